Background: an optimization exercise with open tools, aiming at small area and a short achievable clock period. Do not read the settings as production practice. Only simulation tests tie the RTL to the original design; equivalence was not proved. Order is by start time. A run may have started before the one above it ended, and the first run may already hold edits. Not every run is shown, and edits may drop behaviour that the tests do not exercise.

`flow/run.sh`:
```
#!/bin/bash
# synth_recipe.tcl (not shown) runs the flow's synth.tcl, then flattens the netlist and writes it again
# the make line also repeats each setting of config.mk as NAME=value (left out here)
make -C /OpenROAD-flow-scripts/flow DESIGN_CONFIG=/design/flow/config.mk WORK_HOME=/design/flow/orfs CLKGATE_MAP_FILE= SYNTH_SCRIPT=/design/flow/synth_recipe.tcl finish
```
`flow/config.mk`:
```
export PLATFORM = sky130hd
export DESIGN_NAME = fixed_point_alu_core
export DESIGN_NICKNAME = fixed_point_alu_core
export VERILOG_FILES = /design/flow/design.v
export SDC_FILE = /design/flow/constraint.sdc
export NUM_CORES = 4
export LEC_CHECK = 0
export CAP_MARGIN = 20
export CORE_MARGIN = 2
export CORE_UTILIZATION = 40
export SLEW_MARGIN = 20
```
`flow/constraint.sdc`:
```
create_clock -name core_clock -period 12.0 [get_ports {clk_i}]
set_input_delay 2.4000 -clock core_clock [delete_from_list [all_inputs] [get_ports {clk_i}]]
set_output_delay 2.4000 -clock core_clock [all_outputs]
set_load 0.01 [all_outputs]
```
`flow/design.v`:
```
`default_nettype none
package fpa_pkg;
  localparam int FRAC_BITS = 8;
  localparam int WORD_BITS = 32;
  localparam int SAT_BITS  = (WORD_BITS < 32) ? WORD_BITS : 32;
  localparam int NUM_BITS  = 32 + FRAC_BITS;
  localparam int LATENCY   = NUM_BITS + 2;
  localparam logic signed [63:0] SAT_HI = (64'sd1 <<< (SAT_BITS - 1)) - 64'sd1;
  localparam logic signed [63:0] SAT_LO = -SAT_HI - 64'sd1;
  localparam logic [63:0]        HALF   = (64'd1 << FRAC_BITS) >> 1;
  localparam logic [63:0]        FMASK  = (64'd1 << FRAC_BITS) - 64'd1;
  localparam logic [3:0] FUNC_ADD  = 4'd0;
  localparam logic [3:0] FUNC_SUB  = 4'd1;
  localparam logic [3:0] FUNC_MUL  = 4'd2;
  localparam logic [3:0] FUNC_DIV  = 4'd3;
  localparam logic [3:0] FUNC_CMP  = 4'd4;
  localparam logic [3:0] FUNC_MIN  = 4'd5;
  localparam logic [3:0] FUNC_MAX  = 4'd6;
  localparam logic [3:0] FUNC_INC  = 4'd7;
  localparam logic [3:0] FUNC_DEC  = 4'd8;
  localparam logic [3:0] FUNC_FINT = 4'd9;
  localparam logic [3:0] FUNC_TINT = 4'd10;
  typedef struct packed {
    logic [31:0] result;
    logic        overflow;
    logic        div_by_zero;
    logic        greater;
    logic        less;
  } res_t;
  typedef struct packed {
    logic                valid;
    logic                is_div;
    logic                neg;
    res_t                res;
    logic [31:0]         rem;
    logic [NUM_BITS-1:0] num;
    logic [NUM_BITS-1:0] quo;
    logic [31:0]         den;
  } pipe_t;
  localparam int PIPE_W = 3 + 36 + 32 + 2 * NUM_BITS + 32;
  function automatic res_t saturate(input logic signed [63:0] v);
    if (v > SAT_HI)
      saturate = {SAT_HI[31:0], 1'b1, 3'b000};
    else if (v < SAT_LO)
      saturate = {SAT_LO[31:0], 1'b1, 3'b000};
    else
      saturate = {v[31:0], 1'b0, 3'b000};
  endfunction
endpackage
`default_nettype wire
`default_nettype none
module fpa_prep (
  input  logic                valid_i,
  input  logic [3:0]          func_i,
  input  logic signed [31:0]  a_i,
  input  logic signed [31:0]  b_i,
  input  logic signed [63:0]  prod_i,
  output fpa_pkg::pipe_t      pipe_o
);
  logic signed [63:0] a64, b64, mval, tval;
  logic [63:0]        pmag, pq;
  logic [31:0]        amag, bmag;
  always_comb begin
    a64  = {{32{a_i[31]}}, a_i};
    b64  = {{32{b_i[31]}}, b_i};
    pmag = prod_i[63] ? (64'd0 - prod_i) : prod_i;
    pq   = (pmag + fpa_pkg::HALF) >> fpa_pkg::FRAC_BITS;
    mval = prod_i[63] ? -$signed(pq) : $signed(pq);
    tval = (a64 + (a_i[31] ? $signed(fpa_pkg::FMASK) : 64'sd0)) >>> fpa_pkg::FRAC_BITS;
    amag = a_i[31] ? (32'd0 - a_i) : a_i;
    bmag = b_i[31] ? (32'd0 - b_i) : b_i;
  end
  always_comb begin
    pipe_o        = '0;
    pipe_o.valid  = valid_i;
    pipe_o.neg    = a_i[31] ^ b_i[31];
    pipe_o.num    = {amag, {fpa_pkg::FRAC_BITS{1'b0}}};
    pipe_o.den    = bmag;
    unique case (func_i)
      fpa_pkg::FUNC_ADD:  pipe_o.res = fpa_pkg::saturate(a64 + b64);
      fpa_pkg::FUNC_SUB:  pipe_o.res = fpa_pkg::saturate(a64 - b64);
      fpa_pkg::FUNC_MUL:  pipe_o.res = fpa_pkg::saturate(mval);
      fpa_pkg::FUNC_DIV: begin
        if (b_i == 32'sd0) pipe_o.res.div_by_zero = 1'b1;
        else               pipe_o.is_div = 1'b1;
      end
      fpa_pkg::FUNC_CMP: begin
        pipe_o.res.greater = a_i > b_i;
        pipe_o.res.less    = a_i < b_i;
      end
      fpa_pkg::FUNC_MIN:  pipe_o.res.result = (a_i < b_i) ? a_i : b_i;
      fpa_pkg::FUNC_MAX:  pipe_o.res.result = (a_i > b_i) ? a_i : b_i;
      fpa_pkg::FUNC_INC:  pipe_o.res = fpa_pkg::saturate(a64 + 64'sd1);
      fpa_pkg::FUNC_DEC:  pipe_o.res = fpa_pkg::saturate(a64 - 64'sd1);
      fpa_pkg::FUNC_FINT: pipe_o.res = fpa_pkg::saturate(a64 <<< fpa_pkg::FRAC_BITS);
      fpa_pkg::FUNC_TINT: pipe_o.res.result = tval[31:0];
      default:            pipe_o.res = '0;
    endcase
  end
endmodule
`default_nettype wire
`default_nettype none
module fpa_div_cell (
  input  logic           clk_i,
  input  logic           rst_ni,
  input  fpa_pkg::pipe_t pipe_i,
  output fpa_pkg::pipe_t pipe_o
);
  fpa_pkg::pipe_t pipe_d, pipe_q;
  logic [32:0]    rem2;
  logic           ge;
  always_comb begin
    rem2   = {pipe_i.rem, pipe_i.num[fpa_pkg::NUM_BITS-1]};
    ge     = rem2 >= {1'b0, pipe_i.den};
    pipe_d = pipe_i;
    pipe_d.rem = ge ? 32'(rem2 - {1'b0, pipe_i.den}) : rem2[31:0];
    pipe_d.num = {pipe_i.num[fpa_pkg::NUM_BITS-2:0], 1'b0};
    pipe_d.quo = {pipe_i.quo[fpa_pkg::NUM_BITS-2:0], ge};
  end
  always_ff @(posedge clk_i or negedge rst_ni) begin
    if (!rst_ni) begin
      pipe_q <= '0;
    end else begin
      pipe_q <= pipe_d;
    end
  end
  assign pipe_o = pipe_q;
endmodule
`default_nettype wire
`default_nettype none
module fpa_finish (
  input  logic           clk_i,
  input  logic           rst_ni,
  input  fpa_pkg::pipe_t pipe_i,
  output logic           valid_o,
  output fpa_pkg::res_t  res_o
);
  logic [63:0]   q;
  logic signed [63:0] qs;
  fpa_pkg::res_t res_d, res_q;
  logic          valid_q;
  always_comb begin
    q  = {{(64-fpa_pkg::NUM_BITS){1'b0}}, pipe_i.quo}
       + {63'd0, ({pipe_i.rem, 1'b0} >= {1'b0, pipe_i.den})};
    qs = pipe_i.neg ? -$signed(q) : $signed(q);
    res_d = pipe_i.is_div ? fpa_pkg::saturate(qs) : pipe_i.res;
  end
  always_ff @(posedge clk_i or negedge rst_ni) begin
    if (!rst_ni) begin
      valid_q <= 1'b0;
    end else begin
      valid_q <= pipe_i.valid;
    end
  end
  always_ff @(posedge clk_i) begin
    if (pipe_i.valid) begin
      res_q <= res_d;
    end
  end
  assign valid_o = valid_q;
  assign res_o   = res_q;
endmodule
`default_nettype wire
`default_nettype none
module fixed_point_alu_core (
  input  logic               clk_i,
  input  logic               rst_ni,
  input  logic               start,
  output logic               busy,
  input  logic [3:0]         func_i,
  input  logic signed [31:0] operand_a_i,
  input  logic signed [31:0] operand_b_i,
  output logic               valid_o,
  output logic signed [31:0] result_o,
  output logic               overflow_o,
  output logic               div_by_zero_o,
  output logic               greater_o,
  output logic               less_o
);
  logic               ent_valid_q;
  logic [3:0]         func_q;
  logic signed [31:0] a_q, b_q;
  logic signed [63:0] prod_q;
  logic [fpa_pkg::PIPE_W-1:0] chain [0:fpa_pkg::NUM_BITS];
  fpa_pkg::res_t      res;
  assign busy = 1'b0;
  always_ff @(posedge clk_i or negedge rst_ni) begin
    if (!rst_ni) begin
      ent_valid_q <= 1'b0;
    end else begin
      ent_valid_q <= start;
    end
  end
  always_ff @(posedge clk_i) begin
    func_q <= func_i;
    a_q    <= operand_a_i;
    b_q    <= operand_b_i;
    prod_q <= operand_a_i * operand_b_i;
  end
  fpa_prep u_prep (
    .valid_i (ent_valid_q),
    .func_i  (func_q),
    .a_i     (a_q),
    .b_i     (b_q),
    .prod_i  (prod_q),
    .pipe_o  (chain[0])
  );
  for (genvar k = 0; k < fpa_pkg::NUM_BITS; k++) begin : g_cell
    fpa_div_cell u_cell (
      .clk_i  (clk_i),
      .rst_ni (rst_ni),
      .pipe_i (chain[k]),
      .pipe_o (chain[k+1])
    );
  end
  fpa_finish u_finish (
    .clk_i   (clk_i),
    .rst_ni  (rst_ni),
    .pipe_i  (chain[fpa_pkg::NUM_BITS]),
    .valid_o (valid_o),
    .res_o   (res)
  );
  assign result_o      = res.result;
  assign overflow_o    = res.overflow;
  assign div_by_zero_o = res.div_by_zero;
  assign greater_o     = res.greater;
  assign less_o        = res.less;
endmodule
`default_nettype wire
```
==> results of run 1 <==
placed cells by master (no fill, tap or decap), types with 263 or more instances in the layout:
master / count
a21o_1: 341
o21ai_0: 928
mux2_2: 518
nand4_1: 293
buf_4: 404
nor2_1: 1336
inv_1: 2945
ha_1: 1545
xor2_1: 423
nand2_1: 1879
dfrtp_1: 5436
nor3_1: 406
and2_1: 364
nand2b_1: 263
a21oi_1: 1267
clkbuf_16: 590
nand3_1: 345
fa_1: 1122
xnor2_1: 892
worst max path at each step:
stage | start | to | slack [ps] | cells after the start
after floorplan | operand_b_i[22] | prod_q[60] | 900 | 30
after global placement | operand_b_i[4] | prod_q[57] | -390 | 37
after detailed placement | operand_b_i[3] | prod_q[57] | -400 | 38
after CTS | operand_b_i[3] | prod_q[57] | 820 | 38
after global routing | operand_b_i[3] | prod_q[57] | 410 | 38
final | operand_b_i[4] | prod_q[57] | 740 | 37
layout make-up:
type                       instances  area share, %
inverter                        2946           3.67
clock inverter                   214          0.992
multi-input combinational      14400           37.7
antenna                            8        0.00664
sequential                      5606           46.4
timing repair buffer             614           2.05
clock buffer                     829           5.58
tap                             8879           3.68
per-layer routing:
layer  vias to the layer above  track usage (%)
li1                      79500                -
met5                         -                0
met2                      3802             35.0
met1                     86400             26.1
met4                        14             6.52
met3                      1159             2.51
logic make-up after synthesis:
kind of cell / count (synthesis)
AND/OR/NAND/NOR: 5830
AO/OA/AOI/OAI: 4032
other: 1
adder cells (fa/ha/maj): 2668
flip-flops: 5606
XOR/XNOR: 1315
buffers and inverters: 3550
multiplexers: 595
critical path, delay by kind of cell:
kind,cells,cell delay [ps]
xor+xnor,1,150
buf+inv,12,1630
simple gates,7,1690
fa+ha+maj,9,4510
compound gates,8,1820
through the flow:
stage          worst slack (ps)  util [%]
2_1_floorplan               898         -
3_3_place_gp               -385      42.5
3_5_place_dp               -396      42.5
4_1_cts                     823      45.5
5_1_grt                     414      45.5
6_report                    739      45.5
sequential cells by signal, summed over array words and instances, names as in the netlist:
signal                count
b_q                      32
u_finish.valid_q          1
g_cell.u_cell.pipe_q   5436
u_finish.res_q           36
prod_q                   64
func_q                    4
ent_valid_q               1
a_q                      32
==> summary.txt, run 1 <==
- Outcome: timing/DRC/antenna clean
- Area taken by multi-input logic gates: about 110000 um^2
- H-tree levels: 6
- Req. time, crit path: between 10000 and 15000 ps
- Reg-to-reg slack, setup: approximately 2600 ps
- Post-layout nets: between 20k and 30k
- Complex-gate fraction of the synthesized area: approximately a tenth
- Post-route DRC: 0
- GP Congestion: 0.906
- Hold WC Path Type: reg2reg
- CTS buffer count: 583
- Setup crit start kind: input port
- Area share of the largest cell type after synthesis: about half
- First-pass GRT wire length: about 1100000 um
- Fill cell count: ~60k
- Met2 wire len: between 300000 and 400000 um
- CTS tree: built
- Die span in x: 820 um
- Part of the cycle the worst path needs: between 90 and 100%
- Antenna violations before repair: 25
- Worst Hold Path Cells: 0
- CP dominant cell by count: fa_1
- Worst R2R End: u_finish.res_q[26]
- Most frequent cell after synthesis: dfrtp_1
- Max Slew Vio Count: 0
- Die ar.: slightly below 700000 um^2
- Reg2Reg Depth: 35
- Synth Net Count: approximately 26k
- Final hold violations: 0
- Worst Skew: around 96 ps
- Vias in the first global route: ~180k
- EDFF count, synth: 36
- Row cnt: 299
- Wire per inst: 20.2 um
- Length of routed wiring on met1: 287000 um
- Vias/cell: around 5.1
- Crit-path max FO: 6
- Antenna viol nets, final: 0
- Worst path max stage delay: ~800 ps
- Tightest Pin Transition: 1170 ps
- Routed wire length: 676000 um
- HP Start: g_cell[35].u_cell.pipe_q[10]
- First drt pass iteration count: 6
- Tot GR Track Use: 20.1%
- Clock transition at path regs: 60 ps
- Max_slew headroom: ~22%
- Critical path endpoint category: register
- RSZ-0062 raised after global routing: false
- Hold-fix buffers at CTS: 0
- # setup viols final: 0
- DRT iter0 DRCs: approximately 13k
- Yosys warning count: 5
- Post-synth top cells: dfrtp_1, inv_1, nand2_1
- Placed cell areas: 282000 um^2
- Share of layout cells above drive strength 1: between 8 and 9%
- Mux contribution to synthesized area: under 10%
- Worst hold margin: ~310 ps
- Largest area contributor in the netlist: dfrtp_1
- Minimum clock period: approximately 11000 ps
- Asr flop ratio synth: a little over nine tenths
- Port bufs: between 100 and 150
- WHS Endpoint: g_cell[36].u_cell.pipe_q[10]
- CP max stage cell: nor4_1
- Clock Tree Root: clkbuf_16
- Yosys cell types: ~110
- Max_cap viols: 0
- # IOs: approximately 110
- Critical Setup Path Class: in2reg
- Avg Synthesized Cell Area: ~11 um^2
- Synthesis-to-finish area growth: 13.2%
- Register Area: 140000 um^2
- Resized Gates After CTS: 0
- Overall overflow remaining after global route: 0
- Xor/xnor share of the synthesized area: 4.32%
- Fin area: 302000 um^2
- Worst-Skew Late Latency: between 1000 and 1500 ps
- Fmax: around 0.089 GHz
- Max Buffers Root-to-Sink: 4
- Seq/Total Area, Yosys: about 52%
- Netlist Area Pre-Place: around 270000 um^2
- Mapped Cells: between 20k and 25k
- Core area: 663000 um^2
- Post-synth top flop: dfrtp_1
- Setup_tns: 0 ps
- Largest family of logic cells by synthesized area: adder cells
- Post-DP HPWL: between 500000 and 600000 um
- Met3 WL: approximately 29000 um
- Simple-Gate Fraction of Synth Area: between 10% and 20%
- Setup repair bufs after CTS: 0
- CP Data Arrival Time: ~12000 ps
- Starting Density: 40.2%
- Max layer used: met5
- Vias after detailed routing: approximately 170k
- Layout Cells excl Fill: approximately 34k
- Post-synthesis adder-cell area fraction: about 16%
- Largest net degree at the start of global routing: between 200 and 250
- Placed Instances: between 30k and 40k
- Die Ht: between 800 and 900 um
- Sink Count: ~5.6k
- R2R Path Start: g_cell[39].u_cell.pipe_q[1]
- Synth top area cells: dfrtp_1, fa_1, ha_1, inv_1, xnor2_1
- Flops & latches, synth: between 5k and 6k
Power of run 1 is left out: the tool's default activity adds up to more than one toggle a clock period on the data nets, which glitch-free logic cannot reach.
==> inputs of run 2 (changes only) <==
==> flow/design.v (replaced) <==
`default_nettype none
package fpa_pkg;
  localparam logic [3:0] FUNC_ADD  = 4'd0;
  localparam logic [3:0] FUNC_SUB  = 4'd1;
  localparam logic [3:0] FUNC_MUL  = 4'd2;
  localparam logic [3:0] FUNC_DIV  = 4'd3;
  localparam logic [3:0] FUNC_CMP  = 4'd4;
  localparam logic [3:0] FUNC_MIN  = 4'd5;
  localparam logic [3:0] FUNC_MAX  = 4'd6;
  localparam logic [3:0] FUNC_INC  = 4'd7;
  localparam logic [3:0] FUNC_DEC  = 4'd8;
  localparam logic [3:0] FUNC_FINT = 4'd9;
  localparam logic [3:0] FUNC_TINT = 4'd10;
  localparam int NUM_ROWS = 32;
  localparam logic [1:0] MODE_PASS = 2'b00;   
  localparam logic [1:0] MODE_DIV  = 2'b01;   
  localparam logic [1:0] MODE_MUL  = 2'b10;   
  localparam logic [1:0] MODE_FLAG = 2'b11;   
  localparam int MODE_W = 3;
  function automatic logic [31:0] below_or(input logic [31:0] v);
    logic [31:0] p;
    p = v;
    for (int d = 1; d < 32; d = d * 2)
      for (int i = 31; i >= d; i--) p[i] = p[i] | p[i-d];
    below_or = {p[30:0], 1'b0};
  endfunction
  function automatic logic [31:0] below_and(input logic [31:0] v);
    logic [31:0] p;
    p = v;
    for (int d = 1; d < 32; d = d * 2)
      for (int i = 31; i >= d; i--) p[i] = p[i] & p[i-d];
    below_and = {p[30:0], 1'b1};
  endfunction
  function automatic logic [31:0] magnitude(input logic [31:0] v);
    magnitude = v ^ ({32{v[31]}} & below_or(v));
  endfunction
endpackage
`default_nettype wire
`default_nettype none
module fpa_prep (
  input  logic        clk_i,
  input  logic [3:0]  func_i,
  input  logic [31:0] a_i,
  input  logic [31:0] b_i,
  output logic [fpa_pkg::MODE_W-1:0] mode_o,
  output logic        en_o,
  output logic        inv_o,
  output logic        neg_o,
  output logic [31:0] f_o,
  output logic [32:0] x_o,
  output logic [31:0] nq_o
);
  typedef struct packed {
    logic arith;    
    logic cmp;
    logic min;
    logic max;
    logic fint;
    logic tint;
    logic mul;
    logic div;
  } dec_t;
  dec_t        dec_d, dec_q;
  logic [31:0] opb_d, opb_q;
  logic        cin_d, cin_q;
  logic [31:0] a_q, b_q;
  always_comb begin
    dec_d = '0;
    opb_d = ~b_i;
    cin_d = 1'b1;
    unique case (func_i)
      fpa_pkg::FUNC_ADD:  begin dec_d.arith = 1'b1; opb_d = b_i; cin_d = 1'b0; end
      fpa_pkg::FUNC_SUB:  dec_d.arith = 1'b1;
      fpa_pkg::FUNC_MUL:  dec_d.mul   = 1'b1;
      fpa_pkg::FUNC_DIV:  dec_d.div   = 1'b1;
      fpa_pkg::FUNC_CMP:  dec_d.cmp   = 1'b1;
      fpa_pkg::FUNC_MIN:  dec_d.min   = 1'b1;
      fpa_pkg::FUNC_MAX:  dec_d.max   = 1'b1;
      fpa_pkg::FUNC_INC:  begin dec_d.arith = 1'b1; opb_d = 32'd0; end
      fpa_pkg::FUNC_DEC:  begin dec_d.arith = 1'b1; opb_d = 32'hffffffff; cin_d = 1'b0; end
      fpa_pkg::FUNC_FINT: dec_d.fint  = 1'b1;
      fpa_pkg::FUNC_TINT: begin dec_d.tint = 1'b1; opb_d = a_i[31] ? 32'd255 : 32'd0; cin_d = 1'b0; end
      default: ;
    endcase
  end
  always_ff @(posedge clk_i) begin
    dec_q <= dec_d;
    opb_q <= opb_d;
    cin_q <= cin_d;
    a_q   <= a_i;
    b_q   <= b_i;
  end
  logic        sa, sb;
  logic [31:0] absa, absb, absb_rev;
  logic [32:0] u;
  logic        u_ovf, eq, lt, gt;
  logic [31:0] u_sat, res, fint_val;
  logic        fint_ovf, ovf, pass;
  logic        b_zero, div_ovf;
  always_comb begin
    sa    = a_q[31];
    sb    = b_q[31];
    absa  = fpa_pkg::magnitude(a_q);
    absb  = fpa_pkg::magnitude(b_q);
    for (int i = 0; i < 32; i++) absb_rev[i] = absb[31-i];
  end
  always_comb begin
    u     = {a_q[31], a_q} + {opb_q[31], opb_q} + {32'd0, cin_q};
    u_ovf = u[32] ^ u[31];
    u_sat = u_ovf ? (u[32] ? 32'h80000000 : 32'h7fffffff) : u[31:0];
    eq    = a_q == b_q;
    lt    = u[32];
    gt    = ~u[32] & ~eq;
    fint_ovf = (a_q[31:23] != 9'h000) && (a_q[31:23] != 9'h1ff);
    fint_val = fint_ovf ? (sa ? 32'h80000000 : 32'h7fffffff) : {a_q[23:0], 8'd0};
  end
  always_comb begin
    res = ({32{dec_q.arith}} & u_sat)
        | ({32{dec_q.min}}   & (lt ? a_q : b_q))
        | ({32{dec_q.max}}   & (lt ? b_q : a_q))
        | ({32{dec_q.fint}}  & fint_val)
        | ({32{dec_q.tint}}  & {{7{u[32]}}, u[32:8]});
    ovf  = (dec_q.arith & u_ovf) | (dec_q.fint & fint_ovf);
  end
  assign b_zero  = b_q == 32'd0;
  logic [7:0] absa_hi, absb_lo;
  logic       b_small;
  always_comb begin
    absa_hi = sa ? (~a_q[31:24] + {7'd0, a_q[23:0] == 24'd0}) : a_q[31:24];
    absb_lo = sb ? (8'd0 - b_q[7:0]) : b_q[7:0];
    b_small = sb ? ((b_q[31:8] == 24'hffffff) && (b_q[7:0] != 8'd0))
                 : (b_q[31:8] == 24'd0);
  end
  assign div_ovf = b_small && (absa_hi >= absb_lo);
  logic div_sat, div_zero;
  always_comb begin
    div_zero = dec_q.div & b_zero;
    div_sat  = dec_q.div & ~b_zero & div_ovf;
    mode_o   = {div_sat,
                dec_q.mul | dec_q.cmp | div_zero,
                (dec_q.div & ~b_zero) | dec_q.cmp | div_zero};
    en_o     = ~dec_q.mul | absb[0];
    inv_o    = ~dec_q.mul;
    neg_o    = ((dec_q.mul | dec_q.div) & (sa ^ sb)) | ovf;
    f_o      = res
             | ({32{dec_q.mul}} & absa)
             | ({32{dec_q.div & ~b_zero}} & absb)
             | {29'd0, div_zero, dec_q.cmp & gt, dec_q.cmp & lt};
    x_o      = dec_q.mul ? 33'd0 : {24'd0, absa[31:23]};
    nq_o     = dec_q.mul ? absb_rev : {absa[22:0], 9'd0};
  end
endmodule
`default_nettype wire
`default_nettype none
module fpa_div_cell (
  input  logic        clk_i,
  input  logic        rst_ni,
  input  logic        valid_i,
  input  logic [fpa_pkg::MODE_W-1:0] mode_i,
  input  logic        en_i,
  input  logic        inv_i,
  input  logic        neg_i,
  input  logic [31:0] f_i,
  input  logic [32:0] x_i,
  input  logic [31:0] nq_i,
  output logic        valid_o,
  output logic [fpa_pkg::MODE_W-1:0] mode_o,
  output logic        en_o,
  output logic        inv_o,
  output logic        neg_o,
  output logic [31:0] f_o,
  output logic [32:0] x_o,
  output logic [31:0] nq_o
);
  logic        mul, en_d, inv_d;
  logic [32:0] opnd, t;
  logic [32:0] x_d;
  logic [31:0] nq_d;
  always_comb begin
    mul  = mode_i[1];                 
    opnd = ({1'b0, f_i} & {33{en_i}}) ^ {33{inv_i}};
    t    = x_i + opnd + {32'd0, inv_i};
    en_d  = ~mul | nq_i[30];
    inv_d = ~mul & ~t[32];
    if (mul) begin
      x_d  = {1'b0, t[32:1]};
      nq_d = {nq_i[30:0], t[0]};
    end else begin
      x_d  = {t[31:0], nq_i[31]};
      nq_d = {nq_i[30:0], ~t[32]};
    end
  end
  always_ff @(posedge clk_i or negedge rst_ni) begin
    if (!rst_ni) valid_o <= 1'b0;
    else         valid_o <= valid_i;
  end
  always_ff @(posedge clk_i) begin
    mode_o <= mode_i;
    en_o   <= en_d;
    inv_o  <= inv_d;
    neg_o  <= neg_i;
    f_o    <= f_i;
    x_o    <= x_d;
    nq_o   <= nq_d;
  end
endmodule
`default_nettype wire
`default_nettype none
module fpa_finish (
  input  logic        clk_i,
  input  logic        rst_ni,
  input  logic        valid_i,
  input  logic [fpa_pkg::MODE_W-1:0] mode_i,
  input  logic        neg_i,
  input  logic [31:0] f_i,
  input  logic [32:0] x_i,
  input  logic [31:0] nq_i,
  output logic        valid_o,
  output logic [31:0] result_o,
  output logic        overflow_o,
  output logic        div_by_zero_o,
  output logic        greater_o,
  output logic        less_o
);
  logic        mul;
  logic [31:0] p_lo;                  
  logic [31:0] q, q_inc, q_neg;
  logic        hi_nz, rb;
  logic        ovf0, ovf1;
  logic [31:0] val0, val1, sat;
  logic [31:0] res0, res1, res_d;
  logic        ovfo0, ovfo1, ovf_d, dbz_d, gt_d, lt_d;
  logic [32:0] t;
  always_comb begin
    mul = mode_i[1:0] == fpa_pkg::MODE_MUL;
    for (int i = 0; i < 32; i++) p_lo[i] = nq_i[31-i];
    q      = mul ? {x_i[7:0], p_lo[31:8]} : nq_i;
    hi_nz  = mul & (x_i[31:8] != 24'd0);
    q_inc  = q ^ fpa_pkg::below_and(q);
    q_neg  = q ^ fpa_pkg::below_or(q);
    sat    = neg_i ? 32'h80000000 : 32'h7fffffff;
    val0 = neg_i ? q_neg : q;
    val1 = neg_i ? ~q : q_inc;
    ovf0 = mode_i[2] | hi_nz | (neg_i ? (q[31] & (q[30:0] != 31'd0)) : q[31]);
    ovf1 = mode_i[2] | hi_nz | q[31] | (~neg_i & (q[30:0] == 31'h7fffffff));
    t    = x_i + (x_i[32] ? {1'b0, f_i} : ~{1'b0, f_i}) + {32'd0, ~x_i[32]};
    rb   = mul ? p_lo[7] : ~t[32];
  end
  always_comb begin
    res0  = ovf0 ? sat : val0;
    res1  = ovf1 ? sat : val1;
    ovfo0 = ovf0;
    ovfo1 = ovf1;
    dbz_d = 1'b0;
    gt_d  = 1'b0;
    lt_d  = 1'b0;
    unique case (mode_i[1:0])
      fpa_pkg::MODE_PASS: begin
        res0  = f_i;
        res1  = f_i;
        ovfo0 = neg_i;
        ovfo1 = neg_i;
      end
      fpa_pkg::MODE_FLAG: begin
        res0  = 32'd0;
        res1  = 32'd0;
        ovfo0 = 1'b0;
        ovfo1 = 1'b0;
        dbz_d = f_i[2];
        gt_d  = f_i[1];
        lt_d  = f_i[0];
      end
      default: ;
    endcase
    res_d = rb ? res1 : res0;
    ovf_d = rb ? ovfo1 : ovfo0;
  end
  always_ff @(posedge clk_i or negedge rst_ni) begin
    if (!rst_ni) valid_o <= 1'b0;
    else         valid_o <= valid_i;
  end
  always_ff @(posedge clk_i) begin
    result_o      <= res_d;
    overflow_o    <= ovf_d;
    div_by_zero_o <= dbz_d;
    greater_o     <= gt_d;
    less_o        <= lt_d;
  end
endmodule
`default_nettype wire
`default_nettype none
module fixed_point_alu_core (
  input  logic               clk_i,
  input  logic               rst_ni,
  input  logic               start,
  output logic               busy,
  input  logic [3:0]         func_i,
  input  logic signed [31:0] operand_a_i,
  input  logic signed [31:0] operand_b_i,
  output logic               valid_o,
  output logic signed [31:0] result_o,
  output logic               overflow_o,
  output logic               div_by_zero_o,
  output logic               greater_o,
  output logic               less_o
);
  localparam int N = fpa_pkg::NUM_ROWS;
  logic        ent_valid_q;
  logic        valid [0:N];
  logic [fpa_pkg::MODE_W-1:0] mode [0:N];
  logic        en    [0:N];
  logic        inv   [0:N];
  logic        neg   [0:N];
  logic [31:0] f     [0:N];
  logic [32:0] x     [0:N];
  logic [31:0] nq    [0:N];
  logic [fpa_pkg::MODE_W-1:0] p_mode;
  logic        p_en, p_inv;
  logic        p_neg;
  logic [31:0] p_f;
  logic [32:0] p_x;
  logic [31:0] p_nq;
  assign busy = 1'b0;
  always_ff @(posedge clk_i or negedge rst_ni) begin
    if (!rst_ni) ent_valid_q <= 1'b0;
    else         ent_valid_q <= start;
  end
  fpa_prep u_prep (
    .clk_i  (clk_i),
    .func_i (func_i),
    .a_i    (operand_a_i),
    .b_i    (operand_b_i),
    .mode_o (p_mode),
    .en_o   (p_en),
    .inv_o  (p_inv),
    .neg_o  (p_neg),
    .f_o    (p_f),
    .x_o    (p_x),
    .nq_o   (p_nq)
  );
  always_ff @(posedge clk_i or negedge rst_ni) begin
    if (!rst_ni) valid[0] <= 1'b0;
    else         valid[0] <= ent_valid_q;
  end
  always_ff @(posedge clk_i) begin
    mode[0] <= p_mode;
    en[0]   <= p_en;
    inv[0]  <= p_inv;
    neg[0]  <= p_neg;
    f[0]    <= p_f;
    x[0]    <= p_x;
    nq[0]   <= p_nq;
  end
  for (genvar k = 0; k < N; k++) begin : g_row
    fpa_div_cell u_row (
      .clk_i   (clk_i),
      .rst_ni  (rst_ni),
      .valid_i (valid[k]),
      .mode_i  (mode[k]),
      .en_i    (en[k]),
      .inv_i   (inv[k]),
      .neg_i   (neg[k]),
      .f_i     (f[k]),
      .x_i     (x[k]),
      .nq_i    (nq[k]),
      .valid_o (valid[k+1]),
      .mode_o  (mode[k+1]),
      .en_o    (en[k+1]),
      .inv_o   (inv[k+1]),
      .neg_o   (neg[k+1]),
      .f_o     (f[k+1]),
      .x_o     (x[k+1]),
      .nq_o    (nq[k+1])
    );
  end
  fpa_finish u_finish (
    .clk_i         (clk_i),
    .rst_ni        (rst_ni),
    .valid_i       (valid[N]),
    .mode_i        (mode[N]),
    .neg_i         (neg[N]),
    .f_i           (f[N]),
    .x_i           (x[N]),
    .nq_i          (nq[N]),
    .valid_o       (valid_o),
    .result_o      (result_o),
    .overflow_o    (overflow_o),
    .div_by_zero_o (div_by_zero_o),
    .greater_o     (greater_o),
    .less_o        (less_o)
  );
endmodule
`default_nettype wire
==> summary.txt, run 2 <==
- Row cnt: 235 (-21%)
- Area taken by multi-input logic gates: 88300 um^2 (-22%)
- Max_slew headroom: 18.6% (-3.4 points)
- Largest area contributor in the netlist: dfxtp_1
- Resized Gates After CTS: 0 (unchanged)
- EDFF count, synth: 0 (-100%)
- Netlist Area Pre-Place: 164000 um^2 (-38%)
- Crit-path max FO: 12 (+6)
- Wire per inst: 18.4 um (-8.8%)
- Worst R2R End: f[0][29]
- Max FFs per register: 1056 (-81%)
- Starting Density: 40.1% (-0.048 points)
- Reg-to-reg slack, setup: 5750 ps (+3140 ps)
- Critical Setup Path Class: reg2reg
- Tightest Pin Transition: 1190 ps (+20.6 ps)
- # IOs: 109 (unchanged)
- DRT iter0 DRCs: 7767 (-39%)
- Worst-Skew Late Latency: 960 ps (-120 ps)
- CTS tree: built
- Antenna viol nets, final: 0 (unchanged)
- Flops & latches, synth: 3549 (-37%)
- First-pass GRT wire length: 664000 um (-37%)
- Mapped Cells: 17.9k (-24%)
- Biggest register: g_row.u_row.x_o
- Clock transition at path regs: 60 ps (about the same)
- GP Congestion: 0.920 (+1.5%)
- Post-synth top flop: dfxtp_1
- Post-synth top cells: dfxtp_1, nand2_1, xnor2_1
- Die Ht: 645 um (-21%)
- Max Buffers Root-to-Sink: 4 (unchanged)
- CP Data Arrival Time: 7050 ps (-5180 ps)
- Antenna violations before repair: 24 (-4.0%)
- Die ar.: 416000 um^2 (-38%)
- Overall overflow remaining after global route: 0 (unchanged)
- Vias after detailed routing: 122k (-28%)
- Post-layout nets: 18.7k (-30%)
- Seq/Total Area, Yosys: 43.4% (-9.1 points)
- H-tree levels: 5 (-1)
- Most frequent cell after synthesis: dfxtp_1
- Worst Skew: 52.4 ps (-43.5 ps)
- Hold WC Path Type: reg2reg
- Critical path endpoint category: register
- Max_cap viols: 0 (unchanged)
- Sink Count: 3549 (-37%)
- Port bufs: 107 (unchanged)
- Fill cell count: 39.6k (-34%)
- Fmax: 0.160 GHz (+80%)
- R2R Path Start: u_prep.a_q[0]
- Critical Path Source: u_prep.a_q[0]
- Vias/cell: 5.23 (+2.7%)
- Tot GR Track Use: 19.9% (-0.23 points)
- RSZ-0062 raised after global routing: false
- Post-DP HPWL: 331000 um (-36%)
- Largest net degree at the start of global routing: 78 (-64%)
- Setup repair bufs after CTS: 0 (unchanged)
- Minimum clock period: 6250 ps (-5010 ps)
- Top Registers: g_row.u_row.x_o x1056, g_row.u_row.f_o x1024, g_row.u_row.nq_o x1024
- Synth top area cells: dfxtp_1, xnor2_1, ha_1, nand2_1, a21oi_1
- Commonest non-fill, non-tap cell in the layout: dfxtp_1
- Yosys cell types: 98 (-8.4%)
- First drt pass iteration count: 6 (unchanged)
- Synthesis-to-finish area growth: 11.0%
- Final hold violations: 0 (unchanged)
- Hold-fix buffers at CTS: 0 (unchanged)
- Most frequent cells in the layout: dfxtp_1, nand2_1, xnor2_1
- Reg2Reg Depth: 14 (-60%)
- Max Slew Vio Count: 0 (unchanged)
- Part of the cycle the worst path needs: 52.1% (-42 points)
- CTS buffer count: 359 (-38%)
- Avg Synthesized Cell Area: 9.16 um^2 (-19%)
- Post-route DRC: 0 (unchanged)
- Clock Tree Root: clkbuf_16
- Asr flop ratio synth: 0.986% (-96 points)
- Setup_tns: 0 ps (unchanged)
- Share of layout cells above drive strength 1: 6.77% (-2.0 points)
- CP endpoint: f[0][29]
- Register Area: 71300 um^2 (-49%)
- Core area: 409000 um^2 (-38%)
- Die span in x: 645 um (-21%)
- Vias in the first global route: 116k (-35%)
- Routed wire length: 430000 um (-36%)
- Synth Net Count: 19.1k (-28%)
- Setup crit start kind: register
- Req. time, crit path: 12800 ps (-170 ps)
- Outcome: timing/DRC/antenna clean
- Yosys warning count: 276 (+271)
- Area share of the largest cell type after synthesis: 42.8% (-8.2 points)
- # setup viols final: 0 (unchanged)
[run 2: kinds of logic after synthesis]
| group | count (synthesis) | synth area share [%] |
|---|---|---|
| AO/OA/AOI/OAI | 4614 | 17.8 |
| adder cells (fa/ha/maj) | 1081 | 8.39 |
| other | 1 | 0.00228 |
| AND/OR/NAND/NOR | 4856 | 13.2 |
| multiplexers | 459 | 3.00 |
| XOR/XNOR | 2109 | 11.2 |
| flip-flops | 3549 | 43.4 |
| buffers and inverters | 1268 | 2.93 |
[run 2: worst min-delay path by stage]
stage / from / to / cells past startpoint
6_report: g_row[30].u_row.nq_o[9] / g_row[31].u_row.nq_o[10] / 0
5_1_grt: g_row[13].u_row.valid_o / g_row[14].u_row.valid_o / 0
4_1_cts: g_row[16].u_row.nq_o[16] / g_row[17].u_row.nq_o[17] / 0
3_5_place_dp: mode[0][0] / g_row[0].u_row.mode_o[0] / 0
3_3_place_gp: g_row[21].u_row.nq_o[5] / g_row[22].u_row.nq_o[6] / 0
2_1_floorplan: mode[0][0] / g_row[0].u_row.mode_o[0] / 0
[run 2: cell type report]
type / count / share of cell area, %
Antenna cell: 52 / 0.0713
Clock buffer: 470 / 5.50
Clock inverter: 185 / 1.46
Inverter: 312 / 0.642
Multi-Input combinational cell: 13100 / 48.4
Sequential cell: 3549 / 39.1
Tap cell: 5451 / 3.74
Timing Repair Buffer: 230 / 1.09
[run 2: metrics by stage]
stage / cells / cell area, um^2 / setup WS, ps / hold WS, ps / utilization, %
2_1_floorplan: 17900 / 164000 / 7040 / 310 / -
3_5_place_dp: 22700 / 170000 / 5910 / 312 / 41.4
3_3_place_gp: 22700 / 170000 / 5840 / 310 / 41.4
5_1_grt: 23400 / 182000 / 5510 / 305 / 44.5
4_1_cts: 23300 / 182000 / 5890 / 293 / 44.5
6_report: 23400 / 182000 / 5750 / 304 / 44.6
[run 2: routing by layer]
metal / up-vias / GRT usage, % / share of wire [%]
li1: 61900 / - / -
met1: 56800 / 23.8 / 42
met2: 2669 / 34.8 / 48
met3: 943 / 2.37 / 4.1
met4: 4 / 10.3 / 5.5
met5: - / 0 / 0.0058
[run 2: critical path, cell delays in order (launching register included)]
cell and delay, ps:
dfxtp_1 650, fa_1 350, inv_1 80, fa_1 390, nand2b_1 200, a2111oi_0 710, o31ai_1 310, buf_4 230
a211oi_1 400, a41oi_2 450, a21boi_2 630, mux2i_1 910, a31oi_1 170, a2111oi_0 500, o31ai_1 140
Power of run 2 is left out for the same reason.
==> inputs of run 3 (changes only) <==
--- a/flow/design.v
+++ b/flow/design.v
@@ -13,3 +13,4 @@
   localparam logic [3:0] FUNC_TINT = 4'd10;
-  localparam int NUM_ROWS = 32;
+  localparam int NARROW_ROWS = 15;
+  localparam int BOOTH_ROWS  = 17;
   localparam logic [1:0] MODE_PASS = 2'b00;   
@@ -45,7 +46,5 @@
   output logic [fpa_pkg::MODE_W-1:0] mode_o,
-  output logic        en_o,
-  output logic        inv_o,
   output logic        neg_o,
   output logic [31:0] f_o,
-  output logic [32:0] x_o,
+  output logic [8:0]  x_o,
   output logic [31:0] nq_o
@@ -93,3 +92,3 @@
   logic        sa, sb;
-  logic [31:0] absa, absb, absb_rev;
+  logic [31:0] absa, absb, absb_pair, absb_rot;
   logic [32:0] u;
@@ -104,3 +103,4 @@
     absb  = fpa_pkg::magnitude(b_q);
-    for (int i = 0; i < 32; i++) absb_rev[i] = absb[31-i];
+    for (int i = 0; i < 32; i++) absb_pair[(i % 2 == 0) ? 30 - i : 32 - i] = absb[i];
+    absb_rot = {absb_pair[fpa_pkg::NARROW_ROWS-1:0], absb_pair[31:fpa_pkg::NARROW_ROWS]};
   end
@@ -141,4 +141,2 @@
                 (dec_q.div & ~b_zero) | dec_q.cmp | div_zero};
-    en_o     = ~dec_q.mul | absb[0];
-    inv_o    = ~dec_q.mul;
     neg_o    = ((dec_q.mul | dec_q.div) & (sa ^ sb)) | ovf;
@@ -148,4 +146,4 @@
              | {29'd0, div_zero, dec_q.cmp & gt, dec_q.cmp & lt};
-    x_o      = dec_q.mul ? 33'd0 : {24'd0, absa[31:23]};
-    nq_o     = dec_q.mul ? absb_rev : {absa[22:0], 9'd0};
+    x_o      = absa[31:23];
+    nq_o     = dec_q.mul ? absb_rot : {absa[22:0], 9'd0};
   end
@@ -154,3 +152,60 @@
 `default_nettype none
-module fpa_div_cell (
+module fpa_narrow_cell #(
+  parameter int  W    = 9,       
+  parameter bit  LAST = 1'b0     
+) (
+  input  logic        clk_i,
+  input  logic        rst_ni,
+  input  logic        valid_i,
+  input  logic [fpa_pkg::MODE_W-1:0] mode_i,
+  input  logic        neg_i,
+  input  logic [31:0] f_i,
+  input  logic [W-1:0] x_i,
+  input  logic [31:0] nq_i,
+  output logic        valid_o,
+  output logic [fpa_pkg::MODE_W-1:0] mode_o,
+  output logic        neg_o,
+  output logic [31:0] f_o,
+  output logic [W:0]  x_o,
+  output logic [31:0] nq_o,
+  output logic [2:0]  ctl_o      
+);
+  logic         rot, ge, b0, b1;
+  logic [W:0]   t;
+  logic [W-1:0] rem;
+  logic [W:0]   x_d;
+  logic [31:0]  nq_d;
+  logic [2:0]   ctl_d;
+  always_comb begin
+    rot  = mode_i[1];
+    t    = {1'b0, x_i} - {1'b0, f_i[W-1:0]};
+    ge   = ~t[W] & (f_i[31:W] == '0);
+    rem  = ge ? t[W-1:0] : x_i;
+    x_d  = {rem, nq_i[31]};
+    nq_d = {nq_i[30:0], rot ? nq_i[31] : ge};
+    b1    = nq_i[30];
+    b0    = nq_i[29];
+    ctl_d = rot ? {b0, b1 & ~b0, b1} : 3'b101;
+    if (LAST && rot) x_d = '0;
+  end
+  always_ff @(posedge clk_i or negedge rst_ni) begin
+    if (!rst_ni) valid_o <= 1'b0;
+    else         valid_o <= valid_i;
+  end
+  always_ff @(posedge clk_i) begin
+    mode_o <= mode_i;
+    neg_o  <= neg_i;
+    f_o    <= f_i;
+    x_o    <= x_d;
+    nq_o   <= nq_d;
+  end
+  if (LAST) begin : g_ctl
+    always_ff @(posedge clk_i) ctl_o <= ctl_d;
+  end else begin : g_no_ctl
+    assign ctl_o = '0;
+  end
+endmodule
+module fpa_div_cell #(
+  parameter bit NEXT_TOP = 1'b0    
+) (
   input  logic        clk_i,
@@ -159,5 +214,4 @@
   input  logic [fpa_pkg::MODE_W-1:0] mode_i,
-  input  logic        en_i,
-  input  logic        inv_i,
   input  logic        neg_i,
+  input  logic [2:0]  ctl_i,       
   input  logic [31:0] f_i,
@@ -167,5 +221,4 @@
   output logic [fpa_pkg::MODE_W-1:0] mode_o,
-  output logic        en_o,
-  output logic        inv_o,
   output logic        neg_o,
+  output logic [2:0]  ctl_o,
   output logic [31:0] f_o,
@@ -174,15 +227,15 @@
 );
-  logic        mul, en_d, inv_d;
-  logic [32:0] opnd, t;
+  logic        mul, s1, s2, inv, bm, b0, b1;
+  logic [33:0] opnd, t;
   logic [32:0] x_d;
   logic [31:0] nq_d;
+  logic [2:0]  ctl_d;
   always_comb begin
-    mul  = mode_i[1];                 
-    opnd = ({1'b0, f_i} & {33{en_i}}) ^ {33{inv_i}};
-    t    = x_i + opnd + {32'd0, inv_i};
-    en_d  = ~mul | nq_i[30];
-    inv_d = ~mul & ~t[32];
+    mul  = mode_i[1];
+    {s1, s2, inv} = ctl_i;
+    opnd = (({2'b00, f_i} & {34{s1}}) | ({1'b0, f_i, 1'b0} & {34{s2}})) ^ {34{inv}};
+    t    = {x_i[32], x_i} + opnd + {33'd0, inv};
     if (mul) begin
-      x_d  = {1'b0, t[32:1]};
-      nq_d = {nq_i[30:0], t[0]};
+      x_d  = {t[33], t[33:2]};
+      nq_d = {nq_i[29:0], t[1:0]};
     end else begin
@@ -191,2 +244,7 @@
     end
+    bm    = nq_i[31];
+    b0    = NEXT_TOP ? 1'b0 : nq_i[28];
+    b1    = NEXT_TOP ? 1'b0 : nq_i[29];
+    ctl_d = mul ? {b0 ^ bm, (b1 & ~b0 & ~bm) | (~b1 & b0 & bm), b1}
+                : {1'b1, 1'b0, ~t[32]};
   end
@@ -198,5 +256,4 @@
     mode_o <= mode_i;
-    en_o   <= en_d;
-    inv_o  <= inv_d;
     neg_o  <= neg_i;
+    ctl_o  <= ctl_d;
     f_o    <= f_i;
@@ -235,5 +292,5 @@
     mul = mode_i[1:0] == fpa_pkg::MODE_MUL;
-    for (int i = 0; i < 32; i++) p_lo[i] = nq_i[31-i];
-    q      = mul ? {x_i[7:0], p_lo[31:8]} : nq_i;
-    hi_nz  = mul & (x_i[31:8] != 24'd0);
+    for (int j = 2; j < 34; j++) p_lo[j-2] = nq_i[(j % 2 == 0) ? 32 - j : 34 - j];
+    q      = mul ? {x_i[5:0], p_lo[31:6]} : nq_i;
+    hi_nz  = mul & (x_i[32:6] != 27'd0);
     q_inc  = q ^ fpa_pkg::below_and(q);
@@ -246,3 +303,3 @@
     t    = x_i + (x_i[32] ? {1'b0, f_i} : ~{1'b0, f_i}) + {32'd0, ~x_i[32]};
-    rb   = mul ? p_lo[7] : ~t[32];
+    rb   = mul ? p_lo[5] : ~t[32];
   end
@@ -306,3 +363,5 @@
 );
-  localparam int N = fpa_pkg::NUM_ROWS;
+  localparam int NR = fpa_pkg::NARROW_ROWS;
+  localparam int NB = fpa_pkg::BOOTH_ROWS;
+  localparam int N  = NR + NB;
   logic        ent_valid_q;
@@ -310,5 +369,4 @@
   logic [fpa_pkg::MODE_W-1:0] mode [0:N];
-  logic        en    [0:N];
-  logic        inv   [0:N];
   logic        neg   [0:N];
+  logic [2:0]  ctl   [0:N];
   logic [31:0] f     [0:N];
@@ -317,6 +375,5 @@
   logic [fpa_pkg::MODE_W-1:0] p_mode;
-  logic        p_en, p_inv;
   logic        p_neg;
   logic [31:0] p_f;
-  logic [32:0] p_x;
+  logic [8:0]  p_x;
   logic [31:0] p_nq;
@@ -333,4 +390,2 @@
     .mode_o (p_mode),
-    .en_o   (p_en),
-    .inv_o  (p_inv),
     .neg_o  (p_neg),
@@ -346,11 +401,32 @@
     mode[0] <= p_mode;
-    en[0]   <= p_en;
-    inv[0]  <= p_inv;
     neg[0]  <= p_neg;
     f[0]    <= p_f;
-    x[0]    <= p_x;
+    x[0]    <= {24'd0, p_x};
     nq[0]   <= p_nq;
   end
-  for (genvar k = 0; k < N; k++) begin : g_row
-    fpa_div_cell u_row (
+  assign ctl[0] = '0;
+  for (genvar k = 0; k < NR; k++) begin : g_nrow
+    localparam int W = 9 + k;
+    logic [W:0] x_out;
+    fpa_narrow_cell #(.W(W), .LAST(k == NR - 1)) u_row (
+      .clk_i   (clk_i),
+      .rst_ni  (rst_ni),
+      .valid_i (valid[k]),
+      .mode_i  (mode[k]),
+      .neg_i   (neg[k]),
+      .f_i     (f[k]),
+      .x_i     (x[k][W-1:0]),
+      .nq_i    (nq[k]),
+      .valid_o (valid[k+1]),
+      .mode_o  (mode[k+1]),
+      .neg_o   (neg[k+1]),
+      .f_o     (f[k+1]),
+      .x_o     (x_out),
+      .nq_o    (nq[k+1]),
+      .ctl_o   (ctl[k+1])
+    );
+    assign x[k+1] = {{(32-W){1'b0}}, x_out};
+  end
+  for (genvar k = NR; k < N; k++) begin : g_row
+    fpa_div_cell #(.NEXT_TOP(k == N - 2)) u_row (
       .clk_i   (clk_i),
@@ -359,5 +435,4 @@
       .mode_i  (mode[k]),
-      .en_i    (en[k]),
-      .inv_i   (inv[k]),
       .neg_i   (neg[k]),
+      .ctl_i   (ctl[k]),
       .f_i     (f[k]),
@@ -367,5 +442,4 @@
       .mode_o  (mode[k+1]),
-      .en_o    (en[k+1]),
-      .inv_o   (inv[k+1]),
       .neg_o   (neg[k+1]),
+      .ctl_o   (ctl[k+1]),
       .f_o     (f[k+1]),
==> summary.txt, run 3 <==
- Worst Skew: 50.4 ps (-1.93 ps)
- Fmax: 0.201 GHz (+26%)
- Starting Density: 40.2% (+0.10 points)
- Netlist Area Pre-Place: 141000 um^2 (-14%)
- Port bufs: 107 (unchanged)
- Yosys warning count: 241 (-13%)
- Critical path's top delay family: simple AND/OR/NAND/NOR gates
- Core area: 350000 um^2 (-15%)
- Die ar.: 357000 um^2 (-14%)
- Die span in x: 597 um (-7.4%)
- Antenna viol nets, final: 0 (unchanged)
- Asr flop ratio synth: 1.06% (+0.076 points)
- Routed wire length: 356000 um (-17%)
- Yosys cell types: 104 (+6.1%)
- First drt pass iteration count: 9 (+3)
- Avg Synthesized Cell Area: 10.1 um^2 (+11%)
- H-tree levels: 5 (unchanged)
- Hold WC Path Type: reg2reg
- CTS buffer count: 335 (-6.7%)
- Most frequent cell after synthesis: dfxtp_1
- CP bufs+invs: 2 (unchanged)
- DRT iter0 DRCs: 5888 (-24%)
- Area share of the largest cell type after synthesis: 46.4% (+3.6 points)
- Largest area contributor in the netlist: dfxtp_1
- Setup repair bufs after CTS: 0 (unchanged)
- Clock transition at path regs: 60 ps (about the same)
- Critical path endpoint category: register
- Crit-path cells: inv_1 > ha_2 > buf_4 > mux2i_1 > o21ai_1 > nor4_4 > nand3_1 > nor2_1 > nand4b_1 > mux2i_1 > a21oi_1 > nor2_1 > a211o_1
- Req. time, crit path: 12800 ps (about the same)
- CP max stage cell: mux2i_1
- Hold-fix buffers at CTS: 0 (unchanged)
- EDFF count, synth: 0 (unchanged)
- Post-route DRC: 0 (unchanged)
- # setup viols final: 0 (unchanged)
- RSZ-0062 raised after global routing: false
- Part of the cycle the worst path needs: 41.4% (-11 points)
- Post-synth top cells: dfxtp_1, xnor2_1, nand2_1
- Max Buffers Root-to-Sink: 4 (unchanged)
- Share of layout cells above drive strength 1: 11.5% (+4.7 points)
- Post-layout nets: 14.9k (-21%)
- Largest net degree at the start of global routing: 63 (-19%)
- Setup crit start kind: register
- Worst Hold Path Cells: 0 (unchanged)
- CTS tree: built
- Reg-to-reg slack, setup: 7040 ps (+1280 ps)
- R2R Path Start: g_row[31].u_row.mode_o[0]
- Setup_tns: 0 ps (unchanged)
- Sink Count: 3295 (-7.2%)
- Resized Gates After CTS: 0 (unchanged)
- # IOs: 109 (unchanged)
- Antenna violations before repair: 6 (-75%)
- Reg2Reg Depth: 13 (-1)
- Max Slew Vio Count: 0 (unchanged)
- Biggest register: g_row.u_row.x_o
- Wire per inst: 19.0 um (+3.3%)
- Mapped Cells: 13.9k (-23%)
- Synthesis-to-finish area growth: 12.5%
- Vias in the first global route: 96.9k (-17%)
- Worst-Skew Late Latency: 930 ps (-30 ps)
- Vias after detailed routing: 98.2k (-20%)
- Clock Tree Root: clkbuf_16
- Top Registers: g_row.u_row.x_o x561, g_row.u_row.f_o x544, g_row.u_row.nq_o x544
- Vias/cell: 5.23 (about the same)
- Crit-path max FO: 62 (+50)
- Critical Path Source: g_row[31].u_row.mode_o[0]
- CP Data Arrival Time: 5760 ps (-1290 ps)
- Seq/Total Area, Yosys: 47.0% (+3.6 points)
- Flops & latches, synth: 3295 (-7.2%)
- Row cnt: 217 (-7.7%)
- Tot GR Track Use: 19.4% (-0.46 points)
- Synth Net Count: 14.9k (-22%)
- Critical Setup Path Class: reg2reg
- Max_slew headroom: 15.5% (-3.2 points)
- Die Ht: 597 um (-7.4%)
- Final core area utilization: 45.3% (+0.70 points)
- Commonest non-fill, non-tap cell in the layout: dfxtp_1
- Post-DP HPWL: 276000 um (-17%)
- Worst path max stage delay: 750 ps (-160 ps)
- HP Start: g_nrow[5].u_row.nq_o[13]
- Synth top area cells: dfxtp_1, ha_1, mux2_2, xnor2_1, a21oi_1
- Max FFs per register: 561 (-47%)
- Most frequent cells in the layout: dfxtp_1, xnor2_1, nand2_1
- Tightest Pin Transition: 1240 ps (+46.1 ps)
- Post-synth top flop: dfxtp_1
- Max_cap viols: 0 (unchanged)
- Minimum clock period: 4960 ps (-1280 ps)
- WP depth: 13 (-1)
- Overall overflow remaining after global route: 0 (unchanged)
- Outcome: timing/DRC/antenna clean
- First-pass GRT wire length: 554000 um (-17%)
- GP Congestion: 0.941 (+2.3%)
- Final hold violations: 0 (unchanged)
==> run 3: cell count changes after synthesis, moves of 301 or more <==
cell	before	now
nand2_1	2338	951
clkbuf_1	775	449
a21o_1	606	305
a21oi_1	1318	835
o21ai_0	1096	724
xnor2_1	1602	1004
a22oi_1	48	528
mux2_2	268	794
==> run 3: cell type report <==
type / count / area, um^2
Fill cell: 33200 / 191000
Multi-Input combinational cell: 9544 / 70600
Sequential cell: 3295 / 66200
Clock buffer: 445 / 9520
Tap cell: 4599 / 5750
Clock inverter: 162 / 2380
Inverter: 528 / 1980
Timing Repair Buffer: 197 / 1770
Antenna cell: 3 / 7.51
==> run 3: final timing paths <==
check,to
min,g_nrow[6].u_row.nq_o[14]
max reg2reg,u_finish.result_o[29]
min in group asynchronous,g_row[18].u_row.valid_o
max in group asynchronous,u_finish.valid_o
max,u_finish.result_o[29]
min reg2reg,g_nrow[6].u_row.nq_o[14]
==> run 3: logic make-up after synthesis <==
kind of cell	synth area share, %
other cells	0.00267
xor+xnor	8.70
flops	47.0
fa+ha+maj	8.08
simple gates	9.18
mux	8.44
compound gates	15.7
buf+inv	2.86
==> run 3: routing by layer <==
| metal | routed length (um) | track usage, % | vias to the layer above |
|---|---|---|---|
| li1 | - | - | 49300 |
| met5 | 13 | 0 | - |
| met2 | 178000 | 35.3 | 1956 |
| met4 | 17500 | 8.97 | 2 |
| met3 | 13500 | 2.30 | 728 |
| met1 | 148000 | 22.7 | 46200 |
==> run 3: per-stage QoR <==
stage | instance area [um^2] | hold slack, ps | std cells | worst slack (ps)
finish | 158000 | 305 | 18800 | 7040
detailed placement | 146000 | 312 | 18200 | 6620
global route | 158000 | 303 | 18800 | 6740
floorplan | 141000 | 310 | 13900 | 7990
CTS | 158000 | 300 | 18800 | 6900
global placement | 146000 | 310 | 18200 | 6640
Power of run 3 is not shown: the default activity estimate is doubtful for this run.
==> inputs of run 4 (changes only) <==
--- a/flow/design.v
+++ b/flow/design.v
@@ -13,4 +13,4 @@
   localparam logic [3:0] FUNC_TINT = 4'd10;
-  localparam int NARROW_ROWS = 15;
-  localparam int BOOTH_ROWS  = 17;
+  localparam int NARROW_ROWS = 16;
+  localparam int BOOTH_ROWS  = 16;
   localparam logic [1:0] MODE_PASS = 2'b00;   
@@ -37,2 +37,7 @@
   endfunction
+  localparam int CTL_W = 9;
+  function automatic logic [CTL_W-1:0] ctl_pack(input logic s1, input logic s2,
+                                                input logic inv);
+    ctl_pack = {s1, ~s1, s1, s2, ~s2, s2, inv, ~inv, inv};
+  endfunction
 endpackage
@@ -62,3 +67,4 @@
   dec_t        dec_d, dec_q;
-  logic [31:0] opb_d, opb_q;
+  logic [3:0]  opsel_d, opsel_q;    
+  logic [31:0] opb;
   logic        cin_d, cin_q;
@@ -67,6 +73,6 @@
     dec_d = '0;
-    opb_d = ~b_i;
-    cin_d = 1'b1;
+    opsel_d = 4'b0100;
+    cin_d   = 1'b1;
     unique case (func_i)
-      fpa_pkg::FUNC_ADD:  begin dec_d.arith = 1'b1; opb_d = b_i; cin_d = 1'b0; end
+      fpa_pkg::FUNC_ADD:  begin dec_d.arith = 1'b1; opsel_d = 4'b1000; cin_d = 1'b0; end
       fpa_pkg::FUNC_SUB:  dec_d.arith = 1'b1;
@@ -77,6 +83,6 @@
       fpa_pkg::FUNC_MAX:  dec_d.max   = 1'b1;
-      fpa_pkg::FUNC_INC:  begin dec_d.arith = 1'b1; opb_d = 32'd0; end
-      fpa_pkg::FUNC_DEC:  begin dec_d.arith = 1'b1; opb_d = 32'hffffffff; cin_d = 1'b0; end
+      fpa_pkg::FUNC_INC:  begin dec_d.arith = 1'b1; opsel_d = 4'b0000; end
+      fpa_pkg::FUNC_DEC:  begin dec_d.arith = 1'b1; opsel_d = 4'b0010; cin_d = 1'b0; end
       fpa_pkg::FUNC_FINT: dec_d.fint  = 1'b1;
-      fpa_pkg::FUNC_TINT: begin dec_d.tint = 1'b1; opb_d = a_i[31] ? 32'd255 : 32'd0; cin_d = 1'b0; end
+      fpa_pkg::FUNC_TINT: begin dec_d.tint = 1'b1; opsel_d = {3'b000, a_i[31]}; cin_d = 1'b0; end
       default: ;
@@ -86,3 +92,3 @@
     dec_q <= dec_d;
-    opb_q <= opb_d;
+    opsel_q <= opsel_d;
     cin_q <= cin_d;
@@ -92,6 +98,8 @@
   logic        sa, sb;
-  logic [31:0] absa, absb, absb_pair, absb_rot;
+  logic [31:0] absa, absb, mplier, mplier_pair, mplier_rot, mcand;
+  logic        b_min, ab_min;
   logic [32:0] u;
   logic        u_ovf, eq, lt, gt;
-  logic [31:0] u_sat, res, fint_val;
+  logic [31:0] res, fint_val;
+  logic        swap;
   logic        fint_ovf, ovf, pass;
@@ -103,9 +111,14 @@
     absb  = fpa_pkg::magnitude(b_q);
-    for (int i = 0; i < 32; i++) absb_pair[(i % 2 == 0) ? 30 - i : 32 - i] = absb[i];
-    absb_rot = {absb_pair[fpa_pkg::NARROW_ROWS-1:0], absb_pair[31:fpa_pkg::NARROW_ROWS]};
+    b_min  = b_q == 32'h80000000;
+    ab_min = b_min & (a_q == 32'h80000000);
+    mcand  = b_min ? absb : absa;
+    mplier = b_min ? absa : absb;
+    for (int i = 0; i < 32; i++) mplier_pair[(i % 2 == 0) ? 30 - i : 32 - i] = mplier[i];
+    mplier_rot = {mplier_pair[fpa_pkg::NARROW_ROWS-1:0], mplier_pair[31:fpa_pkg::NARROW_ROWS]};
   end
   always_comb begin
-    u     = {a_q[31], a_q} + {opb_q[31], opb_q} + {32'd0, cin_q};
+    opb   = ({32{opsel_q[3]}} & b_q) | ({32{opsel_q[2]}} & ~b_q) | {32{opsel_q[1]}}
+          | {24'd0, {8{opsel_q[0]}}};
+    u     = {a_q[31], a_q} + {opb[31], opb} + {32'd0, cin_q};
     u_ovf = u[32] ^ u[31];
-    u_sat = u_ovf ? (u[32] ? 32'h80000000 : 32'h7fffffff) : u[31:0];
     eq    = a_q == b_q;
@@ -114,8 +127,7 @@
     fint_ovf = (a_q[31:23] != 9'h000) && (a_q[31:23] != 9'h1ff);
-    fint_val = fint_ovf ? (sa ? 32'h80000000 : 32'h7fffffff) : {a_q[23:0], 8'd0};
+    fint_val = fint_ovf ? {~sa, 31'd0} : {a_q[23:0], 8'd0};
   end
   always_comb begin
-    res = ({32{dec_q.arith}} & u_sat)
-        | ({32{dec_q.min}}   & (lt ? a_q : b_q))
-        | ({32{dec_q.max}}   & (lt ? b_q : a_q))
+    res = ({32{dec_q.arith}} & u[31:0])
+        | ({32{dec_q.min | dec_q.max}} & a_q)
         | ({32{dec_q.fint}}  & fint_val)
@@ -123,2 +135,3 @@
     ovf  = (dec_q.arith & u_ovf) | (dec_q.fint & fint_ovf);
+    swap = (dec_q.min & ~lt) | (dec_q.max & lt);
   end
@@ -138,3 +151,3 @@
     div_sat  = dec_q.div & ~b_zero & div_ovf;
-    mode_o   = {div_sat,
+    mode_o   = {div_sat | (dec_q.mul & ab_min),
                 dec_q.mul | dec_q.cmp | div_zero,
@@ -143,7 +156,8 @@
     f_o      = res
-             | ({32{dec_q.mul}} & absa)
+             | ({32{dec_q.mul}} & mcand)
              | ({32{dec_q.div & ~b_zero}} & absb)
              | {29'd0, div_zero, dec_q.cmp & gt, dec_q.cmp & lt};
-    x_o      = absa[31:23];
-    nq_o     = dec_q.mul ? absb_rot : {absa[22:0], 9'd0};
+    x_o      = dec_q.div ? absa[31:23] : {8'd0, swap};
+    nq_o     = dec_q.mul ? mplier_rot
+             : (dec_q.min | dec_q.max) ? b_q : {absa[22:0], 9'd0};
   end
@@ -154,3 +168,4 @@
   parameter int  W    = 9,       
-  parameter bit  LAST = 1'b0     
+  parameter bit  LAST = 1'b0,    
+  parameter bit  FIRST = 1'b0    
 ) (
@@ -170,3 +185,3 @@
   output logic [31:0] nq_o,
-  output logic [2:0]  ctl_o      
+  output logic [fpa_pkg::CTL_W-1:0] ctl_o   
 );
@@ -177,3 +192,3 @@
   logic [31:0]  nq_d;
-  logic [2:0]   ctl_d;
+  logic [fpa_pkg::CTL_W-1:0] ctl_d;
   always_comb begin
@@ -187,3 +202,4 @@
     b0    = nq_i[29];
-    ctl_d = rot ? {b0, b1 & ~b0, b1} : 3'b101;
+    ctl_d = rot ? fpa_pkg::ctl_pack(b0, b1 & ~b0, b1)
+                : fpa_pkg::ctl_pack(1'b1, 1'b0, 1'b1);
     if (LAST && rot) x_d = '0;
@@ -194,2 +210,7 @@
   end
+  logic [31:0] f_d;
+  always_comb begin
+    f_d = f_i;
+    if (FIRST && mode_i[1:0] == fpa_pkg::MODE_PASS && x_i[0]) f_d = nq_i;
+  end
   always_ff @(posedge clk_i) begin
@@ -197,3 +218,3 @@
     neg_o  <= neg_i;
-    f_o    <= f_i;
+    f_o    <= f_d;
     x_o    <= x_d;
@@ -208,3 +229,3 @@
 module fpa_div_cell #(
-  parameter bit NEXT_TOP = 1'b0    
+  parameter bit LAST = 1'b0       
 ) (
@@ -215,3 +236,3 @@
   input  logic        neg_i,
-  input  logic [2:0]  ctl_i,       
+  input  logic [fpa_pkg::CTL_W-1:0] ctl_i,    
   input  logic [31:0] f_i,
@@ -222,8 +243,10 @@
   output logic        neg_o,
-  output logic [2:0]  ctl_o,
+  output logic [fpa_pkg::CTL_W-1:0] ctl_o,
   output logic [31:0] f_o,
   output logic [32:0] x_o,
-  output logic [31:0] nq_o
+  output logic [31:0] nq_o,
+  output logic [1:0]  mul_o       
 );
-  logic        mul, s1, s2, inv, bm, b0, b1;
+  logic        mul, bm, b0, b1;
+  logic [33:0] s1, s2, inv;
   logic [33:0] opnd, t;
@@ -231,8 +254,10 @@
   logic [31:0] nq_d;
-  logic [2:0]  ctl_d;
+  logic [fpa_pkg::CTL_W-1:0] ctl_d;
   always_comb begin
     mul  = mode_i[1];
-    {s1, s2, inv} = ctl_i;
-    opnd = (({2'b00, f_i} & {34{s1}}) | ({1'b0, f_i, 1'b0} & {34{s2}})) ^ {34{inv}};
-    t    = {x_i[32], x_i} + opnd + {33'd0, inv};
+    s1  = {{11{ctl_i[8]}}, {11{~ctl_i[7]}}, {12{ctl_i[6]}}};
+    s2  = {{11{ctl_i[5]}}, {11{~ctl_i[4]}}, {12{ctl_i[3]}}};
+    inv = {{11{ctl_i[2]}}, {11{~ctl_i[1]}}, {12{ctl_i[0]}}};
+    opnd = (({2'b00, f_i} & s1) | ({1'b0, f_i, 1'b0} & s2)) ^ inv;
+    t    = {x_i[32], x_i} + opnd + {33'd0, inv[0]};
     if (mul) begin
@@ -245,6 +270,6 @@
     bm    = nq_i[31];
-    b0    = NEXT_TOP ? 1'b0 : nq_i[28];
-    b1    = NEXT_TOP ? 1'b0 : nq_i[29];
-    ctl_d = mul ? {b0 ^ bm, (b1 & ~b0 & ~bm) | (~b1 & b0 & bm), b1}
-                : {1'b1, 1'b0, ~t[32]};
+    b0    = nq_i[28];
+    b1    = nq_i[29];
+    ctl_d = mul ? fpa_pkg::ctl_pack(b0 ^ bm, (b1 & ~b0 & ~bm) | (~b1 & b0 & bm), b1)
+                : fpa_pkg::ctl_pack(1'b1, 1'b0, ~t[32]);
   end
@@ -262,2 +287,9 @@
   end
+  if (LAST) begin : g_mul
+    logic is_mul;
+    assign is_mul = mode_i[1:0] == fpa_pkg::MODE_MUL;
+    always_ff @(posedge clk_i) mul_o <= {is_mul, ~is_mul};
+  end else begin : g_no_mul
+    assign mul_o = '0;
+  end
 endmodule
@@ -274,2 +306,3 @@
   input  logic [31:0] nq_i,
+  input  logic [1:0]  mul_i,          
   output logic        valid_o,
@@ -291,6 +324,7 @@
   always_comb begin
-    mul = mode_i[1:0] == fpa_pkg::MODE_MUL;
-    for (int j = 2; j < 34; j++) p_lo[j-2] = nq_i[(j % 2 == 0) ? 32 - j : 34 - j];
-    q      = mul ? {x_i[5:0], p_lo[31:6]} : nq_i;
-    hi_nz  = mul & (x_i[32:6] != 27'd0);
+    mul = mul_i[1];
+    for (int j = 0; j < 32; j++) p_lo[j] = nq_i[(j % 2 == 0) ? 30 - j : 32 - j];
+    q[15:0]  = ~mul_i[0] ? p_lo[23:8] : nq_i[15:0];
+    q[31:16] = mul_i[1] ? {x_i[7:0], p_lo[31:24]} : nq_i[31:16];
+    hi_nz  = mul & (x_i[32:8] != 25'd0);
     q_inc  = q ^ fpa_pkg::below_and(q);
@@ -303,3 +337,3 @@
     t    = x_i + (x_i[32] ? {1'b0, f_i} : ~{1'b0, f_i}) + {32'd0, ~x_i[32]};
-    rb   = mul ? p_lo[5] : ~t[32];
+    rb   = mul ? p_lo[7] : ~t[32];
   end
@@ -315,4 +349,4 @@
       fpa_pkg::MODE_PASS: begin
-        res0  = f_i;
-        res1  = f_i;
+        res0  = neg_i ? {~f_i[31], {31{f_i[31]}}} : f_i;
+        res1  = res0;
         ovfo0 = neg_i;
@@ -370,3 +404,3 @@
   logic        neg   [0:N];
-  logic [2:0]  ctl   [0:N];
+  logic [fpa_pkg::CTL_W-1:0] ctl [0:N];
   logic [31:0] f     [0:N];
@@ -410,3 +444,3 @@
     logic [W:0] x_out;
-    fpa_narrow_cell #(.W(W), .LAST(k == NR - 1)) u_row (
+    fpa_narrow_cell #(.W(W), .LAST(k == NR - 1), .FIRST(k == 0)) u_row (
       .clk_i   (clk_i),
@@ -429,4 +463,6 @@
   end
+  logic [1:0]  fin_mul;
   for (genvar k = NR; k < N; k++) begin : g_row
-    fpa_div_cell #(.NEXT_TOP(k == N - 2)) u_row (
+    logic [1:0] mul_out;
+    fpa_div_cell #(.LAST(k == N - 1)) u_row (
       .clk_i   (clk_i),
@@ -446,4 +482,8 @@
       .x_o     (x[k+1]),
-      .nq_o    (nq[k+1])
+      .nq_o    (nq[k+1]),
+      .mul_o   (mul_out)
     );
+    if (k == N - 1) begin : g_fin
+      assign fin_mul = mul_out;
+    end
   end
@@ -458,2 +498,3 @@
     .nq_i          (nq[N]),
+    .mul_i         (fin_mul),
     .valid_o       (valid_o),
==> flow/flow/run.sh (new file) <==
#!/bin/bash
# The standard layout (standard.sh, unchanged synthesis and steps),
# with one difference: the buffers that global placement puts on every input
# and output port are buf_4 cells instead of the cell buffer_ports picks by
# itself (a slow delay buffer). The make output goes to flow_make.log here;
# each ORFS step keeps its own log under orfs/logs.
set -euo pipefail
cd "$(dirname "$0")/.."
export BUFFER_PORTS_ARGS="-buffer_cell sky130_fd_sc_hd__buf_4"
bash standard.sh > flow_make.log 2>&1
==> flow/standard.sh (new file) <==
#!/bin/bash
# synth_recipe.tcl (not shown) runs the flow's synth.tcl, then flattens the netlist and writes it again
# the make line also repeats each setting of config.mk as NAME=value (left out here)
make -C /OpenROAD-flow-scripts/flow DESIGN_CONFIG=/design/flow/config.mk WORK_HOME=/design/flow/orfs CLKGATE_MAP_FILE= SYNTH_SCRIPT=/design/flow/synth_recipe.tcl "${@:-finish}"
--- a/flow/config.mk
+++ b/flow/config.mk
@@ -7,2 +7,3 @@
 export LEC_CHECK = 0
+export ABC_AREA = 1
 export CAP_MARGIN = 20
removed: flow/run.sh
==> summary.txt, run 4 <==
- Xor/xnor share of the synthesized area: 6.80% (-1.9 points)
- Wire per inst: 18.9 um (-0.57%)
- Share of layout cells above drive strength 1: 4.90% (-6.6 points)
- Post-DP HPWL: 367000 um (+33%)
- Tightest Pin Transition: 1140 ps (-92.6 ps)
- Overall overflow remaining after global route: 0 (unchanged)
- First-pass GRT wire length: 684000 um (+23%)
- Outcome: timing/DRC/antenna clean
- H-tree levels: 5 (unchanged)
- CP endpoint: f[0][18]
- Critical Path Source: u_prep.opsel_q[1]
- Biggest register: g_row.u_row.x_o
- Vias after detailed routing: 122k (+24%)
- Post-synth top cells: nand2_1, dfxtp_1, inv_1
- Largest net degree at the start of global routing: 67 (+6.3%)
- Commonest non-fill, non-tap cell in the layout: nand2_1
- Worst-Skew Late Latency: 980 ps (+50 ps)
- Post-synthesis adder-cell area fraction: 7.58% (-0.50 points)
- Max_slew headroom: 23.7% (+8.2 points)
- Setup crit start kind: register
- Reg-to-reg slack, setup: 7960 ps (+920 ps)
- RSZ-0062 raised after global routing: false
- CTS buffer count: 338 (+0.90%)
- Fmax: 0.247 GHz (+23%)
- Seq/Total Area, Yosys: 44.7% (-2.3 points)
- Worst R2R End: f[0][18]
- Clock Tree Root: clkbuf_16
- Avg Synthesized Cell Area: 7.93 um^2 (-22%)
- Flops & latches, synth: 3307 (+0.36%)
- Antenna violations before repair: 6 (unchanged)
- Clock transition at path regs: 60 ps (about the same)
- Asr flop ratio synth: 1.06% (-0.0039 points)
- Sink Count: 3307 (+0.36%)
- Simple-Gate Fraction of Synth Area: 19.7% (+11 points)
- Max FFs per register: 528 (-5.9%)
- Vias/cell: 5.10 (-2.6%)
- Max_cap viols: 0 (unchanged)
- Post-synth top flop: dfxtp_1
- Reg2Reg Depth: 14 (+1)
- Die ar.: 376000 um^2 (+5.5%)
- GP Congestion: 0.979 (+4.0%)
- Max Buffers Root-to-Sink: 4 (unchanged)
- R2R Path Start: u_prep.opsel_q[1]
- DRT iter0 DRCs: 8590 (+46%)
- # setup viols final: 0 (unchanged)
- Complex-gate fraction of the synthesized area: 13.7% (-2.1 points)
- Post-layout nets: 19.7k (+32%)
- Most frequent cells in the layout: nand2_1, dfxtp_1, inv_1
- Critical path endpoint category: register
- CTS tree: built
- Hold-fix buffers at CTS: 0 (unchanged)
- Tot GR Track Use: 23.4% (+3.9 points)
- Final hold violations: 0 (unchanged)
- Antenna viol nets, final: 0 (unchanged)
- CP Data Arrival Time: 4910 ps (-850 ps)
- Area share of the largest cell type after synthesis: 44.1% (-2.3 points)
- Post-route DRC: 0 (unchanged)
- Vias in the first global route: 118k (+21%)
- EDFF count, synth: 0 (unchanged)
- Synth top area cells: dfxtp_1, nand2_1, ha_1, o21ai_0, inv_1
- Mux contribution to synthesized area: 1.12% (-7.3 points)
- Part of the cycle the worst path needs: 33.7% (-7.7 points)
- Critical Setup Path Class: reg2reg
- Starting Density: 40.2% (about the same)
- Largest area contributor in the netlist: dfxtp_1
- Setup repair bufs after CTS: 0 (unchanged)
- # IOs: 109 (unchanged)
- Core area: 369000 um^2 (+5.6%)
- Req. time, crit path: 12870 ps (+70 ps)
- Resized Gates After CTS: 0 (unchanged)
- Worst Skew: 104 ps (+53.3 ps)
- Largest family of logic cells by synthesized area: simple AND/OR/NAND/NOR gates
- Hold WC Path Type: reg2reg
- Yosys warning count: 243 (+0.83%)
- Netlist Area Pre-Place: 149000 um^2 (+5.6%)
- Die Ht: 613 um (+2.7%)
- Mapped Cells: 18.7k (+35%)
- Row cnt: 223 (+2.8%)
- Port bufs: 107 (unchanged)
- Setup_tns: 0 ps (unchanged)
- Yosys cell types: 66 (-37%)
- Crit-path max FO: 25 (-60%)
- Most frequent cell after synthesis: nand2_1
- Max Slew Vio Count: 0 (unchanged)
- Minimum clock period: 4040 ps (-921 ps)
- Routed wire length: 452000 um (+27%)
- Die span in x: 613 um (+2.7%)
- First drt pass iteration count: 6 (-3)
- Synthesis-to-finish area growth: 11.8%
- Synth Net Count: 19.7k (+33%)
-- run 4: changes by cell type after synthesis, moves of 425 or more --
| cell | delta |
|---|---|
| xnor2_1 | -665 |
| o22ai_1 | +425 |
| inv_1 | +1417 |
| a22oi_1 | -512 |
| nand3_1 | +860 |
| nand2_1 | +3373 |
| mux2_2 | -770 |
| o21ai_0 | +849 |
-- run 4: worst min path at each step --
stage / start / to / slack, ps / depth (start not counted)
2_1_floorplan: mode[0][2] / g_nrow[0].u_row.mode_o[2] / 310 / 0
3_3_place_gp: g_nrow[9].u_row.nq_o[25] / g_nrow[10].u_row.nq_o[26] / 310 / 0
3_5_place_dp: g_nrow[9].u_row.neg_o / g_nrow[10].u_row.neg_o / 310 / 0
4_1_cts: g_nrow[1].u_row.nq_o[13] / g_nrow[2].u_row.nq_o[14] / 290 / 0
5_1_grt: g_nrow[1].u_row.nq_o[13] / g_nrow[2].u_row.nq_o[14] / 290 / 0
6_report: g_nrow[1].u_row.nq_o[13] / g_nrow[2].u_row.nq_o[14] / 300 / 0
-- run 4: routing by layer --
metal | track usage, % | part of all wire (%)
met5 | 0 | 0.0015
met1 | 28.3 | 42
met4 | 10.7 | 5.0
met2 | 41.5 | 49
met3 | 2.39 | 4.5
-- run 4: logic make-up after synthesis --
logic type      after synthesis
flops                      3307
compound gates             3677
fa+ha+maj                   879
buf+inv                    2501
xor+xnor                   1154
simple gates               7049
mux                         163
other cells                   1
-- run 4: final cells by class --
| cell class | count | area (um^2) |
|---|---|---|
| multi-input cells | 12900 | 72600 |
| clock buffers | 443 | 9530 |
| repair buffers | 179 | 1350 |
| diodes | 5 | 12.5 |
| clock inverters | 170 | 2500 |
| inverters | 1984 | 7450 |
| flip-flops and latches | 3307 | 66400 |
| fillers | 37200 | 203000 |
| well taps | 4950 | 6190 |
-- run 4: worst max-delay path, cell delays in order (launching register included) --
cell and delay [ps]:
dfxtp_1 920, nor2_1 320, o211ai_1 210, fa_1 250, inv_1 60, fa_1 370
inv_1 80, nand2_1 70, o21ai_0 370, a21oi_1 160, o21ai_0 570, a21oi_1 170
xnor2_1 270, nand2_1 80, nand3_1 90
-- run 4: per-stage QoR --
stage          cells  setup slack, ps  hold WS (ps)  instance area (um^2)  util (%)
3_3_place_gp   23300             7910           310                154000      41.7
5_1_grt        24000             7560           290                166000      45.0
3_5_place_dp   23300             7930           312                154000      41.7
6_report       24000             7960           296                166000      45.0
4_1_cts        24000             7880           289                166000      44.9
2_1_floorplan  18700             9040           310                149000         -
Power of run 4 is not shown: the default activity estimate is doubtful for this run.
==> inputs of run 5 (changes only) <==
==> flow/run.sh (new file) <==
#!/bin/bash
# synth_recipe.tcl (not shown) runs the flow's synth.tcl, then flattens the netlist and writes it again
# the make line also repeats each setting of config.mk as NAME=value (left out here)
make -C /OpenROAD-flow-scripts/flow DESIGN_CONFIG=/design/flow/config.mk WORK_HOME=/design/flow/orfs CLKGATE_MAP_FILE= SYNTH_SCRIPT=/design/flow/synth_recipe.tcl finish
removed: flow/flow/run.sh
removed: flow/standard.sh
==> summary.txt, run 5 <==
- Outcome: timing/DRC/antenna clean
- Netlist Area Pre-Place: 149000 um^2 (unchanged)
- Worst-Skew Late Latency: 970 ps (about the same)
- EDFF count, synth: 0 (unchanged)
- CTS tree: built
- Share of layout cells above drive strength 1: 4.43% (-0.48 points)
- Resized Gates After CTS: 0 (unchanged)
- RSZ-0062 raised after global routing: false
- Final hold violations: 0 (unchanged)
- Overall overflow remaining after global route: 0 (unchanged)
- Flops & latches, synth: 3307 (unchanged)
- Post-route DRC: 0 (unchanged)
- Seq/Total Area, Yosys: 44.7% (unchanged)
- First-pass GRT wire length: 702000 um (+2.6%)
- R2R Path Start: g_row[31].u_row.x_o[32]
- Max_cap viols: 0 (unchanged)
- Core area: 369000 um^2 (unchanged)
- Sink Count: 3307 (unchanged)
- Reg2Reg Depth: 13 (-1)
- Critical path endpoint category: primary output
- Area share of the largest cell type after synthesis: 44.1% (unchanged)
- Clock transition at path regs: 60 ps (about the same)
- Routed wire length: 468000 um (+3.5%)
- Critical Setup Path Class: reg2out
- Critical path's top delay family: buffers and inverters
- Synth top area cells: dfxtp_1, nand2_1, ha_1, o21ai_0, inv_1
- Max_slew headroom: 21.9% (-1.8 points)
- Req. time, crit path: 9600 ps (-3270 ps)
- Tot GR Track Use: 24.2% (+0.80 points)
- GP Congestion: 0.989 (+1.0%)
- CP max stage cell: clkdlybuf4s50_1
- Largest area contributor in the netlist: dfxtp_1
- Minimum clock period: 4390 ps (+349 ps)
- Crit-path max FO: 1 (-96%)
- # setup viols final: 0 (unchanged)
- Largest net degree at the start of global routing: 69 (+3.0%)
- DRT iter0 DRCs: 9082 (+5.7%)
- Synthesis-to-finish area growth: 12.1%
- Antenna viol nets, final: 0 (unchanged)
- Die Ht: 613 um (unchanged)
- Tightest Pin Transition: 1160 ps (+17.9 ps)
- Part of the cycle the worst path needs: 36.6% (+2.9 points)
- Max FFs per register: 528 (unchanged)
- Wire per inst: 19.5 um (+3.3%)
- Die span in x: 613 um (unchanged)
- Worst path max stage delay: 600 ps (-320 ps)
- CP bufs+invs: 1 (-1)
- Worst Skew: 85.4 ps (-18.4 ps)
- Hold WC Path Type: reg2reg
- Reg-to-reg slack, setup: 7840 ps (-120 ps)
- Yosys cell types: 66 (unchanged)
- Most frequent cells in the layout: nand2_1, dfxtp_1, inv_1
- Setup repair bufs after CTS: 0 (unchanged)
- Starting Density: 40.2% (unchanged)
- Worst Hold Path Cells: 0 (unchanged)
- First drt pass iteration count: 8 (+2)
- Most frequent cell after synthesis: nand2_1
- Vias in the first global route: 118k (+0.56%)
- Vias/cell: 5.09 (-0.21%)
- Max Buffers Root-to-Sink: 4 (unchanged)
- Die ar.: 376000 um^2 (unchanged)
- Max Slew Vio Count: 0 (unchanged)
- Setup_tns: 0 ps (unchanged)
- CP Data Arrival Time: 1990 ps (-2920 ps)
- Mapped Cells: 18.7k (unchanged)
- Post-synth top cells: nand2_1, dfxtp_1, inv_1
- WHS Endpoint: g_nrow[1].u_row.nq_o[15]
- Commonest non-fill, non-tap cell in the layout: nand2_1
- Biggest register: g_row.u_row.x_o
- Vias after detailed routing: 122k (-0.10%)
- WP depth: 1 (-13)
- Fmax: 0.228 GHz (-8.0%)
- Port bufs: 107 (unchanged)
- H-tree levels: 5 (unchanged)
- Post-layout nets: 19.7k (+0.046%)
- Yosys warning count: 243 (unchanged)
- Clock Tree Root: clkbuf_16
- Synth Net Count: 19.7k (unchanged)
- Worst R2R End: u_finish.result_o[5]
- Asr flop ratio synth: 1.06% (unchanged)
- Row cnt: 223 (unchanged)
- Avg Synthesized Cell Area: 7.93 um^2 (unchanged)
- Hold-fix buffers at CTS: 0 (unchanged)
- # IOs: 109 (unchanged)
- CTS buffer count: 341 (+0.89%)
- Crit-path cells: clkdlybuf4s50_1
- Post-DP HPWL: 379000 um (+3.4%)
- Setup crit start kind: register
- HP Start: g_nrow[0].u_row.nq_o[14]
- Antenna violations before repair: 4 (-2)
- Post-synth top flop: dfxtp_1
==> run 5: changes by cell type in the layout (fill, tap and decap cells not counted), moves of 4 or more <==
| cell | delta |
|---|---|
| diode_2 | +6 |
| inv_6 | +6 |
| buf_4 | -100 |
| clkbuf_8 | +7 |
| clkdlybuf4s50_1 | +106 |
| clkbuf_1 | +5 |
| clkinv_16 | +4 |
==> run 5: worst max-delay path by stage <==
stage | start | endpoint | slack (ps)
after floorplan | u_prep.a_q[3] | mode[0][2] | 9040
after global placement | g_row[31].u_row.x_o[32] | u_finish.result_o[5] | 7480
after detailed placement | g_row[31].u_row.x_o[32] | u_finish.result_o[5] | 7900
after CTS | u_finish.result_o[4] | result_o[4] | 7490
after global routing | g_row[31].u_row.x_o[32] | u_finish.result_o[28] | 7490
final | u_finish.result_o[4] | result_o[4] | 7610
==> run 5: layout make-up <==
| type | count | area [um^2] |
|---|---|---|
| Tap cell | 4950 | 6190 |
| Sequential cell | 3307 | 66400 |
| Fill cell | 37200 | 203000 |
| Clock inverter | 172 | 2490 |
| Multi-Input combinational cell | 12900 | 72600 |
| Clock buffer | 455 | 9650 |
| Timing Repair Buffer | 185 | 1650 |
| Antenna cell | 11 | 27.5 |
| Inverter | 1984 | 7450 |
==> run 5: kinds of logic (layout without fill, tap and decap cells) <==
family	count (synthesis)	in the layout	synth area share, %
xor+xnor	1154	1154	6.80
flops	3307	3307	44.7
other cells	1	12	0.00252
compound gates	3677	3677	13.7
simple gates	7049	7049	19.7
mux	163	163	1.12
buf+inv	2501	2796	6.41
fa+ha+maj	879	879	7.58
==> run 5: per-layer routing <==
layer | vias to the layer above | GRT usage (%) | part of all wire [%]
met3 | 929 | 2.28 | 4.4
li1 | 61800 | - | -
met5 | - | 0 | 0.0028
met4 | 2 | 10.9 | 5.1
met2 | 3153 | 42.8 | 48
met1 | 56100 | 29.5 | 42
==> run 5: per-stage QoR <==
| stage | cells | cell area (um^2) | hold slack, ps | utilization (%) | setup WS (ps) |
|---|---|---|---|---|---|
| 5_1_grt | 24000 | 166000 | 257 | 45.1 | 7490 |
| 4_1_cts | 24000 | 166000 | 246 | 45.1 | 7490 |
| 2_1_floorplan | 18700 | 149000 | 310 | - | 9040 |
| 3_3_place_gp | 23300 | 154000 | 310 | 41.8 | 7480 |
| 6_report | 24000 | 167000 | 277 | 45.1 | 7610 |
| 3_5_place_dp | 23300 | 154000 | 312 | 41.8 | 7900 |
==> run 5: worst register-to-register path: stages (launching register included) <==
cell and delay [ps]:
dfxtp_2 1010, xnor2_1 190, ha_1 330, nand2_1 70
nor2_1 130, nand3_1 160, nor3b_1 210, nand2_1 80
nand2_1 130, nand2_1 390, nor2_2 820, buf_4 380
nand2_1 80, nand3_1 100
Power of run 5 is not shown: the default activity estimate is doubtful for this run.

## port drivers added, routing unchanged
In the flow no input, the clock included, has a driving cell. The finished layouts below were timed again as built, in two steps.
Step 1, drivers: a clkbuf_16 drives clk_i and a buf_2 each remaining input, both assumed.
Step 2 moves the port delays by t, midway between the first and last clock arrival at a register: inputs arrive t later, outputs are due t later. That takes back most of the time a late clock gives input paths.
a / b / c = ideal / step 1 / step 2; a / b = the first two.
run	shift t [ns]	setup slack, ns	worst setup path at the end	slew at the worst register clock pin (ns)	pins driven straight from the clock port
run 1	1.189	0.739 / 0.852 / -0.337	input to register	0.08 / 0.08	1
run 2	1.042	5.754 / 5.754 / 5.754	register to register	0.07 / 0.07	1
run 3	1.008	7.035 / 7.035 / 7.035	register to register	0.07 / 0.07	1
run 4	1.032	7.956 / 7.861 / 7.956	register to register	0.07 / 0.07	1
run 5	1.020	7.606 / 7.499 / 7.845	register to register	0.08 / 0.08	1
With both steps, setup timing fails in run 1, where it was met with ideal ports. The setup slack of run 1, which loses most, moves by +0.113 ns with the drivers and by -1.076 ns with both steps.
